This design comes from an exercise in tuning for small area on the open sky130 flow, not from production work. At most, simulation tests tie the RTL to the original design; equivalence was not proved. The runs stand in the order in which they began. Some may have run side by side, so a run need not build on the results above it, and the first need not be the original design. The series may have gaps, and a smaller design here may also do less where the tests do not look. Only the layout flow was run in run 3; the RTL was not checked for function there. Power is estimated from default activity; no workload was simulated.

`flow/config.mk`:
```
export PLATFORM = sky130hd
export DESIGN_NAME = reg_file_sb
export DESIGN_NICKNAME = reg_file_sb
export VERILOG_FILES = /design/flow/design.v
export SDC_FILE = /design/flow/constraint.sdc
export NUM_CORES = 8
export LEC_CHECK = 0
export CAP_MARGIN = 20
export CORE_MARGIN = 2
export CORE_UTILIZATION = 25
export PLACE_DENSITY = 0.45
export SLEW_MARGIN = 20
```
`flow/constraint.sdc`:
```
create_clock -name core_clock -period 10.0 [get_ports {clk}]
set_input_delay 2.0000 -clock core_clock [delete_from_list [all_inputs] [get_ports {clk}]]
set_output_delay 2.0000 -clock core_clock [all_outputs]
set_load 0.01 [all_outputs]
```
`flow/design.v`:
```
package reg_file_sb_pkg;
  localparam int DATA_W   = 32;   
  localparam int ADDR_W   = 6;    
  localparam int CNT_W    = 2;    
  localparam int ZERO_REG = 0;    
  localparam int FPR_BASE = 32;   
endpackage
module pend_cnt #(
  parameter int CNT_W = 2
) (
  input  logic             clk,
  input  logic             reset_n,
  input  logic             inc,
  input  logic             dec,
  input  logic             clr,
  output logic [CNT_W-1:0] cnt,
  output logic             full,
  output logic             nz
);
  logic incOk;
  logic decOk;
  assign full  = &cnt;
  assign nz    = |cnt;
  assign incOk = inc && !full;
  assign decOk = dec && nz;
  always_ff @(posedge clk or negedge reset_n) begin
    if (!reset_n) begin
      cnt <= '0;
    end else if (clr) begin
      cnt <= '0;
    end else if (incOk && !decOk) begin
      cnt <= cnt + 1'b1;
    end else if (decOk && !incOk) begin
      cnt <= cnt - 1'b1;
    end
  end
endmodule
module reg_file_sb #(
  parameter int DATA_W = reg_file_sb_pkg::DATA_W,
  parameter int ADDR_W = reg_file_sb_pkg::ADDR_W,
  parameter int CNT_W  = reg_file_sb_pkg::CNT_W
) (
  input  logic              clk,
  input  logic              reset_n,
  input  logic              RegWBWE,
  input  logic [ADDR_W-1:0] RegWBAddr,
  input  logic [DATA_W-1:0] RegWBData,
  input  logic [ADDR_W-1:0] RsAddr,
  input  logic [ADDR_W-1:0] RtAddr,
  output logic [DATA_W-1:0] RsData,
  output logic [DATA_W-1:0] RtData,
  input  logic              IssueWE,
  input  logic [ADDR_W-1:0] IssueDst,
  input  logic              Flush,
  output logic              RsBusy,
  output logic              RtBusy,
  output logic              DstFull,
  output logic              SbError
);
  localparam int NREG = 2 ** ADDR_W;
  localparam logic [ADDR_W-1:0] ZADDR = ADDR_W'(reg_file_sb_pkg::ZERO_REG);
  localparam logic [CNT_W-1:0]  ONE   = CNT_W'(1);
  logic [DATA_W-1:0] regs [NREG];
  logic [CNT_W-1:0]  cnt  [NREG];
  logic [NREG-1:0]   cntFull;
  logic [NREG-1:0]   cntNz;
  logic              wbLive;
  assign wbLive = RegWBWE && (RegWBAddr != ZADDR);
  assign cnt[0]     = '0;
  assign cntFull[0] = 1'b0;
  assign cntNz[0]   = 1'b0;
  for (genvar gi = 1; gi < NREG; gi++) begin : g_cnt
    pend_cnt #(.CNT_W(CNT_W)) u_pend (
      .clk     (clk),
      .reset_n (reset_n),
      .inc     (IssueWE && (IssueDst == ADDR_W'(gi))),
      .dec     (RegWBWE && (RegWBAddr == ADDR_W'(gi))),
      .clr     (Flush),
      .cnt     (cnt[gi]),
      .full    (cntFull[gi]),
      .nz      (cntNz[gi])
    );
  end
  always_ff @(posedge clk or negedge reset_n) begin
    if (!reset_n) begin
      for (int i = 0; i < NREG; i++) begin
        regs[i] <= '0;
      end
    end else if (wbLive) begin
      regs[RegWBAddr] <= RegWBData;
    end
  end
  always_ff @(posedge clk or negedge reset_n) begin
    if (!reset_n) begin
      SbError <= 1'b0;
    end else if ((IssueWE && DstFull) || (wbLive && !cntNz[RegWBAddr])) begin
      SbError <= 1'b1;
    end
  end
  assign RsData = (RsAddr == ZADDR) ? '0 :
                  (RegWBWE && RegWBAddr == RsAddr) ? RegWBData : regs[RsAddr];
  assign RtData = (RtAddr == ZADDR) ? '0 :
                  (RegWBWE && RegWBAddr == RtAddr) ? RegWBData : regs[RtAddr];
  assign RsBusy = cntNz[RsAddr] &&
                  !(RegWBWE && RegWBAddr == RsAddr && cnt[RsAddr] == ONE);
  assign RtBusy = cntNz[RtAddr] &&
                  !(RegWBWE && RegWBAddr == RtAddr && cnt[RtAddr] == ONE);
  assign DstFull = cntFull[IssueDst];
endmodule
```
`flow/run.sh`:
```
#!/bin/bash
# synth_recipe.tcl (not shown) runs the flow's synth.tcl, then flattens the netlist and writes it again
# the make line also repeats each setting of config.mk as NAME=value (left out here)
make -C /OpenROAD-flow-scripts/flow DESIGN_CONFIG=/design/flow/config.mk WORK_HOME=/design/flow/orfs CLKGATE_MAP_FILE= SYNTH_SCRIPT=/design/flow/synth_recipe.tcl finish
```
==> key figures, run 1 <==
Run status
  • Outcome: complete, no violations

Yosys
  • Ys flop type: dfrtp_1
  • Synth area leaders: dfrtp_1, mux2_2, nand3_1
  • Post-synth EDFFs: 0
  • Post-synthesis register bit count: 2,143
  • Synth Warn #: 6
  • Ys async rst share: 1.00
  • Area leader, netlist: dfrtp_1
  • Seq/Total Area, Yosys: 0.450
  • Netlist cell types: 85
  • Synth top area share: 0.450
  • Syn_nets: 12.6k
  • Synth Cell Area: 0.119 sq mm
  • Cells after synthesis: 12.6k
  • Mapped Avg Cell Area: 9.47 sq um

Power and ir drop
  • Worst vdd ir: 138 uV
  • Leak: 60.0 nW
  • PwrDens: 177 mW/mm^2
  • Pwr Total: 24.2 mW

Timing
  • Slew Viols, Final: 0
  • Final setup fails: 0
  • Worst slew margin: 0.120
  • RSZ-0062 raised after global routing: false
  • Final setup TNS: 0 ps
  • Min cycle time layout: 9840 ps
  • Fin. Hold Viols: 0
  • Worst-Margin Slew: 1320 ps
  • FMAX: 102 MHz
  • Tcrit/Tclk final: 0.984
  • Worst Skew: 24.4 ps

Die
  • Initial Util: 0.251
  • Die Ht: 694 um
  • Die ar.: 0.482 sq mm
  • Core ar.: 0.475 sq mm
  • # rows: 253
  • Die width: 694 um
  • Top Ports: 129

Critical path
  • Top delay family on crit path: buffers and inverters
  • Crit path max-delay cell type: clkdlybuf4s50_1
  • Crit path capture type: output pin
  • Maximum fanout along the worst path: 68
  • Worst path max stage delay: 1050 ps
  • Critical path arrival: 7840 ps
  • Startpoint Class: input port
  • Crit-path cells: clkdlybuf4s50_1 > nor4b_2 > buf_12 > and2_1 > buf_4 > a22oi_1 > nand4_1 > or4_1 > o22ai_1 > o21ai_1 > buf_4 > clkdlybuf4s50_1
  • Buf+Inv Stages, Crit Path: 5
  • Setup CP Type: input port to output pin
  • FF-to-FF setup slack: 6780 ps
  • Critical path required time: 8000 ps

Routing
  • Post-route ant nets: 0
  • Starting DRT DRC Count: 25.0k
  • DRT Pass-1 Iters: 9
  • Final wirelength: 840,000 um
  • Remaining DRCs: 0
  • Mean routed wirelength per cell: 45.2 um
  • Vias per cell: 6.81
  • DR vias: 127k

Layout
  • Commonest non-fill, non-tap cell in the layout: nand3_1
  • Share of cells above drive strength 1: 0.237
  • Filler cells: 50.0k
  • Most frequent cells in the layout: nand3_1, dfrtp_1, mux2_2
  • Sequential cell area: 0.0536 sq mm
  • Area growth, synth to finish: 14.9%
  • Multi-input gate area: 0.0603 sq mm
  • Post-route non-filler standard cell count: 18.6k
  • NumNets Final: 12.1k

Place
  • GPL Wtd Cong: 1.04
  • IO Port Bufs: 128
  • Dpl hpwl: 496,000 um
  • Placed instance count: 18.0k

Global routing
  • First-pass GRT wire length: 1,110,000 um
  • Largest net degree at the start of global routing: 164
  • Vias in the first global route: 115k
  • Initial antenna violation count: 119
  • Aggregate global-route resource usage: 0.335
  • GR Overflow Total: 0

CTS
  • CTS buffer count: 266
  • Clock sink total: 2,143
  • CTS root buf: clkbuf_16
  • Hold_buf cts: 0
  • Clk slew on worst S/H paths: 50 ps
  • CTS tree: built
  • Post_cts resized: 0
  • Worst-skew pair later-pin latency: 1010 ps
  • H-tree depth: 5
  • Postcts setup bufs: 0
  • CTS max path bufs: 4

Job
  • Max-cap violations: 0

Worst hold path
  • Worst hold path class: flop to flop
## per-layer routing
metal,routed length [um],vias up,track usage
met5,813,-,0.00600
met4,77700,72,0.261
met3,121000,3717,0.144
met2,328000,12200,0.447
met1,313000,64600,0.418
li1,-,45900,-
## cell families after synthesis
group / synth area share
AOI/OAI and AO/OA: 0.0832
buffers and inverters: 0.0512
xor gates and xnor gates: 0.000956
DFF: 0.450
and+or+nand+nor: 0.249
muxes: 0.165
## cell usage after synthesis (all sizes together), types with 23 or more instances
master,count
a222oi,28
a221o,33
nor4,186
a31oi,50
a32oi,177
nor3,114
buf,501
clkbuf,965
mux2,1696
a211oi,79
or4,32
and2,111
o211ai,57
a22oi,331
a2111oi,81
o21ai,189
a21oi,254
o22ai,23
and3,260
nand3,2767
nand2,1187
nand4,819
dfrtp,2143
nor2,233
## where the power goes
group	internal [mW]	switching [mW]
registers	9.76	1.18
logic	1.12	1.84
clock network	5.92	4.41
## cell type report
| cell class | instances | share of cell area |
|---|---|---|
| inverter | 6 | 0.000165 |
| timing repair buffer | 647 | 0.0431 |
| sequential | 2143 | 0.392 |
| multi-input combinational | 8962 | 0.441 |
| tap | 6247 | 0.0571 |
| antenna | 104 | 0.00190 |
| clock inverter | 102 | 0.00829 |
| clock buffer | 374 | 0.0569 |
## worst reg2reg max path: cells and delay by family, from the launching register on
family	cells	cell delay (ps)
AOI/OAI and AO/OA	3	1080
buffers and inverters	1	250
DFF	1	840
and+or+nand+nor	3	380
muxes	1	520
## per-stage QoR
step | hold slack, ps | setup slack, ps | instance area, sq um | utilization
after floorplan | 452 | 4070 | 119000 | -
after global placement | 475 | 653 | 128000 | 0.269
after detailed placement | 479 | 608 | 128000 | 0.269
after CTS | 494 | 601 | 137000 | 0.288
after global routing | 530 | 523 | 137000 | 0.288
final | 491 | 162 | 137000 | 0.288
## registers in the layout (all words and copies together) (netlist names)
| signal | flops |
|---|---|
| regs | 2016 |
| SbError | 1 |
| g_cnt.u_pend.cnt | 126 |
## worst paths after layout
check                                     to  cells after the start                     from
worst max-delay path              RsData[28]                     12                RsAddr[4]
worst min-delay path                 SbError                      2                  SbError
worst max register to register       SbError                      8  g_cnt[30].u_pend.cnt[0]
worst min register to register       SbError                      2                  SbError
max in group asynchronous        regs[13][7]                      3                  reset_n
min in group asynchronous       regs[21][27]                      1                  reset_n
==> inputs of run 2 (changes only) <==
==> flow/design.v (replaced) <==
package reg_file_sb_pkg;
  localparam int DATA_W   = 32;   
  localparam int ADDR_W   = 6;    
  localparam int CNT_W    = 2;    
  localparam int ZERO_REG = 0;    
  localparam int FPR_BASE = 32;   
endpackage
module pend_cnt (
  input  logic       wbHi,      
  input  logic       wbLo,
  input  logic       issHi,     
  input  logic       issLo,
  input  logic       issWE,
  input  logic       rsHi,
  input  logic       rsLo,
  input  logic       rtHi,
  input  logic       rtLo,
  input  logic       clr,
  input  logic       valid,
  input  logic [1:0] cnt,
  output logic       we,        
  output logic       web,
  output logic       vnxt,      
  output logic       rsSel,
  output logic       rtSel,
  output logic       rsDSel,    
  output logic       rtDSel,
  output logic       full,      
  output logic       busy,      
  output logic       stray,     
  output logic [1:0] nxt
);
  logic dstSel, inc, nz, incOk, decOk;
  logic [1:0] cntUp, cntDn;
  assign we     = wbHi & wbLo;
  assign web    = ~we;
  assign vnxt   = valid | we;
  assign rsSel  = rsHi & rsLo;
  assign rtSel  = rtHi & rtLo;
  assign rsDSel = rsSel & vnxt;
  assign rtDSel = rtSel & vnxt;
  assign dstSel = issHi & issLo;
  assign inc    = dstSel & issWE;
  assign nz    = cnt[1] | cnt[0];
  assign full  = dstSel & cnt[1] & cnt[0];
  assign incOk = inc & ~(cnt[1] & cnt[0]);
  assign decOk = we & nz;
  assign busy  = nz & ~(we & ~cnt[1] & cnt[0]);
  assign stray = we & ~nz;
  assign cntUp = {cnt[1] | cnt[0], ~cnt[0]};
  assign cntDn = {cnt[1] & cnt[0], ~cnt[0]};
  always_comb begin
    if (clr)                  nxt = 2'b00;
    else if (incOk && !decOk) nxt = cntUp;
    else if (decOk && !incOk) nxt = cntDn;
    else                      nxt = cnt;
  end
endmodule
module rf_wr_bit (
  input  logic en,
  input  logic enb,
  input  logic wd,
  input  logic q,
  output logic d
);
  assign d = (en & wd) | (enb & q);
endmodule
module rf_ao222n (
  input  logic [2:0] s,
  input  logic [2:0] d,
  output logic       yn
);
  assign yn = ~|(s & d);
endmodule
module rf_rd_bit (
  input  logic [62:0] sel,
  input  logic [62:0] d,
  output logic        y
);
  logic [20:0] yn;
  for (genvar j = 0; j < 21; j++) begin : g_ao
    rf_ao222n u_ao (.s(sel[3*j +: 3]), .d(d[3*j +: 3]), .yn(yn[j]));
  end
  assign y = ~&yn;
endmodule
module reg_file_sb #(
  parameter int DATA_W = reg_file_sb_pkg::DATA_W,
  parameter int ADDR_W = reg_file_sb_pkg::ADDR_W,
  parameter int CNT_W  = reg_file_sb_pkg::CNT_W
) (
  input  logic              clk,
  input  logic              reset_n,
  input  logic              RegWBWE,
  input  logic [ADDR_W-1:0] RegWBAddr,
  input  logic [DATA_W-1:0] RegWBData,
  input  logic [ADDR_W-1:0] RsAddr,
  input  logic [ADDR_W-1:0] RtAddr,
  output logic [DATA_W-1:0] RsData,
  output logic [DATA_W-1:0] RtData,
  input  logic              IssueWE,
  input  logic [ADDR_W-1:0] IssueDst,
  input  logic              Flush,
  output logic              RsBusy,
  output logic              RtBusy,
  output logic              DstFull,
  output logic              SbError
);
  localparam int N = 63;    
  logic [DATA_W-1:0] regs [N];
  logic [DATA_W-1:0] nxt  [N];
  logic [N-1:0]      valid, vnxt;
  logic [N-1:0]      we, web;
  logic [1:0]        cnt    [N];
  logic [1:0]        cntNxt [N];
  logic [N-1:0]      full, busy, stray;
  logic [N-1:0]      rsSel, rtSel, rsDSel, rtDSel;
  logic [7:0] wbHi, wbLo, issHi, issLo, rsHi, rsLo, rtHi, rtLo;
  for (genvar h = 0; h < 8; h++) begin : g_pre
    assign wbHi[h]  = RegWBWE && (RegWBAddr[5:3] == 3'(h));
    assign wbLo[h]  = (RegWBAddr[2:0] == 3'(h));
    assign issHi[h] = (IssueDst[5:3] == 3'(h));
    assign issLo[h] = (IssueDst[2:0] == 3'(h));
    assign rsHi[h]  = (RsAddr[5:3] == 3'(h));
    assign rsLo[h]  = (RsAddr[2:0] == 3'(h));
    assign rtHi[h]  = (RtAddr[5:3] == 3'(h));
    assign rtLo[h]  = (RtAddr[2:0] == 3'(h));
  end
  for (genvar k = 0; k < N; k++) begin : g_reg
    localparam int H = (k + 1) / 8;
    localparam int L = (k + 1) % 8;
    pend_cnt u_pend (
      .wbHi   (wbHi[H]),
      .wbLo   (wbLo[L]),
      .issHi  (issHi[H]),
      .issLo  (issLo[L]),
      .issWE  (IssueWE),
      .rsHi   (rsHi[H]),
      .rsLo   (rsLo[L]),
      .rtHi   (rtHi[H]),
      .rtLo   (rtLo[L]),
      .clr    (Flush),
      .valid  (valid[k]),
      .cnt    (cnt[k]),
      .we     (we[k]),
      .web    (web[k]),
      .vnxt   (vnxt[k]),
      .rsSel  (rsSel[k]),
      .rtSel  (rtSel[k]),
      .rsDSel (rsDSel[k]),
      .rtDSel (rtDSel[k]),
      .full   (full[k]),
      .busy   (busy[k]),
      .stray  (stray[k]),
      .nxt    (cntNxt[k])
    );
    for (genvar b = 0; b < DATA_W; b++) begin : g_bit
      rf_wr_bit u_wr (
        .en  (we[k]),
        .enb (web[k]),
        .wd  (RegWBData[b]),
        .q   (regs[k][b]),
        .d   (nxt[k][b])
      );
    end
    always_ff @(posedge clk) begin
      regs[k] <= nxt[k];
    end
    always_ff @(posedge clk or negedge reset_n) begin
      if (!reset_n) begin
        valid[k] <= 1'b0;
        cnt[k]   <= '0;
      end else begin
        valid[k] <= vnxt[k];
        cnt[k]   <= cntNxt[k];
      end
    end
  end
  for (genvar b = 0; b < DATA_W; b++) begin : g_rd
    logic [N-1:0] col;
    for (genvar k = 0; k < N; k++) begin : g_col
      assign col[k] = nxt[k][b];
    end
    rf_rd_bit u_rs (.sel(rsDSel), .d(col), .y(RsData[b]));
    rf_rd_bit u_rt (.sel(rtDSel), .d(col), .y(RtData[b]));
  end
  rf_rd_bit u_rsb (.sel(rsSel), .d(busy), .y(RsBusy));
  rf_rd_bit u_rtb (.sel(rtSel), .d(busy), .y(RtBusy));
  assign DstFull = |full;
  always_ff @(posedge clk or negedge reset_n) begin
    if (!reset_n) begin
      SbError <= 1'b0;
    end else if ((IssueWE && DstFull) || (|stray)) begin
      SbError <= 1'b1;
    end
  end
endmodule
--- a/flow/config.mk
+++ b/flow/config.mk
@@ -12 +12,2 @@
 export SLEW_MARGIN = 20
+export SYNTH_HIERARCHICAL = 1
==> run 2 against run 1 <==
Sequential share of layout area rose by 1.8 points. Largest cell class is now flip-flops and latches. Via count fell by 28%. First-iteration DRC count fell by 28%. Fmax rose by 1.2%. Final area fell by 20%. Register-to-register slack improved by 450 ps. Synthesized cell count fell by 40%. Cell count fell by 27%. Routed wire length fell by 38%.
==> key figures, run 2 <==
CTS
  • CTS buffer count: 244 (-8.3%)
  • Hold_buf cts: 0 (unchanged)
  • H-tree depth: 4 (-1)
  • Clock sink total: 2,206 (+2.9%)
  • Clk slew on worst S/H paths: 60 ps (about the same)
  • CTS root buf: clkbuf_16
  • CTS max path bufs: 4 (unchanged)
  • Worst-skew pair later-pin latency: 940 ps (-70 ps)
  • CTS tree: built
  • Postcts setup bufs: 0 (unchanged)
  • Post_cts resized: 0 (unchanged)

Yosys
  • Largest family of logic cells by synthesized area: compound AO/OA/AOI/OAI gates
  • Seq/Total Area, Yosys: 0.509 (+0.0589)
  • Compound-cell area share of the yosys netlist: 0.389 (+0.306)
  • Mapped Avg Cell Area: 11.7 sq um (+23%)
  • Synth Warn #: 14 (+8)
  • Area leader, netlist: dfxtp_1
  • Syn_nets: 7,640 (-40%)
  • Post-synth EDFFs: 0 (unchanged)
  • Synth Cell Area: 0.0886 sq mm (-26%)
  • XOR/XNOR Fraction of Synth Area: 0 (-0.000956)
  • Ys async rst share: 0.0861 (-0.914)
  • Cells after synthesis: 7,579 (-40%)
  • Synth top area share: 0.456 (+0.00524)
  • Synth area leaders: dfxtp_1, a22o_1, a222oi_1
  • Synth cell count leaders: a22o_1, dfxtp_1, a222oi_1
  • Simple-Gate Fraction of Synth Area: 0.0964 (-0.153)
  • Netlist cell types: 27 (-68%)
  • Ys flop type: dfxtp_1
  • Mux contribution to synthesized area: 0 (-0.165)
  • Adder-cell area share of the yosys netlist: 0 (unchanged)
  • Post-synthesis register bit count: 2,206 (+2.9%)

Worst hold path
  • Cell depth of the worst hold path: 1 (-1)
  • Hold path startpoint: regs[16][17]
  • Hold Path End: regs[16][17]
  • Worst hold path class: flop to flop

Timing
  • Slew Viols, Final: 0 (unchanged)
  • Worst Skew: 34.7 ps (+10.3 ps)
  • RSZ-0062 raised after global routing: false
  • Final setup TNS: 0 ps (unchanged)
  • Min cycle time layout: 9730 ps (-112 ps)
  • Fin. Hold Viols: 0 (unchanged)
  • FMAX: 103 MHz (+1.2%)
  • Worst-Margin Slew: 1320 ps (+0.898 ps)
  • Final setup fails: 0 (unchanged)
  • Tcrit/Tclk final: 0.973 (-0.0112)
  • Worst hold slack: 492 ps (+1.28 ps)
  • Worst slew margin: 0.112 (-0.00793)

Critical path
  • Critical path required time: 8000 ps (about the same)
  • Maximum fanout along the worst path: 21 (-69%)
  • Startpoint Class: input port
  • R2R cell count: 5 (-3)
  • Setup CP Type: input port to output pin
  • FF-to-FF setup slack: 7230 ps (+450 ps)
  • Crit Reg-Reg Startpoint: cnt[22][0]
  • Critical path arrival: 7730 ps (-110 ps)
  • Crit path capture type: output pin
  • R2r endpoint: SbError

Die
  • Die width: 599 um (-14%)
  • Top Ports: 129 (unchanged)
  • Core ar.: 0.353 sq mm (-26%)
  • Die Ht: 599 um (-14%)
  • # rows: 218 (-14%)
  • Die ar.: 0.359 sq mm (-25%)
  • Initial Util: 0.251 (about the same)

Routing
  • Remaining DRCs: 0 (unchanged)
  • DR vias: 91.0k (-28%)
  • Vias per cell: 6.73 (-1.1%)
  • Starting DRT DRC Count: 18.0k (-28%)
  • Final wirelength: 524,000 um (-38%)
  • DRT Pass-1 Iters: 15 (+6)
  • Mean routed wirelength per cell: 38.8 um (-14%)
  • Post-route ant nets: 0 (unchanged)

Job
  • Max-cap violations: 0 (unchanged)

Global routing
  • Initial antenna violation count: 45 (-62%)
  • Largest net degree at the start of global routing: 114 (-30%)
  • First-pass GRT wire length: 716,000 um (-35%)
  • Aggregate global-route resource usage: 0.277 (-0.0575)
  • Vias in the first global route: 86.9k (-24%)
  • GR Overflow Total: 0 (unchanged)

Layout
  • Share of cells above drive strength 1: 0.151 (-0.0861)
  • Top flop regs: regs x2016, cnt x126, valid x63
  • NumNets Final: 8,638 (-29%)
  • Register bank with the most flops: regs
  • Area growth, synth to finish: 24.4%
  • Post-route non-filler standard cell count: 13.5k (-27%)
  • Most frequent cells in the layout: a22o_1, dfxtp_1, a222oi_1
  • Largest register FFs: 2,016 (unchanged)

Place
  • Dpl hpwl: 352,000 um (-29%)
  • IO Port Bufs: 128 (unchanged)
  • Placed instance count: 13.1k (-27%)
  • GPL Wtd Cong: 0.940 (-9.2%)

Power and ir drop
  • PwrDens: 201 mW/mm^2 (+14%)
  • Worst vdd ir: 142 uV (+2.9%)
  • Leak: 43.8 nW (-27%)

Run status
  • Outcome: complete, no violations
-- run 2: cell types whose count changed in the layout (fill, tap and decap cells not counted), moves of 547 or more --
| cell | change |
|---|---|
| dfrtp_1 | -1953 |
| nand2_1 | -993 |
| a22o_1 | +2001 |
| a222oi_1 | +1358 |
| nand3_1 | -2638 |
| dfxtp_1 | +2016 |
| mux2_2 | -1696 |
| nand4_1 | -547 |
-- run 2: cells by family (layout without fill, tap and decap cells) --
family          count (synthesis)  in the layout
compound gates               3781           3781
simple gates                 1466           1466
other cells                     0             17
buf+inv                       126           1321
flops                        2206           2206
-- run 2: worst max-delay path, stage by stage --
cell	delay, ps
clkdlybuf4s50_1	730
nor3b_2	1010
nand2_2	580
buf_4	450
a22o_1	280
a222oi_1	350
nand4_1	540
nor4_1	750
buf_4	280
nand2_1	160
clkdlybuf4s50_1	530
-- run 2: per-module statistics from Yosys, one instance, submodules excluded --
module       cells inside  flops+latches
rf_ao222n               1              0
rf_rd_bit               9              0
reg_file_sb          2323           2206
rf_wr_bit               1              0
pend_cnt               20              0
-- run 2: routing by layer --
metal	share of wire	track usage	up-vias
li1	-	-	36500
met1	0.37	0.331	46100
met2	0.44	0.440	6813
met3	0.12	0.0797	1549
met4	0.071	0.168	30
met5	0.00040	0	-
-- run 2: how the worst max path moves through the flow --
stage,startpoint,cells after the start,slack (ps),endpoint
final,RegWBAddr[2],11,270,RtData[2]
after global routing,RegWBAddr[2],11,350,RtData[2]
after CTS,RegWBAddr[2],11,540,RtData[2]
after detailed placement,RegWBAddr[2],11,570,RtData[2]
after global placement,RegWBAddr[2],13,530,RsData[16]
after floorplan,RegWBAddr[1],8,2270,RsData[0]
-- run 2: report_power, final --
part           internal, mW  switching [mW]
Sequential             9.96           0.305
Clock                  5.27            4.00
Combinational         0.978            1.65
-- run 2: final cells by class --
class,instances,area [sq um]
fill,35600,243000
clock inverter,55,607
inverter,126,473
antenna,17,42.5
clock buffer,388,7400
tap,4730,5920
timing repair buffer,752,6440
sequential,2206,45100
multi-input combinational,5247,44200
-- run 2: through the flow --
| step | area (sq um) | worst slack, ps | util | power [mW] |
|---|---|---|---|---|
| 6_report | 110000 | 274 | 0.312 | 22.2 |
| 5_1_grt | 110000 | 351 | 0.312 | 22.8 |
| 4_1_cts | 110000 | 539 | 0.312 | 22.1 |
| 3_5_place_dp | 102000 | 573 | 0.290 | 13.0 |
| 3_3_place_gp | 102000 | 533 | 0.289 | 12.9 |
| 2_1_floorplan | 88600 | 2270 | - | 11.9 |
==> inputs of run 3 (changes only) <==
--- a/flow/design.v
+++ b/flow/design.v
@@ -7,51 +7,52 @@
 endpackage
+module rf_nor2 (input logic a, b, output logic y);
+  assign y = ~(a | b);
+endmodule
+module rf_nand2 (input logic a, b, output logic y);
+  assign y = ~(a & b);
+endmodule
+module rf_or2 (input logic a, b, output logic y);
+  assign y = a | b;
+endmodule
+module rf_or3 (input logic a, b, c, output logic y);
+  assign y = a | b | c;
+endmodule
+module rf_and3 (input logic a, b, c, output logic y);
+  assign y = a & b & c;
+endmodule
+module rf_a21o (input logic a1, a2, b1, output logic y);
+  assign y = (a1 & a2) | b1;
+endmodule
+module rf_nand4b (input logic a_n, b, c, d, output logic y);
+  assign y = ~(~a_n & b & c & d);
+endmodule
 module pend_cnt (
-  input  logic       wbHi,      
-  input  logic       wbLo,
-  input  logic       issHi,     
-  input  logic       issLo,
-  input  logic       issWE,
-  input  logic       rsHi,
-  input  logic       rsLo,
-  input  logic       rtHi,
-  input  logic       rtLo,
-  input  logic       clr,
-  input  logic       valid,
-  input  logic [1:0] cnt,
-  output logic       we,        
-  output logic       web,
-  output logic       vnxt,      
-  output logic       rsSel,
-  output logic       rtSel,
-  output logic       rsDSel,    
-  output logic       rtDSel,
-  output logic       full,      
-  output logic       busy,      
-  output logic       stray,     
-  output logic [1:0] nxt
-);
-  logic dstSel, inc, nz, incOk, decOk;
-  logic [1:0] cntUp, cntDn;
-  assign we     = wbHi & wbLo;
-  assign web    = ~we;
-  assign vnxt   = valid | we;
-  assign rsSel  = rsHi & rsLo;
-  assign rtSel  = rtHi & rtLo;
-  assign rsDSel = rsSel & vnxt;
-  assign rtDSel = rtSel & vnxt;
-  assign dstSel = issHi & issLo;
-  assign inc    = dstSel & issWE;
-  assign nz    = cnt[1] | cnt[0];
-  assign full  = dstSel & cnt[1] & cnt[0];
-  assign incOk = inc & ~(cnt[1] & cnt[0]);
-  assign decOk = we & nz;
-  assign busy  = nz & ~(we & ~cnt[1] & cnt[0]);
-  assign stray = we & ~nz;
-  assign cntUp = {cnt[1] | cnt[0], ~cnt[0]};
-  assign cntDn = {cnt[1] & cnt[0], ~cnt[0]};
+  input  logic c1,
+  input  logic c0,
+  input  logic incn,
+  input  logic decn,
+  input  logic clr,
+  output logic n1,
+  output logic n0
+);
   always_comb begin
-    if (clr)                  nxt = 2'b00;
-    else if (incOk && !decOk) nxt = cntUp;
-    else if (decOk && !incOk) nxt = cntDn;
-    else                      nxt = cnt;
+    case ({clr, incn, decn, c1, c0})
+      5'b00000: {n1, n0} = 2'b01;
+      5'b00001: {n1, n0} = 2'b01;
+      5'b00011: {n1, n0} = 2'b11;
+      5'b00010: {n1, n0} = 2'b11;
+      5'b00100: {n1, n0} = 2'b01;
+      5'b00101: {n1, n0} = 2'b11;
+      5'b00111: {n1, n0} = 2'b10;
+      5'b00110: {n1, n0} = 2'b10;
+      5'b01000: {n1, n0} = 2'b00;
+      5'b01001: {n1, n0} = 2'b00;
+      5'b01011: {n1, n0} = 2'b01;
+      5'b01010: {n1, n0} = 2'b11;
+      5'b01100: {n1, n0} = 2'b00;
+      5'b01101: {n1, n0} = 2'b01;
+      5'b01111: {n1, n0} = 2'b11;
+      5'b01110: {n1, n0} = 2'b10;
+      default:  {n1, n0} = 2'b00;
+    endcase
   end
@@ -84,2 +85,48 @@
   assign y = ~&yn;
+endmodule
+module rf_slice (
+  input  logic       wbH,       
+  input  logic       wbL,
+  input  logic       wbHn,
+  input  logic       wbLn,
+  input  logic       issH,
+  input  logic       issL,
+  input  logic       issHwe,    
+  input  logic       rsH,
+  input  logic       rsL,
+  input  logic       rsHn,
+  input  logic       rsLn,
+  input  logic       rtH,
+  input  logic       rtL,
+  input  logic       rtHn,
+  input  logic       rtLn,
+  input  logic       clr,
+  input  logic       valid,
+  input  logic [1:0] cnt,
+  output logic       we,
+  output logic       web,
+  output logic       vnxt,
+  output logic       rsSel,
+  output logic       rtSel,
+  output logic       rsDSel,    
+  output logic       rtDSel,
+  output logic       fulln,     
+  output logic       busy,      
+  output logic       strayn,    
+  output logic [1:0] nxt
+);
+  logic incn;
+  rf_nor2   u_we   (.a(wbHn), .b(wbLn), .y(we));
+  rf_nand2  u_web  (.a(wbH), .b(wbL), .y(web));
+  rf_or2    u_vnxt (.a(valid), .b(we), .y(vnxt));
+  rf_nor2   u_rss  (.a(rsHn), .b(rsLn), .y(rsSel));
+  rf_nor2   u_rts  (.a(rtHn), .b(rtLn), .y(rtSel));
+  rf_and3   u_rsd  (.a(rsH), .b(rsL), .c(vnxt), .y(rsDSel));
+  rf_and3   u_rtd  (.a(rtH), .b(rtL), .c(vnxt), .y(rtDSel));
+  rf_nand2  u_inc  (.a(issHwe), .b(issL), .y(incn));
+  rf_nand4b u_full (.a_n(cnt[0]), .b(cnt[1]), .c(issH), .d(issL), .y(fulln));
+  rf_a21o   u_busy (.a1(cnt[0]), .a2(web), .b1(cnt[1]), .y(busy));
+  rf_or3    u_stry (.a(cnt[1]), .b(cnt[0]), .c(web), .y(strayn));
+  pend_cnt  u_cnt  (.c1(cnt[1]), .c0(cnt[0]), .incn(incn), .decn(web), .clr(clr),
+                    .n1(nxt[1]), .n0(nxt[0]));
 endmodule
@@ -114,14 +161,21 @@
   logic [1:0]        cntNxt [N];
-  logic [N-1:0]      full, busy, stray;
+  logic [N-1:0]      fulln, busy, strayn;
   logic [N-1:0]      rsSel, rtSel, rsDSel, rtDSel;
-  logic [7:0] wbHi, wbLo, issHi, issLo, rsHi, rsLo, rtHi, rtLo;
+  logic [7:0] wbH, wbL, wbHn, wbLn, issH, issL, issHwe, rsH, rsL, rsHn, rsLn, rtH, rtL, rtHn, rtLn;
   for (genvar h = 0; h < 8; h++) begin : g_pre
-    assign wbHi[h]  = RegWBWE && (RegWBAddr[5:3] == 3'(h));
-    assign wbLo[h]  = (RegWBAddr[2:0] == 3'(h));
-    assign issHi[h] = (IssueDst[5:3] == 3'(h));
-    assign issLo[h] = (IssueDst[2:0] == 3'(h));
-    assign rsHi[h]  = (RsAddr[5:3] == 3'(h));
-    assign rsLo[h]  = (RsAddr[2:0] == 3'(h));
-    assign rtHi[h]  = (RtAddr[5:3] == 3'(h));
-    assign rtLo[h]  = (RtAddr[2:0] == 3'(h));
+    assign wbH[h]    = RegWBWE && (RegWBAddr[5:3] == 3'(h));
+    assign wbL[h]    = (RegWBAddr[2:0] == 3'(h));
+    assign wbHn[h]   = ~wbH[h];
+    assign wbLn[h]   = ~wbL[h];
+    assign issH[h]   = (IssueDst[5:3] == 3'(h));
+    assign issL[h]   = (IssueDst[2:0] == 3'(h));
+    assign issHwe[h] = IssueWE && issH[h];
+    assign rsH[h]    = (RsAddr[5:3] == 3'(h));
+    assign rsL[h]    = (RsAddr[2:0] == 3'(h));
+    assign rsHn[h]   = ~rsH[h];
+    assign rsLn[h]   = ~rsL[h];
+    assign rtH[h]    = (RtAddr[5:3] == 3'(h));
+    assign rtL[h]    = (RtAddr[2:0] == 3'(h));
+    assign rtHn[h]   = ~rtH[h];
+    assign rtLn[h]   = ~rtL[h];
   end
@@ -130,12 +184,18 @@
     localparam int L = (k + 1) % 8;
-    pend_cnt u_pend (
-      .wbHi   (wbHi[H]),
-      .wbLo   (wbLo[L]),
-      .issHi  (issHi[H]),
-      .issLo  (issLo[L]),
-      .issWE  (IssueWE),
-      .rsHi   (rsHi[H]),
-      .rsLo   (rsLo[L]),
-      .rtHi   (rtHi[H]),
-      .rtLo   (rtLo[L]),
+    rf_slice u_sl (
+      .wbH    (wbH[H]),
+      .wbL    (wbL[L]),
+      .wbHn   (wbHn[H]),
+      .wbLn   (wbLn[L]),
+      .issH   (issH[H]),
+      .issL   (issL[L]),
+      .issHwe (issHwe[H]),
+      .rsH    (rsH[H]),
+      .rsL    (rsL[L]),
+      .rsHn   (rsHn[H]),
+      .rsLn   (rsLn[L]),
+      .rtH    (rtH[H]),
+      .rtL    (rtL[L]),
+      .rtHn   (rtHn[H]),
+      .rtLn   (rtLn[L]),
       .clr    (Flush),
@@ -150,5 +210,5 @@
       .rtDSel (rtDSel[k]),
-      .full   (full[k]),
+      .fulln  (fulln[k]),
       .busy   (busy[k]),
-      .stray  (stray[k]),
+      .strayn (strayn[k]),
       .nxt    (cntNxt[k])
@@ -187,3 +247,3 @@
   rf_rd_bit u_rtb (.sel(rtSel), .d(busy), .y(RtBusy));
-  assign DstFull = |full;
+  assign DstFull = ~&fulln;
   always_ff @(posedge clk or negedge reset_n) begin
@@ -191,3 +251,3 @@
       SbError <= 1'b0;
-    end else if ((IssueWE && DstFull) || (|stray)) begin
+    end else if ((IssueWE && DstFull) || (~&strayn)) begin
       SbError <= 1'b1;
--- a/flow/config.mk
+++ b/flow/config.mk
@@ -9,4 +9,7 @@
 export CORE_MARGIN = 2
-export CORE_UTILIZATION = 25
-export PLACE_DENSITY = 0.45
+export CORE_UTILIZATION = 40
+export CTS_BUF_LIST = sky130_fd_sc_hd__clkbuf_16
+export CTS_CLUSTER_DIAMETER = 60
+export CTS_CLUSTER_SIZE = 25
+export PLACE_DENSITY = 0.55
 export SLEW_MARGIN = 20
==> run 3 against run 2 <==
The layout now fails its checks (setup timing). Utilization rose by 16 points. Global-route usage up 15 points. Non-clock buffer count fell by 40. Synthesized area fell by 1.4%. Critical path depth is 1 higher. Cell count decreased by 15%. Total power fell by 8.2%. Sequential cell count did not move. Register-to-register slack gained 400 ps. Worst setup slack got worse by 400 ps. Via count increased by 1.3%. Sequential share of layout area up 2.6 points. Critical path type unchanged. Largest cell class unchanged.
==> key figures, run 3 <==
Run status
  • Outcome: finished with violations
  • Layout Check Fails: setup timing

Layout
  • Post-route non-filler standard cell count: 11.5k (-15%)
  • Largest register FFs: 2,016 (unchanged)
  • Share of cells above drive strength 1: 0.137 (-0.0138)
  • Filler cells: 19.7k (-45%)
  • Register bank with the most flops: regs
  • Area growth, synth to finish: 18.5%
  • Post-route cell area: 0.103 sq mm (-6.1%)
  • NumNets Final: 8,524 (-1.3%)
  • Most frequent cells in the layout: a22o_1, dfxtp_1, a222oi_1
  • Top flop regs: regs x2016, cnt x126, valid x63

Die
  • Core ar.: 0.217 sq mm (-38%)
  • Die Ht: 471 um (-21%)
  • Die ar.: 0.222 sq mm (-38%)
  • Top Ports: 129 (unchanged)
  • Die width: 471 um (-21%)
  • # rows: 171 (-22%)
  • Initial Util: 0.402 (+0.151)

Timing
  • Tcrit/Tclk final: 1.01 (+0.0403)
  • Fin. Hold Viols: 0 (unchanged)
  • FMAX: 98.7 MHz (-4.0%)
  • Slew Viols, Final: 0 (unchanged)
  • Final worst slack: -130 ps (-403 ps)
  • RSZ-0062 raised after global routing: false
  • Worst-Margin Slew: 1280 ps (-40.3 ps)
  • Worst slew margin: 0.146 (+0.0342)
  • Worst Skew: 40.5 ps (+5.85 ps)
  • Min cycle time layout: 10,130 ps (+403 ps)
  • Final setup fails: 7 (+7)

Routing
  • Vias per cell: 8.04 (+19%)
  • Starting DRT DRC Count: 22.7k (+26%)
  • Post-route ant nets: 0 (unchanged)
  • Final wirelength: 499,000 um (-4.8%)
  • Remaining DRCs: 0 (unchanged)
  • DR vias: 92.2k (+1.3%)
  • DRT Pass-1 Iters: 15 (unchanged)
  • Mean routed wirelength per cell: 43.5 um (+12%)

Place
  • GPL Wtd Cong: 1.03 (+9.7%)
  • IO Port Bufs: 128 (unchanged)
  • Dpl hpwl: 325,000 um (-7.5%)
  • Post-DP Area: 0.0975 sq mm (-4.5%)
  • Placed instance count: 11.1k (-15%)

Yosys
  • Post-synthesis register bit count: 2,206 (unchanged)
  • Synth Warn #: 14 (unchanged)
  • Ys flop type: dfxtp_1
  • Cells after synthesis: 7,582 (+0.040%)
  • Ys async rst share: 0.0861 (unchanged)
  • Synth Cell Area: 0.0873 sq mm (-1.4%)
  • Netlist cell types: 28 (+3.7%)
  • Post-synth EDFFs: 0 (unchanged)
  • Synth area leaders: dfxtp_1, a22o_1, a222oi_1
  • Synth cell count leaders: a22o_1, dfxtp_1, a222oi_1
  • Syn_nets: 7,643 (+0.039%)
  • Area leader, netlist: dfxtp_1
  • Seq/Total Area, Yosys: 0.517 (+0.00744)
  • Synth top area share: 0.462 (+0.00665)
  • Mapped Avg Cell Area: 11.5 sq um (-1.5%)

CTS
  • CTS max path bufs: 3 (-1)
  • CTS buffer count: 167 (-32%)
  • Hold_buf cts: 0 (unchanged)
  • H-tree depth: 4 (unchanged)
  • Post_cts resized: 0 (unchanged)
  • CTS tree: built
  • Clock sink total: 2,206 (unchanged)
  • Clk slew on worst S/H paths: 80 ps (+20 ps)
  • CTS root buf: clkbuf_16
  • Worst-skew pair later-pin latency: 880 ps (-60 ps)
  • Postcts setup bufs: 0 (unchanged)

Power and ir drop
  • PwrDens: 197 mW/mm^2 (-2.2%)
  • Leak: 41.6 nW (-5.1%)
  • Worst vdd ir: 201 uV (+42%)

Critical path
  • Startpoint Class: input port
  • FF-to-FF setup slack: 7630 ps (+400 ps)
  • Buf+Inv Stages, Crit Path: 4 (unchanged)
  • Top delay family on crit path: simple AND/OR/NAND/NOR gates
  • Maximum fanout along the worst path: 18 (-14%)
  • R2r endpoint: SbError
  • Crit-path cells: clkdlybuf4s50_1 > nand2_1 > or2_2 > inv_1 > nand2_2 > buf_4 > a22o_1 > a222oi_1 > nand4_1 > nor4_1 > nand2_1 > clkdlybuf4s50_1
  • R2R cell count: 5 (unchanged)
  • Critical path arrival: 8130 ps (+400 ps)
  • Critical path required time: 8000 ps (about the same)
  • Crit path max-delay cell type: clkdlybuf4s50_1
  • Setup CP Type: input port to output pin
  • Crit path capture type: output pin
  • Worst path max stage delay: 950 ps (-60 ps)
  • Crit Reg-Reg Startpoint: cnt[14][0]

Global routing
  • First-pass GRT wire length: 684,000 um (-4.4%)
  • Vias in the first global route: 84.3k (-3.1%)
  • Largest net degree at the start of global routing: 72 (-37%)
  • GR Overflow Total: 0 (unchanged)
  • Aggregate global-route resource usage: 0.426 (+0.148)
  • Initial antenna violation count: 39 (-13%)

Worst hold path
  • Cell depth of the worst hold path: 1 (unchanged)
  • Worst hold path class: flop to flop
  • Hold path startpoint: valid[48]
  • Hold Path End: valid[48]

Job
  • Max-cap violations: 0 (unchanged)
==> run 3: changes by cell type after synthesis, sizes merged, moves of 64 or more <==
cell    delta
nand2    +198
a21oi    -126
and2     -126
and3     +120
nor2      +70
nor3      -68
or2       +68
or3       +68
nand2b    -64
nand4b    +64
==> run 3: cells by family (layout without fill, tap and decap cells) <==
kind of cell | after synthesis | in the layout | synth area share
AO/OA/AOI/OAI | 3718 | 3718 | 0.386
flip-flops | 2206 | 2206 | 0.517
AND/OR/NAND/NOR | 1546 | 1546 | 0.0928
buffers and inverters | 112 | 1138 | 0.00482
other | 0 | 10 | 0
==> run 3: Yosys stat by module, one instance, submodules excluded, excerpt <==
module       cell area (sq um)  flip-flops and latches
rf_wr_bit                 8.76                       0
rf_or2                    6.26                       0
rf_or3                    6.26                       0
rf_nor2                   3.75                       0
rf_nand2                  3.75                       0
rf_ao222n                 10.0                       0
pend_cnt                  43.8                       0
rf_nand4b                 8.76                       0
reg_file_sb              46100                    2206
rf_and3                   6.26                       0
rf_a21o                   7.51                       0
rf_rd_bit                 47.5                       0
==> run 3: per-layer routing <==
metal / vias to the layer above / track usage / part of all wire
met5: - / 0 / 0.00070
met4: 44 / 0.311 / 0.091
met3: 1906 / 0.168 / 0.15
met2: 8574 / 0.591 / 0.40
met1: 45500 / 0.532 / 0.36
li1: 36200 / - / -
==> run 3: worst max path at each step <==
stage	startpoint	slack (ps)	to	cells past startpoint
after floorplan	RegWBAddr[1]	2990	RsData[0]	8
after global placement	RegWBAddr[0]	-10	RsData[25]	14
after detailed placement	RegWBAddr[0]	120	RtData[25]	14
after CTS	RegWBAddr[0]	110	RtData[25]	14
after global routing	RegWBAddr[1]	120	RtData[1]	13
final	RegWBAddr[1]	-130	RsData[7]	12
==> run 3: power breakdown <==
| part | internal (mW) | switching (mW) | total [mW] | leakage [nW] |
|---|---|---|---|---|
| logic | 0.975 | 1.61 | 2.58 | 19.5 |
| registers | 9.94 | 0.304 | 10.2 | 19.2 |
| clock network | 3.60 | 3.91 | 7.51 | 2.93 |
| total | 14.5 | 5.82 | 20.3 | 41.6 |
==> run 3: final cells by class <==
class,instances,area (sq um),share of cell area
Clock buffer,175,4380,0.0423
Sequential cell,2206,45100,0.436
Multi-Input combinational cell,5264,42700,0.412
Timing Repair Buffer,712,5730,0.0554
Inverter,112,420,0.00406
Tap cell,2854,3570,0.0345
Clock inverter,139,1560,0.0151
Antenna cell,10,25.0,0.000242
==> run 3: stage by stage <==
step	total power [mW]	setup WS (ps)	hold slack [ps]	TNS, ps	utilization
floorplan	11.9	2990	433	0	-
global placement	12.8	-11.4	446	-11.4	0.449
detailed placement	12.9	124	453	0	0.449
CTS	20.2	107	470	0	0.477
global route	20.8	122	485	0	0.477
finish	20.3	-130	474	-454	0.477
==> inputs of run 4 (changes only) <==
--- a/flow/design.v
+++ b/flow/design.v
@@ -18,2 +18,5 @@
   assign y = a | b | c;
+endmodule
+module rf_and2 (input logic a, b, output logic y);
+  assign y = a & b;
 endmodule
@@ -86,2 +89,20 @@
 endmodule
+module rf_mux2i (input logic a, b, s, output logic y);
+  assign y = ~(s ? b : a);
+endmodule
+module rf_rd_dbit (
+  input  logic [62:0] sel,
+  input  logic [62:0] d,
+  input  logic        byp,
+  input  logic        wdn,
+  output logic        y
+);
+  logic [20:0] yn;
+  logic        tn;
+  for (genvar j = 0; j < 21; j++) begin : g_ao
+    rf_ao222n u_ao (.s(sel[3*j +: 3]), .d(d[3*j +: 3]), .yn(yn[j]));
+  end
+  assign tn = &yn;
+  rf_mux2i u_out (.a(tn), .b(wdn), .s(byp), .y(y));
+endmodule
 module rf_slice (
@@ -105,4 +126,4 @@
   input  logic [1:0] cnt,
-  output logic       we,
-  output logic       web,
+  output logic [1:0] we,        
+  output logic [1:0] web,
   output logic       vnxt,
@@ -110,4 +131,4 @@
   output logic       rtSel,
-  output logic       rsDSel,    
-  output logic       rtDSel,
+  output logic [1:0] rsDSel,    
+  output logic [1:0] rtDSel,    
   output logic       fulln,     
@@ -118,14 +139,18 @@
   logic incn;
-  rf_nor2   u_we   (.a(wbHn), .b(wbLn), .y(we));
-  rf_nand2  u_web  (.a(wbH), .b(wbL), .y(web));
-  rf_or2    u_vnxt (.a(valid), .b(we), .y(vnxt));
+  for (genvar c = 0; c < 2; c++) begin : g_en
+    rf_nor2  u_we  (.a(wbHn), .b(wbLn), .y(we[c]));
+    rf_nand2 u_web (.a(wbH), .b(wbL), .y(web[c]));
+  end
+  rf_or2    u_vnxt (.a(valid), .b(we[0]), .y(vnxt));
   rf_nor2   u_rss  (.a(rsHn), .b(rsLn), .y(rsSel));
   rf_nor2   u_rts  (.a(rtHn), .b(rtLn), .y(rtSel));
-  rf_and3   u_rsd  (.a(rsH), .b(rsL), .c(vnxt), .y(rsDSel));
-  rf_and3   u_rtd  (.a(rtH), .b(rtL), .c(vnxt), .y(rtDSel));
+  for (genvar c = 0; c < 2; c++) begin : g_sel
+    rf_and3 u_rsd (.a(rsH), .b(rsL), .c(valid), .y(rsDSel[c]));
+    rf_and3 u_rtd (.a(rtH), .b(rtL), .c(valid), .y(rtDSel[c]));
+  end
   rf_nand2  u_inc  (.a(issHwe), .b(issL), .y(incn));
   rf_nand4b u_full (.a_n(cnt[0]), .b(cnt[1]), .c(issH), .d(issL), .y(fulln));
-  rf_a21o   u_busy (.a1(cnt[0]), .a2(web), .b1(cnt[1]), .y(busy));
-  rf_or3    u_stry (.a(cnt[1]), .b(cnt[0]), .c(web), .y(strayn));
-  pend_cnt  u_cnt  (.c1(cnt[1]), .c0(cnt[0]), .incn(incn), .decn(web), .clr(clr),
+  rf_a21o   u_busy (.a1(cnt[0]), .a2(web[0]), .b1(cnt[1]), .y(busy));
+  rf_or3    u_stry (.a(cnt[1]), .b(cnt[0]), .c(web[0]), .y(strayn));
+  pend_cnt  u_cnt  (.c1(cnt[1]), .c0(cnt[0]), .incn(incn), .decn(web[0]), .clr(clr),
                     .n1(nxt[1]), .n0(nxt[0]));
@@ -158,3 +183,4 @@
   logic [N-1:0]      valid, vnxt;
-  logic [N-1:0]      we, web;
+  logic [1:0]        we  [N];
+  logic [1:0]        web [N];
   logic [1:0]        cnt    [N];
@@ -162,3 +188,5 @@
   logic [N-1:0]      fulln, busy, strayn;
-  logic [N-1:0]      rsSel, rtSel, rsDSel, rtDSel;
+  logic [N-1:0]      rsSel, rtSel;
+  logic [1:0]        rsDSel [N];
+  logic [1:0]        rtDSel [N];
   logic [7:0] wbH, wbL, wbHn, wbLn, issH, issL, issHwe, rsH, rsL, rsHn, rsLn, rtH, rtL, rtHn, rtLn;
@@ -217,4 +245,4 @@
       rf_wr_bit u_wr (
-        .en  (we[k]),
-        .enb (web[k]),
+        .en  (we[k][b / 16]),
+        .enb (web[k][b / 16]),
         .wd  (RegWBData[b]),
@@ -237,9 +265,16 @@
   end
+  logic rsByp, rtByp;
+  assign rsByp = RegWBWE && (RegWBAddr == RsAddr) && (RsAddr != '0);
+  assign rtByp = RegWBWE && (RegWBAddr == RtAddr) && (RtAddr != '0);
   for (genvar b = 0; b < DATA_W; b++) begin : g_rd
-    logic [N-1:0] col;
+    logic [N-1:0] col, rss, rts;
     for (genvar k = 0; k < N; k++) begin : g_col
-      assign col[k] = nxt[k][b];
-    end
-    rf_rd_bit u_rs (.sel(rsDSel), .d(col), .y(RsData[b]));
-    rf_rd_bit u_rt (.sel(rtDSel), .d(col), .y(RtData[b]));
+      assign col[k] = regs[k][b];
+      assign rss[k] = rsDSel[k][b / 16];
+      assign rts[k] = rtDSel[k][b / 16];
+    end
+    logic wdn;
+    assign wdn = ~RegWBData[b];
+    rf_rd_dbit u_rs (.sel(rss), .d(col), .byp(rsByp), .wdn(wdn), .y(RsData[b]));
+    rf_rd_dbit u_rt (.sel(rts), .d(col), .byp(rtByp), .wdn(wdn), .y(RtData[b]));
   end
==> flow/flow/run.sh (new file) <==
#!/bin/bash
# The standard ORFS layout (standard.sh, unchanged synthesis, floorplan, power grid and routing)
# with two changes:
#  - clock tree synthesis without dummy loads and with larger sink clusters;
#  - port buffers of the smallest buffer cell instead of the default choice.
# make's full output goes to flow_make.log; ORFS's per-step logs stay under orfs/logs/.
set -euo pipefail
export CTS_ARGS="-sink_clustering_enable -repair_clock_nets -sink_clustering_size 26 -sink_clustering_max_diameter 100 -buf_list sky130_fd_sc_hd__clkbuf_16 -dont_use_dummy_load"
export BUFFER_PORTS_ARGS="-buffer_cell sky130_fd_sc_hd__buf_1"
bash standard.sh finish > flow_make.log 2>&1
==> flow/standard.sh (new file) <==
#!/bin/bash
# synth_recipe.tcl (not shown) runs the flow's synth.tcl, then flattens the netlist and writes it again
# the make line also repeats each setting of config.mk as NAME=value (left out here)
make -C /OpenROAD-flow-scripts/flow DESIGN_CONFIG=/design/flow/config.mk WORK_HOME=/design/flow/orfs CLKGATE_MAP_FILE= SYNTH_SCRIPT=/design/flow/synth_recipe.tcl "${@:-finish}"
--- a/flow/config.mk
+++ b/flow/config.mk
@@ -9,7 +9,4 @@
 export CORE_MARGIN = 2
-export CORE_UTILIZATION = 40
-export CTS_BUF_LIST = sky130_fd_sc_hd__clkbuf_16
-export CTS_CLUSTER_DIAMETER = 60
-export CTS_CLUSTER_SIZE = 25
-export PLACE_DENSITY = 0.55
+export CORE_UTILIZATION = 30
+export PLACE_DENSITY = 0.45
 export SLEW_MARGIN = 20
removed: flow/run.sh
==> run 4 against run 3 <==
Now clean on timing, DRC and antenna. Synthesized area rose by 2.9%. Worst setup slack improved by 980 ps. Register-to-register slack improved by 150 ps. First-iteration DRC count fell by 9.4%. Routed wire length rose by 2.7%. Synthesized cell count rose by 4.2%. Clock power fell by 32%. Global-route usage fell by 11 points. Hold slack improved by 29 ps. Combinational power fell by 29%. Utilization fell by 14 points. Clock skew rose by 31 ps. Critical path type unchanged. Critical endpoint is now RsData[10].
==> key figures, run 4 <==
Global routing
  • Aggregate global-route resource usage: 0.320 (-0.106)
  • GR Overflow Total: 0 (unchanged)
  • Met1 Resource Use GR: 0.427 (-0.105)
  • GRT met2 Usage: 0.470 (-0.121)
  • Largest net degree at the start of global routing: 70 (-2.8%)
  • Global-route layer with the greatest usage: met2
  • Global routing usage on met3: 0.0774 (-0.0903)
  • First-pass GRT wire length: 695,000 um (+1.6%)
  • Vias in the first global route: 82.2k (-2.4%)
  • Initial antenna violation count: 54 (+38%)

Yosys
  • Area leader, netlist: dfxtp_1
  • Netlist cell types: 37 (+32%)
  • Ys async rst share: 0.0861 (unchanged)
  • Syn_nets: 7,963 (+4.2%)
  • Ys flop type: dfxtp_1
  • Post-synthesis register bit count: 2,206 (unchanged)
  • Cells after synthesis: 7,902 (+4.2%)
  • Synth Cell Area: 0.0898 sq mm (+2.9%)
  • Synth Warn #: 18 (+4)
  • Post-synth EDFFs: 0 (unchanged)
  • Seq/Total Area, Yosys: 0.502 (-0.0144)
  • Mapped Avg Cell Area: 11.4 sq um (-1.3%)
  • Synth area leaders: dfxtp_1, a22o_1, a222oi_1
  • Synth top area share: 0.449 (-0.0129)
  • Synth cell count leaders: a22o_1, dfxtp_1, a222oi_1

Routing
  • Mean routed wirelength per cell: 41.4 um (-5.0%)
  • Final wirelength: 513,000 um (+2.7%)
  • DR vias: 90.7k (-1.7%)
  • DRT Pass-1 Iters: 17 (+2)
  • Remaining DRCs: 0 (unchanged)
  • Starting DRT DRC Count: 20.6k (-9.4%)
  • Post-route ant nets: 0 (unchanged)
  • Vias per cell: 7.32 (-9.0%)

Layout
  • Final core utilization: 0.339 (-0.138)
  • Area growth, synth to finish: 12.1%
  • Post-route non-filler standard cell count: 12.4k (+8.0%)
  • NumNets Final: 8,496 (-0.33%)
  • Register bank with the most flops: regs
  • Largest register FFs: 2,016 (unchanged)
  • Share of cells above drive strength 1: 0.0672 (-0.0701)
  • Top flop regs: regs x2016, cnt x126, valid x63
  • Most frequent cells in the layout: a22o_1, dfxtp_1, a222oi_1

Timing
  • Fin. Hold Viols: 0 (unchanged)
  • Final setup TNS: 0 ps (+454 ps)
  • FMAX: 109 MHz (+11%)
  • Slew Viols, Final: 0 (unchanged)
  • RSZ-0062 raised after global routing: false
  • Worst slew margin: 0.159 (+0.0130)
  • Min cycle time layout: 9150 ps (-979 ps)
  • Worst Skew: 72.0 ps (+31.5 ps)
  • Final setup fails: 0 (-7)
  • Worst-Margin Slew: 1260 ps (-19.6 ps)
  • Tcrit/Tclk final: 0.915 (-0.0979)
  • Final worst slack: 850 ps (+979 ps)

CTS
  • CTS max path bufs: 3 (unchanged)
  • CTS buffer count: 114 (-32%)
  • Hold_buf cts: 0 (unchanged)
  • Clk slew on worst S/H paths: 70 ps (about the same)
  • CTS tree: built
  • CTS root buf: clkbuf_16
  • H-tree depth: 3 (-1)
  • Clock sink total: 2,206 (unchanged)
  • Post_cts resized: 0 (unchanged)
  • Postcts setup bufs: 0 (unchanged)
  • Worst-skew pair later-pin latency: 780 ps (-100 ps)

Critical path
  • Crit path launch: RsAddr[3]
  • Crit Reg-Reg Startpoint: cnt[27][1]
  • R2r endpoint: SbError
  • Critical path required time: 8000 ps (about the same)
  • Startpoint Class: input port
  • Setup CP Type: input port to output pin
  • FF-to-FF setup slack: 7780 ps (+150 ps)
  • Crit path capture type: output pin
  • Critical Path Sink: RsData[10]
  • Maximum fanout along the worst path: 16 (-2)
  • R2R cell count: 5 (unchanged)
  • Critical path arrival: 7150 ps (-980 ps)

Power and ir drop
  • Leak: 39.6 nW (-4.7%)
  • PwrDens: 179 mW/mm^2 (-8.9%)
  • Worst vdd ir: 152 uV (-25%)

Place
  • Setup slack at placement: 1240 ps (+1120 ps)
  • Placed instance count: 12.3k (+10%)
  • Dpl hpwl: 346,000 um (+6.3%)
  • GPL Wtd Cong: 1.03 (-0.17%)
  • IO Port Bufs: 128 (unchanged)

Die
  • Core ar.: 0.297 sq mm (+37%)
  • Initial Util: 0.302 (-0.100)
  • # rows: 200 (+17%)
  • Top Ports: 129 (unchanged)
  • Die Ht: 551 um (+17%)
  • Die width: 551 um (+17%)
  • Die ar.: 0.304 sq mm (+37%)

Worst hold path
  • Worst hold path class: flop to flop
  • Hold path startpoint: regs[56][0]

Job
  • Max-cap violations: 0 (unchanged)

Run status
  • Outcome: complete, no violations
==> run 4: worst min path at each step <==
stage | end | slack, ps | cells past startpoint
5_1_grt | regs[60][11] | 510 | 1
2_1_floorplan | regs[0][0] | 460 | 1
3_5_place_dp | regs[12][18] | 470 | 1
6_report | regs[56][0] | 500 | 1
4_1_cts | regs[60][11] | 500 | 1
3_3_place_gp | regs[21][24] | 470 | 1
==> run 4: layout make-up <==
cell class | count | area, sq um
Clock buffer | 114 | 2850
Antenna cell | 21 | 52.6
Inverter | 144 | 541
Timing Repair Buffer | 435 | 3000
Multi-Input combinational cell | 5534 | 44200
Fill cell | 29700 | 197000
Tap cell | 3939 | 4930
Sequential cell | 2206 | 45100
==> run 4: metal layers <==
metal  share of wire  wire [um]
met5         0.00032        162
met4           0.068      35000
met3            0.12      60100
met2            0.42     215000
met1            0.39     202000
==> run 4: where the power goes <==
group / switching, mW / internal [mW] / leakage, nW
clock network: 3.10 / 2.02 / 1.40
logic: 0.964 / 0.880 / 19.0
registers: 1.11 / 9.97 / 19.2
total: 5.17 / 12.9 / 39.6
==> run 4: Yosys stat by module, one instance, submodules excluded, a selection <==
module       copies in the design  area [sq um]  flops+latches  cells
rf_nand2                      189          3.75              0      1
reg_file_sb                     1         46500           2206   2457
rf_rd_bit                       2          47.5              0      9
rf_wr_bit                    2016          8.76              0      1
rf_nor2                       252          3.75              0      1
rf_ao222n                    1386          10.0              0      1
rf_nand4b                      63          8.76              0      1
rf_or2                         63          6.26              0      1
==> run 4: cells by family (layout without fill, tap and decap cells) <==
logic type / count (synthesis) / in the layout / synth area share
xor gates and xnor gates: 12 / 12 / 0.00117
other: 0 / 21 / 0
and+or+nand+nor: 1738 / 1738 / 0.107
DFF: 2206 / 2206 / 0.502
muxes: 64 / 64 / 0.00713
AOI/OAI and AO/OA: 3720 / 3720 / 0.375
buffers and inverters: 162 / 693 / 0.00720
==> run 4: critical path: stages <==
cell      delay [ps]
buf_1            360
nor2_1           100
nand2_1          350
inv_1            650
and3_1           780
a222oi_1         930
nand4_1          500
or4_1            870
nor3_2           290
mux2i_1          110
buf_1            150
==> run 4: through the flow <==
stage / area, sq um / hold slack, ps / power [mW]
after global placement: 97600 / 472 / 12.9
after global routing: 101000 / 507 / 18.6
final: 101000 / 503 / 18.0
after detailed placement: 97700 / 475 / 13.0
after floorplan: 89800 / 460 / 11.9
after CTS: 101000 / 499 / 18.0
==> inputs of run 5 (changes only) <==
==> flow/run.sh (new file) <==
#!/bin/bash
# synth_recipe.tcl (not shown) runs the flow's synth.tcl, then flattens the netlist and writes it again
# the make line also repeats each setting of config.mk as NAME=value (left out here)
make -C /OpenROAD-flow-scripts/flow DESIGN_CONFIG=/design/flow/config.mk WORK_HOME=/design/flow/orfs CLKGATE_MAP_FILE= SYNTH_SCRIPT=/design/flow/synth_recipe.tcl finish
--- a/flow/config.mk
+++ b/flow/config.mk
@@ -10,2 +10,5 @@
 export CORE_UTILIZATION = 30
+export CTS_BUF_LIST = sky130_fd_sc_hd__clkbuf_16
+export CTS_CLUSTER_DIAMETER = 100
+export CTS_CLUSTER_SIZE = 26
 export PLACE_DENSITY = 0.45
removed: flow/flow/run.sh
removed: flow/standard.sh
==> run 5 against run 4 <==
Still clean on timing, DRC and antenna. Total power rose by 3.8%. First-iteration DRC count up 1.7%. Sequential power hardly changed. Synthesized cell count stayed put. Register-to-register slack lost 70 ps. Synthesized area is the same. Combinational power is 4% higher. Highest routed layer unchanged.
==> key figures, run 5 <==
Layout
  • Filler cells: 29.5k (-0.47%)
  • Share of cells above drive strength 1: 0.0878 (+0.0206)
  • Register bank with the most flops: regs
  • Post-route non-filler standard cell count: 12.6k (+1.7%)
  • Post-route cell area: 0.103 sq mm (+2.4%)
  • Largest register FFs: 2,016 (unchanged)
  • Area growth, synth to finish: 14.7%
  • Top flop regs: regs x2016, cnt x126, valid x63
  • Final core utilization: 0.347 (+0.00808)
  • Multi-input gate area: 0.0442 sq mm (about the same)
  • Sequential cell area: 0.0451 sq mm (unchanged)
  • Most frequent cells in the layout: a22o_1, dfxtp_1, a222oi_1
  • NumNets Final: 8,625 (+1.5%)

Timing
  • Final setup fails: 0 (unchanged)
  • Tcrit/Tclk final: 0.959 (+0.0444)
  • Slew Viols, Final: 0 (unchanged)
  • Fin. Hold Viols: 0 (unchanged)
  • Final setup TNS: 0 ps (unchanged)
  • Worst slew margin: 0.141 (-0.0179)
  • Worst-Margin Slew: 1290 ps (+25.5 ps)
  • FMAX: 104 MHz (-4.6%)
  • Min cycle time layout: 9590 ps (+444 ps)
  • RSZ-0062 raised after global routing: false
  • Worst Skew: 15.7 ps (-56.3 ps)

Yosys
  • Synth cell count leaders: a22o_1, dfxtp_1, a222oi_1
  • Area leader, netlist: dfxtp_1
  • Seq/Total Area, Yosys: 0.502 (unchanged)
  • Mapped Avg Cell Area: 11.4 sq um (unchanged)
  • Syn_nets: 7,963 (unchanged)
  • Ys async rst share: 0.0861 (unchanged)
  • Ys flop type: dfxtp_1
  • Synth top area share: 0.449 (unchanged)
  • Synth area leaders: dfxtp_1, a22o_1, a222oi_1
  • Post-synth EDFFs: 0 (unchanged)
  • Post-synthesis register bit count: 2,206 (unchanged)
  • Synth Warn #: 18 (unchanged)
  • Cells after synthesis: 7,902 (unchanged)
  • Netlist cell types: 37 (unchanged)
  • Synth Cell Area: 0.0898 sq mm (unchanged)

Routing
  • Mean routed wirelength per cell: 40.9 um (-1.2%)
  • Post-route ant nets: 0 (unchanged)
  • Vias per cell: 7.21 (-1.4%)
  • DRT Pass-1 Iters: 13 (-4)
  • Starting DRT DRC Count: 20.9k (+1.7%)
  • Remaining DRCs: 0 (unchanged)
  • DR vias: 90.9k (+0.21%)
  • Final wirelength: 515,000 um (+0.48%)

Power and ir drop
  • Leak: 41.0 nW (+3.4%)
  • Worst vdd ir: 148 uV (-2.5%)
  • PwrDens: 182 mW/mm^2 (+1.4%)
  • Pwr Total: 18.7 mW (+3.8%)

CTS
  • CTS tree: built
  • Worst-skew pair later-pin latency: 820 ps (+40 ps)
  • CTS root buf: clkbuf_16
  • Post_cts resized: 0 (unchanged)
  • Postcts setup bufs: 0 (unchanged)
  • CTS buffer count: 110 (-3.5%)
  • Clock sink total: 2,206 (unchanged)
  • Hold_buf cts: 0 (unchanged)
  • H-tree depth: 3 (unchanged)
  • Clk slew on worst S/H paths: 110 ps (+40 ps)
  • CTS max path bufs: 3 (unchanged)

Die
  • # rows: 200 (unchanged)
  • Die Ht: 551 um (unchanged)
  • Initial Util: 0.302 (unchanged)
  • Die ar.: 0.304 sq mm (unchanged)
  • Core ar.: 0.297 sq mm (unchanged)
  • Top Ports: 129 (unchanged)
  • Die width: 551 um (unchanged)

Critical path
  • Critical path required time: 8000 ps (about the same)
  • Crit path capture type: output pin
  • Maximum fanout along the worst path: 16 (unchanged)
  • Startpoint Class: input port
  • Critical path arrival: 7590 ps (+440 ps)
  • Setup CP Type: input port to output pin

Place
  • Placed instance count: 12.4k (+1.1%)
  • Dpl hpwl: 348,000 um (+0.69%)
  • IO Port Bufs: 128 (unchanged)
  • GPL Wtd Cong: 0.990 (-3.8%)
  • Post-DP Area: 0.0993 sq mm (+1.7%)

Global routing
  • GR Overflow Total: 0 (unchanged)
  • First-pass GRT wire length: 698,000 um (+0.51%)
  • Vias in the first global route: 82.8k (+0.72%)
  • Initial antenna violation count: 49 (-9.3%)
  • Largest net degree at the start of global routing: 118 (+69%)
  • Aggregate global-route resource usage: 0.322 (+0.00198)

Run status
  • Outcome: complete, no violations

Worst hold path
  • Worst hold path class: flop to flop

Job
  • Max-cap violations: 0 (unchanged)
[run 5: path summary, 6_finish.rpt]
| check | start | end | slack [ps] | cells after the start |
|---|---|---|---|---|
| worst max-delay path | RsAddr[0] | RsData[5] | 410 | 12 |
| worst max register to register | cnt[26][1] | SbError | 7710 | 5 |
| min in group asynchronous | reset_n | cnt[30][0] | 1150 | 1 |
| max in group asynchronous | reset_n | cnt[7][1] | 7520 | 2 |
| worst min-delay path | regs[22][17] | regs[22][17] | 500 | 1 |
| worst min register to register | regs[22][17] | regs[22][17] | 500 | 1 |
[run 5: per-stage QoR]
step	worst slack, ps	hold WS (ps)
floorplan	1440	460
global placement	772	472
detailed placement	765	476
CTS	752	506
global route	521	516
finish	405	504
[run 5: layout make-up]
type | count | area share
repair buffers | 568 | 0.0444
well taps | 3939 | 0.0478
multi-input cells | 5534 | 0.429
clock buffers | 113 | 0.0274
diodes | 17 | 0.000413
clock inverters | 80 | 0.00827
inverters | 144 | 0.00525
flip-flops and latches | 2206 | 0.438
[run 5: critical path, stage by stage]
cell,delay (ps)
clkdlybuf4s50_1,630
nor2_1,80
nand2_1,220
inv_1,460
buf_4,370
and3_1,540
a222oi_1,760
nand4_1,580
or4_1,920
nor3_2,250
mux2i_1,160
clkdlybuf4s50_1,560
[run 5: cell families after synthesis]
logic type / Yosys count / synth area share
flip-flops: 2206 / 0.502
buffers and inverters: 162 / 0.00720
AND/OR/NAND/NOR: 1738 / 0.107
multiplexers: 64 / 0.00713
XOR/XNOR: 12 / 0.00117
AO/OA/AOI/OAI: 3720 / 0.375
[run 5: power breakdown]
part	leakage (nW)	switching (mW)	total [mW]	internal (mW)
clock	1.86	3.38	5.77	2.38
combinational	19.9	0.982	1.91	0.927
sequential	19.2	1.08	11.0	9.97
total	41.0	5.45	18.7	13.3
[run 5: per-layer routing]
metal,vias up,routed length [um],global-route usage,share of wire
li1,36800,-,-,-
met1,46300,206000,0.434,0.40
met2,6825,213000,0.465,0.41
met3,970,62700,0.0861,0.12
met4,20,33000,0.173,0.064
met5,-,153,0,0.00030
[run 5: modules after synthesis, one instance, submodules excluded, a selection]
| module | cell area (sq um) | flip-flops and latches |
|---|---|---|
| reg_file_sb | 46500 | 2206 |
| rf_rd_dbit | 51.3 | 0 |
| rf_rd_bit | 47.5 | 0 |
| pend_cnt | 43.8 | 0 |
| rf_ao222n | 10.0 | 0 |
| rf_mux2i | 10.0 | 0 |
| rf_nand4b | 8.76 | 0 |
| rf_wr_bit | 8.76 | 0 |
| rf_a21o | 7.51 | 0 |
| rf_and3 | 6.26 | 0 |
| rf_or2 | 6.26 | 0 |
| rf_or3 | 6.26 | 0 |
| rf_nand2 | 3.75 | 0 |
| rf_nor2 | 3.75 | 0 |
==> inputs of run 6 (changes only) <==
--- a/flow/design.v
+++ b/flow/design.v
@@ -126,4 +126,4 @@
   input  logic [1:0] cnt,
-  output logic [1:0] we,        
-  output logic [1:0] web,
+  output logic [3:0] we,        
+  output logic [3:0] web,
   output logic       vnxt,
@@ -139,3 +139,3 @@
   logic incn;
-  for (genvar c = 0; c < 2; c++) begin : g_en
+  for (genvar c = 0; c < 4; c++) begin : g_en
     rf_nor2  u_we  (.a(wbHn), .b(wbLn), .y(we[c]));
@@ -183,4 +183,4 @@
   logic [N-1:0]      valid, vnxt;
-  logic [1:0]        we  [N];
-  logic [1:0]        web [N];
+  logic [3:0]        we  [N];
+  logic [3:0]        web [N];
   logic [1:0]        cnt    [N];
@@ -245,4 +245,4 @@
       rf_wr_bit u_wr (
-        .en  (we[k][b / 16]),
-        .enb (web[k][b / 16]),
+        .en  (we[k][b / 8]),
+        .enb (web[k][b / 8]),
         .wd  (RegWBData[b]),
==> flow/flow/run.sh (new file) <==
#!/bin/bash
# The standard ORFS layout (standard.sh, unchanged synthesis, floorplan, power grid and routing)
# with two changes:
#  - clock tree synthesis without dummy loads and with larger sink clusters;
#  - port buffers of the smallest buffer cell instead of the default choice.
# make's full output goes to flow_make.log; ORFS's per-step logs stay under orfs/logs/.
set -euo pipefail
export CTS_ARGS="-sink_clustering_enable -repair_clock_nets -sink_clustering_size 26 -sink_clustering_max_diameter 100 -buf_list sky130_fd_sc_hd__clkbuf_16 -dont_use_dummy_load"
export BUFFER_PORTS_ARGS="-buffer_cell sky130_fd_sc_hd__buf_1"
bash standard.sh finish > flow_make.log 2>&1
==> flow/standard.sh (new file) <==
#!/bin/bash
# synth_recipe.tcl (not shown) runs the flow's synth.tcl, then flattens the netlist and writes it again
# the make line also repeats each setting of config.mk as NAME=value (left out here)
make -C /OpenROAD-flow-scripts/flow DESIGN_CONFIG=/design/flow/config.mk WORK_HOME=/design/flow/orfs CLKGATE_MAP_FILE= SYNTH_SCRIPT=/design/flow/synth_recipe.tcl "${@:-finish}"
--- a/flow/config.mk
+++ b/flow/config.mk
@@ -9,7 +9,4 @@
 export CORE_MARGIN = 2
-export CORE_UTILIZATION = 30
-export CTS_BUF_LIST = sky130_fd_sc_hd__clkbuf_16
-export CTS_CLUSTER_DIAMETER = 100
-export CTS_CLUSTER_SIZE = 26
-export PLACE_DENSITY = 0.45
+export CORE_UTILIZATION = 40
+export PLACE_DENSITY = 0.6
 export SLEW_MARGIN = 20
removed: flow/run.sh
==> run 6 against run 5 <==
Count of clock-buffer cells in the layout down 10. Hold slack better by 2.2 ps. Via count up 2.5%. Combinational power down 3%. Critical path depth down 2. Die area down 24%. Sequential power about the same. Fmax up 0.27%. Sequential cell count unchanged. Clock power down 16%. Highest routed layer unchanged. Utilization up 9.1 points.
==> key figures, run 6 <==
CTS
  • Worst-skew pair later-pin latency: 790 ps (-30 ps)
  • CTS buffer count: 103 (-6.4%)
  • Post_cts resized: 0 (unchanged)
  • Clock sink total: 2,206 (unchanged)
  • Hold_buf cts: 0 (unchanged)
  • CTS tree: built
  • CTS root buf: clkbuf_16
  • H-tree depth: 3 (unchanged)
  • Postcts setup bufs: 0 (unchanged)
  • CTS max path bufs: 3 (unchanged)
  • Clk slew on worst S/H paths: 80 ps (-30 ps)

Yosys
  • Simple-Gate Fraction of Synth Area: 0.116 (+0.00931)
  • Ys async rst share: 0.0861 (unchanged)
  • Ys flop type: dfxtp_1
  • Netlist cell types: 37 (unchanged)
  • Synth Cell Area: 0.0908 sq mm (+1.1%)
  • Mapped Avg Cell Area: 11.1 sq um (-2.1%)
  • Seq/Total Area, Yosys: 0.497 (-0.00524)
  • Compound-cell area share of the yosys netlist: 0.371 (-0.00391)
  • Largest family of logic cells by synthesized area: compound AO/OA/AOI/OAI gates
  • Area leader, netlist: dfxtp_1
  • Syn_nets: 8,215 (+3.2%)
  • Cells after synthesis: 8,154 (+3.2%)
  • Post-synthesis register bit count: 2,206 (unchanged)
  • XOR/XNOR Fraction of Synth Area: 0.00116 (-0.0000122)
  • Mux contribution to synthesized area: 0.00706 (-0.0000743)
  • Synth cell count leaders: a22o_1, dfxtp_1, a222oi_1
  • Synth area leaders: dfxtp_1, a22o_1, a222oi_1
  • Synth top area share: 0.445 (-0.00468)
  • Post-synth EDFFs: 0 (unchanged)
  • Adder-cell area share of the yosys netlist: 0 (unchanged)
  • Synth Warn #: 18 (unchanged)

Place
  • IO Port Bufs: 128 (unchanged)
  • Dpl hpwl: 317,000 um (-8.9%)
  • Post-DP Area: 0.0958 sq mm (-3.5%)
  • GPL Wtd Cong: 1.09 (+9.9%)

Power and ir drop
  • Leak: 38.6 nW (-5.9%)
  • Worst vdd ir: 133 uV (-9.7%)
  • Internal power: 12.7 mW (-4.5%)
  • Sequential power share: 0.626 (+0.036)
  • Switching part of the total: 0.292 (+0.000841)
  • PwrDens: 182 mW/mm^2 (about the same)
  • P_sw: 5.22 mW (-4.1%)
  • Clk pwr share: 0.269 (-0.039)
  • Combinational share of power: 0.104 (+0.002)

Critical path
  • Top delay family on crit path: simple AND/OR/NAND/NOR gates
  • Crit path capture type: output pin
  • Critical path required time: 8000 ps (about the same)
  • CP dominant cell by count: buf_1
  • Crit-path cells: buf_1 > or3b_1 > clkinv_1 > and3_1 > a222oi_1 > nand4_1 > or4_1 > nor3_2 > mux2i_1 > buf_1
  • Crit path max-delay cell type: clkinv_1
  • Maximum fanout along the worst path: 16 (unchanged)
  • Setup CP Type: input port to output pin
  • Startpoint Class: input port
  • Worst path max stage delay: 1030 ps (+110 ps)
  • Critical path arrival: 7570 ps (-20 ps)
  • Buf+Inv Stages, Crit Path: 3 (-1)

Routing
  • Starting DRT DRC Count: 25.0k (+19%)
  • Final wirelength: 469,000 um (-8.9%)
  • DRT Pass-1 Iters: 23 (+10)
  • Vias per cell: 8.09 (+12%)
  • Post-route ant nets: 0 (unchanged)
  • Mean routed wirelength per cell: 40.7 um (-0.31%)
  • DR vias: 93.2k (+2.5%)
  • Remaining DRCs: 0 (unchanged)

Die
  • Core ar.: 0.225 sq mm (-24%)
  • Die width: 480 um (-13%)
  • Top Ports: 129 (unchanged)
  • # rows: 174 (-13%)
  • Die Ht: 480 um (-13%)
  • Die ar.: 0.231 sq mm (-24%)
  • Initial Util: 0.403 (+0.101)

Layout
  • Register bank with the most flops: regs
  • Largest register FFs: 2,016 (unchanged)
  • Share of cells above drive strength 1: 0.0418 (-0.0460)
  • Most frequent cells in the layout: a22o_1, dfxtp_1, a222oi_1
  • Top flop regs: regs x2016, cnt x126, valid x63
  • Filler cells: 21.3k (-28%)
  • NumNets Final: 8,539 (-1.0%)
  • Post-route cell area: 0.0986 sq mm (-4.4%)
  • Area growth, synth to finish: 8.60%

Timing
  • Fin. Hold Viols: 0 (unchanged)
  • RSZ-0062 raised after global routing: false
  • Worst-Margin Slew: 1310 ps (+19.2 ps)
  • Tcrit/Tclk final: 0.957 (-0.00254)
  • Final setup TNS: 0 ps (unchanged)
  • Worst slew margin: 0.130 (-0.0119)
  • Final setup fails: 0 (unchanged)
  • Slew Viols, Final: 0 (unchanged)
  • Min cycle time layout: 9570 ps (-25.4 ps)
  • FMAX: 105 MHz (+0.27%)
  • Worst Skew: 49.7 ps (+34.1 ps)

Job
  • Max-cap violations: 0 (unchanged)

Global routing
  • Largest net degree at the start of global routing: 70 (-41%)
  • Vias in the first global route: 84.3k (+1.8%)
  • First-pass GRT wire length: 651,000 um (-6.8%)
  • Aggregate global-route resource usage: 0.384 (+0.0628)
  • GR Overflow Total: 0 (unchanged)
  • Initial antenna violation count: 36 (-27%)

Run status
  • Outcome: complete, no violations

Worst hold path
  • Worst hold path class: flop to flop
==> run 6: cell type report <==
class | count | area, sq um | area share
flip-flops and latches | 2206 | 45100 | 0.458
multi-input cells | 5786 | 45100 | 0.458
well taps | 2992 | 3740 | 0.0380
clock buffers | 103 | 2580 | 0.0261
repair buffers | 237 | 1370 | 0.0139
inverters | 144 | 542 | 0.00550
diodes | 50 | 125 | 0.00127
==> run 6: path summary, 6_finish.rpt <==
check	start	end	slack (ps)	cells past startpoint
setup / recovery	RsAddr[0]	RsData[10]	430	10
hold / removal	regs[11][18]	regs[11][18]	510	1
setup reg to reg	cnt[29][1]	SbError	7780	5
hold reg to reg	regs[11][18]	regs[11][18]	510	1
max in group asynchronous	reset_n	valid[62]	7170	2
min in group asynchronous	reset_n	valid[5]	1320	1
==> run 6: power groups by stage <==
stage / logic, mW / registers (mW) / clock network [mW]
global route: 1.94 / 11.3 / 5.11
detailed placement: 1.79 / 11.3 / 0
global placement: 1.73 / 11.3 / 0
finish: 1.86 / 11.2 / 4.82
floorplan: 1.12 / 10.8 / 0
CTS: 1.79 / 11.1 / 4.82
==> run 6: cells by family after synthesis <==
family,Yosys count
buf+inv,162
simple gates,1990
xor+xnor,12
mux,64
flops,2206
compound gates,3720
==> run 6: metrics by stage <==
step / cells / utilization / hold slack, ps / power [mW] / worst slack [ps]
6_report: 11500 / 0.438 / 506 / 17.9 / 431
5_1_grt: 11500 / 0.437 / 515 / 18.3 / 548
4_1_cts: 11500 / 0.437 / 503 / 17.7 / 1170
3_5_place_dp: 11400 / 0.426 / 475 / 13.1 / 1180
3_3_place_gp: 11400 / 0.426 / 472 / 13.0 / 1140
2_1_floorplan: 8154 / - / 460 / 11.9 / 1440
==> run 6: metal layers <==
metal  vias to the layer above  share of wire  wire length (um)  global-route usage
met4                        30          0.077             36300               0.238
li1                      36900              -                 -                   -
met3                      1660           0.15             70200               0.125
met2                      8599           0.40            187000               0.532
met5                         -         0.0011               494              0.0108
met1                     46000           0.37            176000               0.512
==> run 6: per-module statistics from Yosys (local to each module, per instance), a selection <==
module       flip-flops and latches  times used  cell area (sq um)
rf_nand4b                         0          63               8.76
reg_file_sb                    2206           1              46500
pend_cnt                          0          63               43.8
rf_or2                            0          63               6.26
rf_ao222n                         0        1386               10.0
rf_a21o                           0          63               7.51
rf_rd_dbit                        0          64               51.3
rf_mux2i                          0          64               10.0
rf_nor2                           0         378               3.75
rf_rd_bit                         0           2               47.5
rf_and3                           0         252               6.26
rf_wr_bit                         0        2016               8.76
rf_nand2                          0         315               3.75
==> inputs of run 7 (changes only) <==
--- a/flow/design.v
+++ b/flow/design.v
@@ -12,2 +12,5 @@
   assign y = ~(a & b);
+endmodule
+module rf_inv (input logic a, output logic y);
+  assign y = ~a;
 endmodule
@@ -110,4 +113,2 @@
   input  logic       wbL,
-  input  logic       wbHn,
-  input  logic       wbLn,
   input  logic       issH,
@@ -140,4 +141,4 @@
   for (genvar c = 0; c < 4; c++) begin : g_en
-    rf_nor2  u_we  (.a(wbHn), .b(wbLn), .y(we[c]));
     rf_nand2 u_web (.a(wbH), .b(wbL), .y(web[c]));
+    rf_inv   u_we  (.a(web[c]), .y(we[c]));
   end
@@ -191,3 +192,3 @@
   logic [1:0]        rtDSel [N];
-  logic [7:0] wbH, wbL, wbHn, wbLn, issH, issL, issHwe, rsH, rsL, rsHn, rsLn, rtH, rtL, rtHn, rtLn;
+  logic [7:0] wbH, wbL, issH, issL, issHwe, rsH, rsL, rsHn, rsLn, rtH, rtL, rtHn, rtLn;
   for (genvar h = 0; h < 8; h++) begin : g_pre
@@ -195,4 +196,2 @@
     assign wbL[h]    = (RegWBAddr[2:0] == 3'(h));
-    assign wbHn[h]   = ~wbH[h];
-    assign wbLn[h]   = ~wbL[h];
     assign issH[h]   = (IssueDst[5:3] == 3'(h));
@@ -215,4 +214,2 @@
       .wbL    (wbL[L]),
-      .wbHn   (wbHn[H]),
-      .wbLn   (wbLn[L]),
       .issH   (issH[H]),
--- a/flow/flow/run.sh
+++ b/flow/flow/run.sh
@@ -2,5 +2,6 @@
 # The standard ORFS layout (standard.sh, unchanged synthesis, floorplan, power grid and routing)
-# with two changes:
+# with these changes:
 #  - clock tree synthesis without dummy loads and with larger sink clusters;
-#  - port buffers of the smallest buffer cell instead of the default choice.
+#  - port buffers of the smallest buffer cell instead of the default choice;
+#  - ORFS's power recovery after global routing (downsizes gates that have timing slack).
 # make's full output goes to flow_make.log; ORFS's per-step logs stay under orfs/logs/.
@@ -9,2 +10,3 @@
 export BUFFER_PORTS_ARGS="-buffer_cell sky130_fd_sc_hd__buf_1"
+export RECOVER_POWER=100
 bash standard.sh finish > flow_make.log 2>&1
--- a/flow/config.mk
+++ b/flow/config.mk
@@ -9,4 +9,4 @@
 export CORE_MARGIN = 2
-export CORE_UTILIZATION = 40
-export PLACE_DENSITY = 0.6
+export CORE_UTILIZATION = 30
+export PLACE_DENSITY = 0.45
 export SLEW_MARGIN = 20
==> run 7 against run 6 <==
The layout now fails its checks (capacitance limit, slew limit). Total power increased by 0.57%. Utilization decreased by 11 points. Hold slack got worse by 4.9 ps. Synthesized cell count decreased by 0.21%. Via count decreased by 3.5%. Sequential power about the same. Non-clock buffer count increased by 49. Clock skew increased by 6.6 ps. Routed wire length increased by 6.0%. Largest power group unchanged.
==> key figures, run 7 <==
Timing
  • Fin. Hold Viols: 0 (unchanged)
  • Worst Skew: 56.3 ps (+6.59 ps)
  • Min cycle time layout: 9450 ps (-116 ps)
  • Final setup TNS: 0 ps (unchanged)
  • Slew Viols, Final: 246 (+246)
  • Final worst slack: 547 ps (+116 ps)
  • Worst-Margin Slew: 3710 ps (+2400 ps)
  • Final setup fails: 0 (unchanged)
  • FMAX: 106 MHz (+1.2%)
  • Tcrit/Tclk final: 0.945 (-0.0116)
  • RSZ-0062 raised after global routing: false
  • Worst slew margin: -1.47 (-1.60)

Layout
  • Post-route non-filler standard cell count: 12.5k (+8.7%)
  • Share of cells above drive strength 1: 0.0343 (-0.00747)
  • Post-route cell area: 0.0998 sq mm (+1.2%)
  • Largest register FFs: 2,016 (unchanged)
  • Most frequent cells in the layout: a22o_1, dfxtp_1, a222oi_1
  • Sequential cell area: 0.0451 sq mm (unchanged)
  • Filler cells: 30.4k (+43%)
  • Register bank with the most flops: regs
  • Area growth, synth to finish: 10.0%
  • Top flop regs: regs x2016, cnt x126, valid x63
  • NumNets Final: 8,578 (+0.46%)
  • Multi-input gate area: 0.0439 sq mm (-2.7%)

Place
  • Dpl hpwl: 351,000 um (+11%)
  • Setup slack at placement: 1330 ps (+152 ps)
  • Post-DP Area: 0.0975 sq mm (+1.7%)
  • IO Port Bufs: 128 (unchanged)
  • GPL Wtd Cong: 0.975 (-10%)
  • Placed instance count: 12.4k (+8.8%)

Critical path
  • Critical path arrival: 7450 ps (-120 ps)
  • R2R cell count: 5 (unchanged)
  • Crit Reg-Reg Startpoint: cnt[24][1]
  • Startpoint Class: input port
  • Maximum fanout along the worst path: 16 (unchanged)
  • Critical path required time: 8000 ps (about the same)
  • FF-to-FF setup slack: 7330 ps (-450 ps)
  • Setup CP Type: input port to output pin
  • Crit path capture type: output pin
  • R2r endpoint: SbError

Global routing
  • Global-route layer with the greatest usage: met2
  • Vias in the first global route: 83.6k (-0.76%)
  • Largest net degree at the start of global routing: 127 (+81%)
  • GRT met2 Usage: 0.473 (-0.0592)
  • GR Overflow Total: 0 (unchanged)
  • Met1 Resource Use GR: 0.397 (-0.116)
  • Initial antenna violation count: 61 (+69%)
  • Aggregate global-route resource usage: 0.307 (-0.0779)
  • Global routing usage on met3: 0.0484 (-0.0767)
  • First-pass GRT wire length: 681,000 um (+4.6%)

Routing
  • Starting DRT DRC Count: 19.8k (-21%)
  • Post-route ant nets: 0 (unchanged)
  • Mean routed wirelength per cell: 39.7 um (-2.5%)
  • DR vias: 89.9k (-3.5%)
  • Remaining DRCs: 0 (unchanged)
  • Final wirelength: 498,000 um (+6.0%)
  • DRT Pass-1 Iters: 17 (-26%)
  • Vias per cell: 7.18 (-11%)

Worst hold path
  • Cell depth of the worst hold path: 1 (unchanged)
  • Hold path startpoint: regs[59][9]
  • Worst hold path class: flop to flop
  • Hold Path End: regs[59][9]

Run status
  • Layout Check Fails: capacitance limit, slew limit
  • Outcome: finished with violations

Power and ir drop
  • Internal power: 12.8 mW (+0.73%)
  • P_sw: 5.23 mW (+0.19%)
  • Switching part of the total: 0.291 (-0.00112)
  • Combinational share of power: 0.101 (-0.003)
  • Worst vdd ir: 146 uV (+9.7%)
  • PwrDens: 180 mW/mm^2 (-0.66%)
  • Clk pwr share: 0.277 (+0.008)
  • Leak: 40.9 nW (+6.1%)
  • Sequential power share: 0.622 (-0.004)

Die
  • Core ar.: 0.300 sq mm (+33%)
  • Die ar.: 0.307 sq mm (+33%)
  • Initial Util: 0.302 (-0.101)
  • Die width: 554 um (+15%)
  • Die Ht: 554 um (+15%)
  • Top Ports: 129 (unchanged)
  • # rows: 201 (+16%)

Yosys
  • Mux contribution to synthesized area: 0.00706 (about the same)
  • Ys async rst share: 0.0861 (unchanged)
  • Synth Cell Area: 0.0907 sq mm (about the same)
  • XOR/XNOR Fraction of Synth Area: 0.00116 (about the same)
  • Seq/Total Area, Yosys: 0.497 (about the same)
  • Post-synth EDFFs: 0 (unchanged)
  • Synth top area share: 0.445 (about the same)
  • Adder-cell area share of the yosys netlist: 0 (unchanged)
  • Cells after synthesis: 8,137 (-0.21%)
  • Syn_nets: 8,198 (-0.21%)
  • Netlist cell types: 36 (-2.7%)
  • Compound-cell area share of the yosys netlist: 0.371 (about the same)
  • Ys flop type: dfxtp_1
  • Post-synthesis register bit count: 2,206 (unchanged)
  • Synth cell count leaders: a22o_1, dfxtp_1, a222oi_1
  • Synth area leaders: dfxtp_1, a22o_1, a222oi_1
  • Simple-Gate Fraction of Synth Area: 0.106 (-0.0103)
  • Largest family of logic cells by synthesized area: compound AO/OA/AOI/OAI gates
  • Synth Warn #: 18 (unchanged)
  • Area leader, netlist: dfxtp_1
  • Mapped Avg Cell Area: 11.1 sq um (+0.12%)

CTS
  • CTS max path bufs: 3 (unchanged)
  • CTS tree: built
  • Hold_buf cts: 0 (unchanged)
  • CTS root buf: clkbuf_16
  • Post_cts resized: 0 (unchanged)
  • Clk slew on worst S/H paths: 70 ps (about the same)
  • Clock sink total: 2,206 (unchanged)
  • Worst-skew pair later-pin latency: 810 ps (+20 ps)
  • H-tree depth: 3 (unchanged)
  • CTS buffer count: 109 (+5.8%)
  • Postcts setup bufs: 0 (unchanged)

Job
  • Max-cap violations: 14 (+14)
## run 7: final cells by class
cell class | count | share of cell area
Clock buffer | 109 | 0.0273
Sequential cell | 2206 | 0.452
Multi-Input combinational cell | 5534 | 0.440
Timing Repair Buffer | 286 | 0.0159
Inverter | 380 | 0.0143
Tap cell | 3958 | 0.0496
Antenna cell | 47 | 0.00118
## run 7: power by group through the flow
| stage | sequential (mW) | clock (mW) | combinational (mW) |
|---|---|---|---|
| finish | 11.2 | 4.99 | 1.81 |
| detailed placement | 11.3 | 0 | 1.79 |
| global placement | 11.3 | 0 | 1.75 |
| floorplan | 10.8 | 0 | 1.11 |
| CTS | 11.1 | 5.07 | 1.80 |
| global route | 11.3 | 5.34 | 1.91 |
## run 7: worst max path at each step
| stage | startpoint | to | cells after the start |
|---|---|---|---|
| after CTS | RtAddr[1] | RtData[11] | 11 |
| final | RtAddr[1] | RtData[17] | 11 |
| after global placement | RsAddr[1] | RsData[30] | 11 |
| after floorplan | RtAddr[4] | RtData[0] | 5 |
| after global routing | RegWBAddr[4] | RtBusy | 12 |
| after detailed placement | RtAddr[1] | RtData[11] | 11 |
## run 7: through the flow
step	total power, mW	hold slack (ps)	util
4_1_cts	18.0	501	0.334
6_report	18.0	501	0.332
3_3_place_gp	13.0	472	0.325
2_1_floorplan	11.9	460	-
3_5_place_dp	13.1	478	0.325
5_1_grt	18.5	514	0.332
## run 7: per-layer routing
metal	part of all wire	wire [um]	vias up
li1	-	-	36700
met1	0.39	195000	45600
met2	0.44	218000	6402
met3	0.093	46400	1176
met4	0.076	37900	16
met5	0.00023	116	-
## run 7: modules after synthesis (local to each module, per instance), excerpt
module	cell area, sq um	copies in the design	cells	flip-flops and latches
reg_file_sb	46400	1	2440	2206
rf_rd_dbit	51.3	64	8	0
rf_rd_bit	47.5	2	9	0
pend_cnt	43.8	63	8	0
rf_ao222n	10.0	1386	1	0
rf_mux2i	10.0	64	1	0
rf_nand4b	8.76	63	1	0
rf_wr_bit	8.76	2016	1	0
rf_a21o	7.51	63	1	0
rf_and3	6.26	252	1	0
rf_or2	6.26	63	1	0
rf_or3	6.26	63	1	0
rf_inv	3.75	252	1	0
rf_nand2	3.75	315	1	0
rf_nor2	3.75	126	1	0
## run 7: cells by family after synthesis
kind of cell | after synthesis
XOR/XNOR | 12
AND/OR/NAND/NOR | 1738
buffers and inverters | 397
flip-flops | 2206
multiplexers | 64
AO/OA/AOI/OAI | 3720
## run 7: critical path, stage by stage
cell	delay, ps
clkbuf_1	280
nand3b_1	490
inv_1	540
clkbuf_1	580
and3_1	660
a222oi_1	750
nand4_1	560
or4_1	730
nor3_1	460
mux2i_1	140
buf_1	180
==> inputs of run 8 (changes only) <==
--- a/flow/design.v
+++ b/flow/design.v
@@ -127,4 +127,4 @@
   input  logic [1:0] cnt,
-  output logic [3:0] we,        
-  output logic [3:0] web,
+  output logic [2:0] we,        
+  output logic [2:0] web,
   output logic       vnxt,
@@ -140,3 +140,3 @@
   logic incn;
-  for (genvar c = 0; c < 4; c++) begin : g_en
+  for (genvar c = 0; c < 3; c++) begin : g_en
     rf_nand2 u_web (.a(wbH), .b(wbL), .y(web[c]));
@@ -184,4 +184,4 @@
   logic [N-1:0]      valid, vnxt;
-  logic [3:0]        we  [N];
-  logic [3:0]        web [N];
+  logic [2:0]        we  [N];
+  logic [2:0]        web [N];
   logic [1:0]        cnt    [N];
@@ -242,4 +242,4 @@
       rf_wr_bit u_wr (
-        .en  (we[k][b / 8]),
-        .enb (web[k][b / 8]),
+        .en  (we[k][b / 11]),
+        .enb (web[k][b / 11]),
         .wd  (RegWBData[b]),
--- a/flow/flow/run.sh
+++ b/flow/flow/run.sh
@@ -4,4 +4,3 @@
 #  - clock tree synthesis without dummy loads and with larger sink clusters;
-#  - port buffers of the smallest buffer cell instead of the default choice;
-#  - ORFS's power recovery after global routing (downsizes gates that have timing slack).
+#  - port buffers of the smallest buffer cell instead of the default choice.
 # make's full output goes to flow_make.log; ORFS's per-step logs stay under orfs/logs/.
@@ -10,3 +9,2 @@
 export BUFFER_PORTS_ARGS="-buffer_cell sky130_fd_sc_hd__buf_1"
-export RECOVER_POWER=100
 bash standard.sh finish > flow_make.log 2>&1
==> run 8 against run 7 <==
Combinational power decreased by 2%. Count of clock-buffer cells in the layout up 4. Critical path depth is the same. Clock skew shrank 23 ps. The run now finishes clean. Worst setup slack improved by 700 ps. Final area rose by 0.24%. Routed wire length fell by 6.5%. Highest routed layer unchanged.
==> key figures, run 8 <==
Layout
  • Post-route non-filler standard cell count: 12.4k (-1.1%)
  • Most frequent cells in the layout: a22o_1, dfxtp_1, a222oi_1
  • Largest register FFs: 2,016 (unchanged)
  • Share of cells above drive strength 1: 0.0516 (+0.0173)
  • Register bank with the most flops: regs
  • NumNets Final: 8,480 (-1.1%)
  • Final core utilization: 0.334 (+0.00164)
  • Post-route cell area: 0.100 sq mm (+0.24%)
  • Area growth, synth to finish: 10.9%
  • Top flop regs: regs x2016, cnt x126, valid x63

Critical path
  • Worst path max stage delay: 870 ps (+120 ps)
  • Maximum fanout along the worst path: 16 (unchanged)
  • Critical path required time: 8000 ps (about the same)
  • Crit path max-delay cell type: or4_1
  • Crit path capture type: output pin
  • Setup CP Type: input port to output pin
  • Critical path arrival: 6750 ps (-700 ps)
  • Startpoint Class: input port
  • CP dominant cell by count: buf_1
  • Crit-path cells: buf_1 > nand3b_1 > inv_1 > buf_4 > and3_1 > a222oi_1 > nand4_1 > or4_1 > nor3_2 > mux2i_1 > buf_1

Routing
  • Post-route ant nets: 0 (unchanged)
  • Mean routed wirelength per cell: 37.6 um (-5.4%)
  • DR vias: 87.9k (-2.2%)
  • Remaining DRCs: 0 (unchanged)
  • DRT Pass-1 Iters: 14 (-3)
  • Starting DRT DRC Count: 17.5k (-12%)
  • Final wirelength: 465,000 um (-6.5%)
  • Vias per cell: 7.10 (-1.1%)

Global routing
  • Vias in the first global route: 82.0k (-2.0%)
  • Largest net degree at the start of global routing: 73 (-43%)
  • First-pass GRT wire length: 646,000 um (-5.1%)
  • Initial antenna violation count: 19 (-69%)
  • Aggregate global-route resource usage: 0.288 (-0.0188)
  • GR Overflow Total: 0 (unchanged)

Place
  • Post-DP Area: 0.0972 sq mm (-0.34%)
  • Setup slack at placement: 1510 ps (+178 ps)
  • GPL Wtd Cong: 0.984 (+0.95%)
  • Placed instance count: 12.3k (-0.83%)
  • Dpl hpwl: 323,000 um (-8.1%)
  • IO Port Bufs: 128 (unchanged)

CTS
  • CTS tree: built
  • Hold_buf cts: 0 (unchanged)
  • Clock sink total: 2,206 (unchanged)
  • CTS root buf: clkbuf_16
  • Clk slew on worst S/H paths: 80 ps (about the same)
  • Worst-skew pair later-pin latency: 790 ps (-20 ps)
  • Post_cts resized: 0 (unchanged)
  • CTS buffer count: 113 (+3.7%)
  • CTS max path bufs: 3 (unchanged)
  • Postcts setup bufs: 0 (unchanged)
  • H-tree depth: 3 (unchanged)

Timing
  • Final worst slack: 1250 ps (+700 ps)
  • Worst Skew: 33.4 ps (-22.9 ps)
  • Worst slew margin: 0.202 (+1.67)
  • FMAX: 114 MHz (+8.0%)
  • Final setup TNS: 0 ps (unchanged)
  • Final setup fails: 0 (unchanged)
  • Worst-Margin Slew: 1190 ps (-2510 ps)
  • Worst hold slack: 502 ps (+0.948 ps)
  • Tcrit/Tclk final: 0.875 (-0.0700)
  • RSZ-0062 raised after global routing: false
  • Slew Viols, Final: 0 (-100%)
  • Fin. Hold Viols: 0 (unchanged)
  • Min cycle time layout: 8750 ps (-700 ps)

Yosys
  • Netlist cell types: 36 (unchanged)
  • Synth cell count leaders: a22o_1, dfxtp_1, a222oi_1
  • Post-synthesis register bit count: 2,206 (unchanged)
  • Synth area leaders: dfxtp_1, a22o_1, a222oi_1
  • Area leader, netlist: dfxtp_1
  • Cells after synthesis: 8,011 (-1.5%)
  • Seq/Total Area, Yosys: 0.500 (+0.00261)
  • Synth Cell Area: 0.0902 sq mm (-0.52%)
  • Ys async rst share: 0.0861 (unchanged)
  • Ys flop type: dfxtp_1
  • Synth top area share: 0.447 (+0.00233)
  • Mapped Avg Cell Area: 11.3 sq um (+1.0%)
  • Syn_nets: 8,072 (-1.5%)
  • Post-synth EDFFs: 0 (unchanged)
  • Synth Warn #: 18 (unchanged)

Power and ir drop
  • PwrDens: 179 mW/mm^2 (-0.70%)
  • Pwr Total: 17.9 mW (-0.47%)
  • Worst vdd ir: 145 uV (-0.77%)
  • Leak: 40.7 nW (-0.56%)

Die
  • Initial Util: 0.301 (-0.000818)
  • # rows: 201 (unchanged)
  • Die width: 552 um (-0.26%)
  • Top Ports: 129 (unchanged)
  • Die Ht: 552 um (-0.26%)
  • Core ar.: 0.300 sq mm (-0.25%)
  • Die ar.: 0.305 sq mm (-0.52%)

Run status
  • Outcome: complete, no violations

Job
  • Max-cap violations: 0 (-14)

Worst hold path
  • Worst hold path class: flop to flop
[run 8: cell count changes in the layout (fill, tap and decap cells not counted), sizes merged]
cell,previous run,this run
diode,47,9
clkbuf,198,134
clkinv,0,1
inv,380,316
buf,197,289
nand2,523,460
[run 8: critical path: cells and delay by family]
kind | cells | cell delay [ps]
buf+inv | 4 | 1280
mux | 1 | 110
compound gates | 1 | 500
simple gates | 5 | 2830
[run 8: cells by family after synthesis]
family | Yosys count | share of synthesized area
flops | 2206 | 0.500
simple gates | 1675 | 0.104
buf+inv | 334 | 0.0142
mux | 64 | 0.00710
compound gates | 3720 | 0.373
xor+xnor | 12 | 0.00117
[run 8: modules after synthesis, one instance, submodules excluded, a selection]
module / flip-flops and latches / times used / cell area (sq um) / cells inside
rf_rd_dbit: 0 / 64 / 51.3 / 8
rf_nand4b: 0 / 63 / 8.76 / 1
rf_wr_bit: 0 / 2016 / 8.76 / 1
rf_or2: 0 / 63 / 6.26 / 1
rf_or3: 0 / 63 / 6.26 / 1
rf_nor2: 0 / 126 / 3.75 / 1
rf_inv: 0 / 189 / 3.75 / 1
rf_nand2: 0 / 252 / 3.75 / 1
[run 8: final cells by class]
class / count / area [sq um]
flip-flops and latches: 2206 / 45100
clock buffers: 113 / 2830
diodes: 9 / 22.5
well taps: 3958 / 4950
repair buffers: 310 / 1950
inverters: 317 / 1190
fillers: 29900 / 199000
multi-input cells: 5471 / 44000
[run 8: routing by layer]
layer  routed length (um)  GRT usage  vias up  share of wire
met5                  384    0.00703        -        0.00083
met4                27400      0.141       10          0.059
met3                47300     0.0547      915           0.10
met2               200000      0.434     6107           0.43
met1               191000      0.391    44500           0.41
li1                     -          -    36300              -
[run 8: path summary, 6_finish.rpt]
| path | from | endpoint | slack [ps] | cells past startpoint |
|---|---|---|---|---|
| worst max-delay path | RsAddr[2] | RsData[12] | 1250 | 11 |
| worst min-delay path | regs[46][31] | regs[46][31] | 500 | 1 |
| worst max register to register | cnt[25][0] | SbError | 7560 | 5 |
| worst min register to register | regs[46][31] | regs[46][31] | 500 | 1 |
| max in group asynchronous | reset_n | cnt[54][1] | 6660 | 3 |
| min in group asynchronous | reset_n | cnt[20][1] | 1260 | 1 |
[run 8: power breakdown]
part / internal (mW) / switching (mW) / total (mW)
sequential: 9.97 / 1.13 / 11.1
combinational: 0.869 / 0.899 / 1.77
clock: 2.01 / 3.04 / 5.05
total: 12.8 / 5.07 / 17.9
==> inputs of run 9 (changes only) <==
--- a/flow/config.mk
+++ b/flow/config.mk
@@ -9,4 +9,4 @@
 export CORE_MARGIN = 2
-export CORE_UTILIZATION = 30
-export PLACE_DENSITY = 0.45
+export CORE_UTILIZATION = 40
+export PLACE_DENSITY = 0.6
 export SLEW_MARGIN = 20
==> run 9 against run 8 <==
Critical path depth shrank 1. Die area shrank 25%. Count of clock-buffer cells in the layout shrank 15. Final area shrank 1.8%. Hold slack gained 5.0 ps. Worst setup slack lost 240 ps. Critical path type unchanged.
==> key figures, run 9 <==
Timing
  • Worst Skew: 46.1 ps (+12.7 ps)
  • Worst-Margin Slew: 1270 ps (+73.2 ps)
  • Fin. Hold Viols: 0 (unchanged)
  • Worst hold slack: 507 ps (+4.96 ps)
  • Final setup TNS: 0 ps (unchanged)
  • Final setup fails: 0 (unchanged)
  • Slew Viols, Final: 0 (unchanged)
  • Min cycle time layout: 8990 ps (+237 ps)
  • Worst slew margin: 0.151 (-0.0510)
  • RSZ-0062 raised after global routing: false
  • FMAX: 111 MHz (-2.6%)
  • Tcrit/Tclk final: 0.899 (+0.0237)

Die
  • Die Ht: 479 um (-13%)
  • Core ar.: 0.224 sq mm (-25%)
  • Die width: 479 um (-13%)
  • # rows: 174 (-13%)
  • Die ar.: 0.229 sq mm (-25%)
  • Initial Util: 0.402 (+0.101)
  • Top Ports: 129 (unchanged)

CTS
  • CTS root buf: clkbuf_16
  • CTS max path bufs: 3 (unchanged)
  • CTS tree: built
  • CTS buffer count: 98 (-13%)
  • Hold_buf cts: 0 (unchanged)
  • H-tree depth: 3 (unchanged)
  • Worst-skew pair later-pin latency: 800 ps (about the same)
  • Clk slew on worst S/H paths: 110 ps (+30 ps)
  • Postcts setup bufs: 0 (unchanged)
  • Clock sink total: 2,206 (unchanged)
  • Post_cts resized: 0 (unchanged)

Layout
  • Most frequent cells in the layout: a22o_1, dfxtp_1, a222oi_1
  • Post-route non-filler standard cell count: 11.4k (-8.1%)
  • Sequential cell area: 0.0451 sq mm (unchanged)
  • NumNets Final: 8,435 (-0.53%)
  • Top flop regs: regs x2016, cnt x126, valid x63
  • Largest register FFs: 2,016 (unchanged)
  • Share of cells above drive strength 1: 0.0465 (-0.00510)
  • Multi-input gate area: 0.0440 sq mm (about the same)
  • Register bank with the most flops: regs
  • Area growth, synth to finish: 8.87%
  • Filler cells: 21.0k (-30%)

Routing
  • DRT Pass-1 Iters: 13 (-1)
  • DR vias: 88.4k (+0.53%)
  • Final wirelength: 422,000 um (-9.4%)
  • Starting DRT DRC Count: 21.4k (+22%)
  • Vias per cell: 7.76 (+9.4%)
  • Mean routed wirelength per cell: 37.0 um (-1.5%)
  • Post-route ant nets: 0 (unchanged)
  • Remaining DRCs: 0 (unchanged)

Yosys
  • Synth Warn #: 18 (unchanged)
  • Synth Cell Area: 0.0902 sq mm (unchanged)
  • Cells after synthesis: 8,011 (unchanged)
  • Seq/Total Area, Yosys: 0.500 (unchanged)
  • Syn_nets: 8,072 (unchanged)
  • Synth top area share: 0.447 (unchanged)
  • Mapped Avg Cell Area: 11.3 sq um (unchanged)
  • Ys async rst share: 0.0861 (unchanged)
  • Post-synthesis register bit count: 2,206 (unchanged)
  • Synth cell count leaders: a22o_1, dfxtp_1, a222oi_1
  • Post-synth EDFFs: 0 (unchanged)
  • Synth area leaders: dfxtp_1, a22o_1, a222oi_1
  • Ys flop type: dfxtp_1
  • Area leader, netlist: dfxtp_1
  • Netlist cell types: 36 (unchanged)

Critical path
  • Buf+Inv Stages, Crit Path: 3 (-1)
  • CP dominant cell by count: buf_1
  • Crit Reg-Reg Startpoint: cnt[5][1]
  • Startpoint Class: input port
  • Top delay family on crit path: simple AND/OR/NAND/NOR gates
  • Crit path max-delay cell type: a222oi_1
  • R2r endpoint: SbError
  • FF-to-FF setup slack: 7650 ps (+90 ps)
  • Crit-path cells: buf_1 > nand3b_1 > inv_1 > and3_1 > a222oi_1 > nand4_1 > or4_1 > nor3_2 > mux2i_1 > buf_1
  • Maximum fanout along the worst path: 16 (unchanged)
  • Setup CP Type: input port to output pin
  • R2R cell count: 5 (unchanged)
  • Crit path capture type: output pin
  • Critical path required time: 8000 ps (about the same)
  • Worst path max stage delay: 880 ps (about the same)
  • Critical path arrival: 6990 ps (+240 ps)

Power and ir drop
  • Leak: 40.3 nW (-0.84%)
  • Internal power: 12.6 mW (-2.0%)
  • P_sw: 4.89 mW (-3.5%)
  • Sequential power share: 0.633 (+0.014)
  • Worst vdd ir: 151 uV (+4.1%)
  • Clk pwr share: 0.267 (-0.015)
  • Pwr Total: 17.5 mW (-2.4%)
  • Combinational share of power: 0.100 (about the same)
  • Switching part of the total: 0.280 (-0.00314)
  • PwrDens: 178 mW/mm^2 (-0.57%)

Global routing
  • GR Overflow Total: 0 (unchanged)
  • Largest net degree at the start of global routing: 67 (-8.2%)
  • First-pass GRT wire length: 595,000 um (-8.0%)
  • Aggregate global-route resource usage: 0.346 (+0.0580)
  • Initial antenna violation count: 13 (-6)
  • Vias in the first global route: 81.0k (-1.2%)

Job
  • Max-cap violations: 0 (unchanged)

Worst hold path
  • Hold path startpoint: regs[37][9]
  • Worst hold path class: flop to flop
  • Hold Path End: regs[37][9]
  • Cell depth of the worst hold path: 1 (unchanged)

Place
  • Placed instance count: 11.3k (-8.1%)
  • Dpl hpwl: 290,000 um (-10%)
  • GPL Wtd Cong: 1.00 (+1.7%)
  • IO Port Bufs: 128 (unchanged)

Run status
  • Outcome: complete, no violations
-- run 9: cell counts after synthesis --
Identical to the previous run, type by type.
-- run 9: power by group through the flow --
stage	logic [mW]	clock network, mW	registers [mW]
2_1_floorplan	1.10	0	10.8
3_3_place_gp	1.64	0	11.1
3_5_place_dp	1.70	0	11.2
5_1_grt	1.85	4.98	11.2
4_1_cts	1.70	4.70	11.0
6_report	1.75	4.66	11.1
-- run 9: layout make-up --
class | instances | area share
antenna | 19 | 0.000484
clock buffer | 98 | 0.0250
inverter | 317 | 0.0121
multi-input combinational | 5471 | 0.448
sequential | 2206 | 0.459
tap | 2992 | 0.0381
timing repair buffer | 280 | 0.0172
-- run 9: cell families (layout without fill, tap and decap cells) --
kind of cell,Yosys count,after routing,synth area share
buf+inv,334,695,0.0142
compound gates,3720,3720,0.373
simple gates,1675,1675,0.104
mux,64,64,0.00710
xor+xnor,12,12,0.00117
flops,2206,2206,0.500
other cells,0,19,0
-- run 9: stage by stage --
step	utilization	worst slack [ps]	instance area (sq um)
2_1_floorplan	-	1440	90200
3_3_place_gp	0.426	1410	95700
3_5_place_dp	0.426	1470	95700
4_1_cts	0.437	1470	98100
5_1_grt	0.437	1130	98200
6_report	0.438	1010	98200
-- run 9: worst max-delay path by stage --
| stage | startpoint | to | cells past startpoint |
|---|---|---|---|
| after floorplan | RtAddr[4] | RtData[0] | 5 |
| after global placement | RtAddr[1] | RtData[0] | 10 |
| after detailed placement | RtAddr[1] | RtData[0] | 10 |
| after CTS | RtAddr[1] | RtData[0] | 10 |
| after global routing | RtAddr[1] | RtData[1] | 10 |
| final | RtAddr[1] | RtData[0] | 10 |
-- run 9: modules after synthesis (local to each module, per instance), excerpt --
module	area, sq um	copies in the design
rf_wr_bit	8.76	2016
rf_or2	6.26	63
rf_rd_dbit	51.3	64
rf_nand2	3.75	252
rf_rd_bit	47.5	2
rf_inv	3.75	189
rf_ao222n	10.0	1386
rf_or3	6.26	63
rf_and3	6.26	252
pend_cnt	43.8	63
rf_nor2	3.75	126
reg_file_sb	46400	1
rf_a21o	7.51	63
-- run 9: per-layer routing --
metal / vias to the layer above / routed length (um) / track usage
met4: 4 / 30600 / 0.212
met3: 1096 / 54300 / 0.0805
met1: 43900 / 164000 / 0.473
met5: - / 30 / 0.00249
li1: 36200 / - / -
met2: 7184 / 173000 / 0.490
-- run 9: worst reg2reg max path, cell delays in order, from the launching register on --
cell and delay, ps:
dfrtp_1 460, nand4b_1 150, nand4_1 310, nor4_1 750
nand4_1 290, a21o_1 250
==> inputs of run 10 (changes only) <==
--- a/flow/config.mk
+++ b/flow/config.mk
@@ -9,4 +9,4 @@
 export CORE_MARGIN = 2
-export CORE_UTILIZATION = 40
-export PLACE_DENSITY = 0.6
+export CORE_UTILIZATION = 45
+export PLACE_DENSITY = 0.65
 export SLEW_MARGIN = 20
==> run 10 against run 9 <==
Still clean. Die area down 11%. Hold slack lost 11 ps. Via count up 1.1%. Cell count shrank 3.0%. Clock skew decreased by 13 ps. Final area shrank 0.51%. Critical path type unchanged. Critical endpoint is now RsData[26].
==> key figures, run 10 <==
Run status
  • Outcome: complete, no violations

Critical path
  • Crit path capture type: output pin
  • Crit-path cells: buf_1 > nor2_1 > nand2_1 > clkinv_1 > and3_1 > a222oi_1 > nand4_1 > or4_1 > nor3_2 > mux2i_1 > buf_1
  • Critical path required time: 8000 ps (about the same)
  • Startpoint Class: input port
  • Worst path max stage delay: 1080 ps (+200 ps)
  • R2R cell count: 5 (unchanged)
  • Setup CP Type: input port to output pin
  • Buf+Inv Stages, Crit Path: 3 (unchanged)
  • Maximum fanout along the worst path: 16 (unchanged)
  • Top delay family on crit path: simple AND/OR/NAND/NOR gates
  • Critical path arrival: 7160 ps (+170 ps)
  • CP dominant cell by count: buf_1
  • Crit Reg-Reg Startpoint: cnt[12][1]
  • Crit path max-delay cell type: clkinv_1
  • R2r endpoint: SbError
  • FF-to-FF setup slack: 7880 ps (+230 ps)

Worst hold path
  • Worst hold path class: flop to flop
  • Cell depth of the worst hold path: 1 (unchanged)
  • Hold path startpoint: regs[31][11]
  • Hold Path End: regs[31][11]

Global routing
  • Vias in the first global route: 82.6k (+2.0%)
  • Aggregate global-route resource usage: 0.387 (+0.0411)
  • Initial antenna violation count: 24 (+11)
  • Largest net degree at the start of global routing: 83 (+24%)
  • GR Overflow Total: 0 (unchanged)
  • First-pass GRT wire length: 594,000 um (about the same)

Die
  • Core ar.: 0.199 sq mm (-11%)
  • Die width: 452 um (-5.7%)
  • Die ar.: 0.204 sq mm (-11%)
  • Die Ht: 452 um (-5.7%)
  • Top Ports: 129 (unchanged)
  • # rows: 164 (-5.7%)
  • Initial Util: 0.452 (+0.0504)

Place
  • IO Port Bufs: 128 (unchanged)
  • Placed instance count: 10.9k (-3.0%)
  • GPL Wtd Cong: 1.04 (+3.8%)
  • Dpl hpwl: 285,000 um (-1.9%)
  • Setup slack at placement: 1720 ps (+246 ps)
  • Post-DP Area: 0.0952 sq mm (-0.51%)

Routing
  • Post-route ant nets: 0 (unchanged)
  • DRT Pass-1 Iters: 17 (+4)
  • Mean routed wirelength per cell: 37.7 um (+1.7%)
  • Remaining DRCs: 0 (unchanged)
  • DR vias: 89.4k (+1.1%)
  • Final wirelength: 416,000 um (-1.3%)
  • Vias per cell: 8.09 (+4.2%)
  • Starting DRT DRC Count: 21.0k (-1.8%)

Yosys
  • Cells after synthesis: 8,011 (unchanged)
  • Seq/Total Area, Yosys: 0.500 (unchanged)
  • Synth area leaders: dfxtp_1, a22o_1, a222oi_1
  • Mapped Avg Cell Area: 11.3 sq um (unchanged)
  • Synth top area share: 0.447 (unchanged)
  • Post-synthesis register bit count: 2,206 (unchanged)
  • Synth cell count leaders: a22o_1, dfxtp_1, a222oi_1
  • Post-synth EDFFs: 0 (unchanged)
  • Synth Warn #: 18 (unchanged)
  • Synth Cell Area: 0.0902 sq mm (unchanged)
  • Netlist cell types: 36 (unchanged)
  • Area leader, netlist: dfxtp_1
  • Syn_nets: 8,072 (unchanged)
  • Ys async rst share: 0.0861 (unchanged)
  • Ys flop type: dfxtp_1

CTS
  • Clock sink total: 2,206 (unchanged)
  • CTS root buf: clkbuf_16
  • CTS buffer count: 97 (-1.0%)
  • Post_cts resized: 0 (unchanged)
  • CTS tree: built
  • Postcts setup bufs: 0 (unchanged)
  • Hold_buf cts: 0 (unchanged)
  • Worst-skew pair later-pin latency: 770 ps (-30 ps)
  • H-tree depth: 3 (unchanged)
  • CTS max path bufs: 3 (unchanged)
  • Clk slew on worst S/H paths: 70 ps (-40 ps)

Timing
  • Fin. Hold Viols: 0 (unchanged)
  • Final setup TNS: 0 ps (unchanged)
  • Tcrit/Tclk final: 0.916 (+0.0166)
  • Final worst slack: 844 ps (-166 ps)
  • Min cycle time layout: 9160 ps (+166 ps)
  • Final setup fails: 0 (unchanged)
  • Worst-Margin Slew: 1220 ps (-44.9 ps)
  • Slew Viols, Final: 0 (unchanged)
  • RSZ-0062 raised after global routing: false
  • Worst slew margin: 0.179 (+0.0280)
  • FMAX: 109 MHz (-1.8%)
  • Worst Skew: 33.0 ps (-13.1 ps)

Power and ir drop
  • Combinational share of power: 0.100 (about the same)
  • Sequential power share: 0.636 (+0.003)
  • PwrDens: 178 mW/mm^2 (+0.23%)
  • Clk pwr share: 0.265 (-0.002)
  • Leak: 40.3 nW (about the same)
  • Internal power: 12.6 mW (-0.16%)
  • Switching part of the total: 0.279 (-0.000901)
  • P_sw: 4.87 mW (-0.60%)
  • Worst vdd ir: 144 uV (-4.8%)
  • Pwr Total: 17.4 mW (-0.28%)

Layout
  • Post-route cell area: 0.0977 sq mm (-0.51%)
  • Top flop regs: regs x2016, cnt x126, valid x63
  • Post-route non-filler standard cell count: 11.0k (-3.0%)
  • Most frequent cells in the layout: a22o_1, dfxtp_1, a222oi_1
  • NumNets Final: 8,431 (-0.047%)
  • Share of cells above drive strength 1: 0.0458 (-0.000695)
  • Filler cells: 18.1k (-14%)
  • Register bank with the most flops: regs
  • Area growth, synth to finish: 8.31%
  • Largest register FFs: 2,016 (unchanged)

Job
  • Max-cap violations: 0 (unchanged)
run 10: cells by family (layout without fill, tap and decap cells):
logic type             Yosys count  after routing  share of synthesized area
AO/OA/AOI/OAI                 3720           3720                      0.373
other                            0             20                          0
buffers and inverters          334            691                     0.0142
multiplexers                    64             64                    0.00710
AND/OR/NAND/NOR               1675           1675                      0.104
XOR/XNOR                        12             12                    0.00117
flip-flops                    2206           2206                      0.500
run 10: how the worst max path moves through the flow:
stage,startpoint,endpoint,slack [ps],cells past startpoint
floorplan,RtAddr[4],RtData[0],1440,5
global placement,RsAddr[1],RsData[6],1710,11
detailed placement,RtAddr[1],RtData[6],1720,10
CTS,RsAddr[1],RsData[6],1710,11
global route,RsAddr[0],RsData[27],930,11
finish,RsAddr[1],RsData[26],840,11
run 10: per-module statistics from Yosys, one instance, submodules excluded, excerpt:
module / flops+latches / cell area (sq um) / times used
rf_ao222n: 0 / 10.0 / 1386
rf_a21o: 0 / 7.51 / 63
pend_cnt: 0 / 43.8 / 63
rf_nor2: 0 / 3.75 / 126
rf_nand2: 0 / 3.75 / 252
rf_or2: 0 / 6.26 / 63
rf_wr_bit: 0 / 8.76 / 2016
rf_rd_bit: 0 / 47.5 / 2
rf_rd_dbit: 0 / 51.3 / 64
rf_mux2i: 0 / 10.0 / 64
reg_file_sb: 2206 / 46400 / 1
rf_or3: 0 / 6.26 / 63
run 10: layer usage:
metal	track usage	vias up	wire (um)
met5	0	-	25
met3	0.0993	1317	57300
met2	0.547	7799	170000
li1	-	36200	-
met4	0.263	4	34200
met1	0.516	44000	155000
run 10: power by group through the flow:
stage | Clock [mW] | Combinational [mW] | Sequential (mW)
2_1_floorplan | 0 | 1.10 | 10.8
3_3_place_gp | 0 | 1.62 | 11.1
3_5_place_dp | 0 | 1.68 | 11.2
4_1_cts | 4.63 | 1.68 | 11.0
5_1_grt | 4.93 | 1.83 | 11.2
6_report | 4.61 | 1.74 | 11.1
run 10: worst register-to-register path, cell delays in order, from the launching register on:
cell and delay (ps):
dfrtp_1 500, nand4b_1 160, nand4_1 130, nor4_1 750, nand4_1 270, a21o_1 230
run 10: through the flow:
| stage | hold WS [ps] | util |
|---|---|---|
| after detailed placement | 475 | 0.477 |
| final | 496 | 0.490 |
| after global routing | 514 | 0.490 |
| after CTS | 499 | 0.489 |
| after floorplan | 460 | - |
| after global placement | 472 | 0.477 |
run 10: layout make-up:
cell class                 count  area, sq um  area share
sequential                  2206        45100       0.462
multi-input combinational   5471        43900       0.450
tap                         2656         3320      0.0340
clock buffer                  97         2430      0.0248
timing repair buffer         277         1660      0.0170
inverter                     317         1190      0.0122
antenna                       20         50.0    0.000512

-- what the ideal ports hide --
The flow's constraints put no driver on any port. The routed layouts listed below were extracted and timed again, unchanged, in two steps.
Step 1: set_driving_cell puts a clkbuf_16 on clk and a buf_2 on each other input, an assumption about the parent block.
Step 2 times the ports against the registers' clock, not the clock port: input delays grow and output delays shrink by t, the midpoint of the rising clock arrivals with the driver on.
a / b / c = ideal ports / drivers / drivers and shift; a / b = the first two.
run | t, ns | slack for setup (ns) | worst setup path after step 2 | clock arrival spread, ns | worst slew at a driven data input, ns
run 1 | 1.129 | 0.162 / 0.112 / 0.112 | input to output | 0.094 / 0.093 | 0.36
run 2 | 1.046 | 0.274 / 0.247 / 0.247 | input to output | 0.061 / 0.061 | 0.18
run 3 | 0.957 | -0.130 / -0.153 / -0.153 | input to output | 0.058 / 0.058 | 0.09
run 4 | 0.895 | 0.850 / 0.825 / 0.825 | input to output | 0.156 / 0.156 | 0.25
run 5 | 0.929 | 0.405 / 0.383 / 0.383 | input to output | 0.046 / 0.046 | 0.13
run 6 | 0.887 | 0.431 / 0.400 / 0.400 | input to output | 0.097 / 0.097 | 0.05
run 7 | 0.892 | 0.547 / 0.504 / 0.504 | input to output | 0.097 / 0.096 | 0.09
run 8 | 0.891 | 1.247 / 1.220 / 1.220 | input to output | 0.099 / 0.100 | 0.06
run 9 | 0.884 | 1.010 / 0.988 / 0.988 | input to output | 0.075 / 0.074 | 0.05
run 10 | 0.865 | 0.844 / 0.704 / 0.704 | input to output | 0.096 / 0.096 | 0.15
For run 10, which loses most, drivers alone change the setup slack by -0.140 ns; drivers and shift together by -0.140 ns.
